Context: an optimization exercise on an open-source flow, tuned for small area. The choices shown serve that exercise and are no tape-out recipe. Function was checked by simulation only, so behaviour that the tests miss may differ from the original. The runs stand in the order in which they began. Some may have run side by side, so a run need not build on the results above it, and the first need not be the original design. Not every run is shown, and edits may drop behaviour that the tests do not exercise.

==> flow/config.mk <==
export PLATFORM = sky130hd
export DESIGN_NAME = aes_round_key_store
export DESIGN_NICKNAME = aes_round_key_store
export VERILOG_FILES = /design/flow/design.v
export SDC_FILE = /design/flow/constraint.sdc
export NUM_CORES = 4
export LEC_CHECK = 0
export CAP_MARGIN = 20
export CORE_MARGIN = 2
export CORE_UTILIZATION = 45
export PLACE_DENSITY = 0.6
export SLEW_MARGIN = 20
==> flow/constraint.sdc <==
create_clock -name core_clock -period 5.0 [get_ports {clk}]
set_input_delay 1.0000 -clock core_clock [delete_from_list [all_inputs] [get_ports {clk}]]
set_output_delay 1.0000 -clock core_clock [all_outputs]
set_load 0.01 [all_outputs]
==> flow/design.v <==
package aes_pkg;
    localparam int unsigned AES_KEY_W      = 128;
    localparam int unsigned AES_NUM_ROUNDS = 10;
    localparam int unsigned AES_IDX_W      = 4;
    typedef enum logic [0:0] {
        ST_IDLE,
        ST_STREAM
    } stream_state_e;
endpackage
module aes_rk_mem #(
    parameter int unsigned KEY_W    = 128,
    parameter int unsigned NUM_KEYS = 11,
    parameter int unsigned IDX_W    = 4
) (
    input  logic             clk,
    input  logic             rst,
    input  logic             we,
    input  logic [IDX_W-1:0] waddr,
    input  logic [KEY_W-1:0] wdata,
    input  logic             re,
    input  logic [IDX_W-1:0] raddr,
    output logic [KEY_W-1:0] rdata
);
    logic [KEY_W-1:0] mem_q [NUM_KEYS];
    always_ff @(posedge clk) begin
        if (we && (32'(waddr) < NUM_KEYS)) begin
            mem_q[waddr] <= wdata;
        end
    end
    always_ff @(posedge clk) begin
        if (rst) begin
            rdata <= '0;
        end else if (re && (32'(raddr) < NUM_KEYS)) begin
            rdata <= mem_q[raddr];
        end
    end
endmodule
module aes_round_key_store #(
    parameter int unsigned KEY_W    = aes_pkg::AES_KEY_W,
    parameter int unsigned NUM_KEYS = aes_pkg::AES_NUM_ROUNDS + 1,
    parameter int unsigned IDX_W    = aes_pkg::AES_IDX_W
) (
    input  logic             clk,
    input  logic             rst,
    input  logic             wr_en,
    input  logic [IDX_W-1:0] wr_index,
    input  logic [KEY_W-1:0] wr_key,
    output logic             keys_ready,
    input  logic             start,
    input  logic             decrypt,
    output logic             busy,
    output logic             rk_valid,
    input  logic             rk_ready,
    output logic [IDX_W-1:0] rk_index,
    output logic [KEY_W-1:0] rk_key,
    output logic             rk_last,
    output logic             err_seq
);
    localparam logic [IDX_W-1:0] LAST_IDX = IDX_W'(NUM_KEYS - 1);
    aes_pkg::stream_state_e state_q, state_d;
    logic             dec_q, dec_d;
    logic [IDX_W-1:0] idx_q, idx_d;
    logic             last_q, last_d;
    logic             keys_ready_q, keys_ready_d;
    logic [IDX_W-1:0] last_wr_q, last_wr_d;
    logic             loaded_q, loaded_d;
    logic             err_q, err_d;
    logic             wr_accept;
    logic             rd_en;
    logic [IDX_W-1:0] rd_addr;
    aes_rk_mem #(
        .KEY_W    (KEY_W),
        .NUM_KEYS (NUM_KEYS),
        .IDX_W    (IDX_W)
    ) u_mem (
        .clk   (clk),
        .rst   (rst),
        .we    (wr_accept),
        .waddr (wr_index),
        .wdata (wr_key),
        .re    (rd_en),
        .raddr (rd_addr),
        .rdata (rk_key)
    );
    always_comb begin
        wr_accept    = 1'b0;
        last_wr_d    = last_wr_q;
        loaded_d     = loaded_q;
        keys_ready_d = keys_ready_q;
        err_d        = err_q;
        if (wr_en) begin
            if (state_q == aes_pkg::ST_STREAM) begin
                err_d = 1'b1;
            end else if (wr_index == '0) begin
                wr_accept    = 1'b1;
                last_wr_d    = '0;
                loaded_d     = 1'b1;
                keys_ready_d = 1'b0;
            end else if (loaded_q && (wr_index == last_wr_q)) begin
                wr_accept = 1'b1;
            end else if (loaded_q && (wr_index == last_wr_q + IDX_W'(1))
                         && (wr_index <= LAST_IDX)) begin
                wr_accept = 1'b1;
                last_wr_d = wr_index;
            end else begin
                err_d = 1'b1;
            end
            if (wr_accept && (wr_index == LAST_IDX)) begin
                keys_ready_d = 1'b1;
            end
        end
    end
    always_comb begin
        state_d = state_q;
        dec_d   = dec_q;
        idx_d   = idx_q;
        last_d  = last_q;
        rd_en   = 1'b0;
        rd_addr = idx_q;
        case (state_q)
            aes_pkg::ST_IDLE: begin
                if (start && keys_ready_q) begin
                    state_d = aes_pkg::ST_STREAM;
                    dec_d   = decrypt;
                    idx_d   = decrypt ? LAST_IDX : '0;
                    last_d  = 1'b0;
                    rd_en   = 1'b1;
                    rd_addr = idx_d;
                end
            end
            aes_pkg::ST_STREAM: begin
                if (rk_ready) begin
                    if (last_q) begin
                        state_d = aes_pkg::ST_IDLE;
                        last_d  = 1'b0;
                    end else begin
                        idx_d   = dec_q ? idx_q - IDX_W'(1) : idx_q + IDX_W'(1);
                        last_d  = dec_q ? (idx_d == '0) : (idx_d == LAST_IDX);
                        rd_en   = 1'b1;
                        rd_addr = idx_d;
                    end
                end
            end
            default: state_d = aes_pkg::ST_IDLE;
        endcase
    end
    always_ff @(posedge clk) begin
        if (rst) begin
            state_q      <= aes_pkg::ST_IDLE;
            dec_q        <= 1'b0;
            idx_q        <= '0;
            last_q       <= 1'b0;
            keys_ready_q <= 1'b0;
            last_wr_q    <= '0;
            loaded_q     <= 1'b0;
            err_q        <= 1'b0;
        end else begin
            state_q      <= state_d;
            dec_q        <= dec_d;
            idx_q        <= idx_d;
            last_q       <= last_d;
            keys_ready_q <= keys_ready_d;
            last_wr_q    <= last_wr_d;
            loaded_q     <= loaded_d;
            err_q        <= err_d;
        end
    end
    assign busy       = (state_q == aes_pkg::ST_STREAM);
    assign rk_valid   = (state_q == aes_pkg::ST_STREAM);
    assign rk_index   = idx_q;
    assign rk_last    = last_q;
    assign keys_ready = keys_ready_q;
    assign err_seq    = err_q;
endmodule
==> flow/run.sh <==
#!/bin/bash
# synth_recipe.tcl (not shown) runs the flow's synth.tcl, then flattens the netlist and writes it again
# the make line also repeats each setting of config.mk as NAME=value (left out here)
make -C /OpenROAD-flow-scripts/flow DESIGN_CONFIG=/design/flow/config.mk WORK_HOME=/design/flow/orfs CLKGATE_MAP_FILE= SYNTH_SCRIPT=/design/flow/synth_recipe.tcl finish
==> results of run 1 <==
[cell usage after synthesis]
cell type  instances
nand2b_2           1
mux4_2           256
a31oi_2            1
and4_1             2
nand2_1          138
nand3b_1           1
nor4_1             1
mux2i_1          131
nor2_1            13
or2_0              1
xor2_1             5
o31ai_1            1
dfxtp_1          142
or3_1            128
a21boi_0           2
a31oi_4            1
nand3_1           10
buf_1              1
nor3_1             3
ha_1               5
a22oi_1            2
and3b_1            1
nor4b_1            1
a21o_1             3
buf_2             77
a31oi_1            1
nor2b_1            7
nand2b_1           2
fa_1               1
a21oi_1            9
xnor2_1            6
o21ai_0            1
mux2_2           128
o211ai_1         129
and2_1             1
o21ba_2            1
or4_4              2
and3_1             8
a31o_2             1
inv_1              3
edfxtp_1        1408
o2111ai_1        128
a211oi_1           3
clkbuf_1          81
buf_4             31
[cells in the final DEF (no fill, tap or decap), types with 6 or more instances in the layout]
cell	synthesis	layout
mux4_2	256	256
nor2_1	13	11
clkbuf_1	81	57
clkinv_8	0	8
bufinv_16	0	8
clkbuf_16	0	163
xnor2_1	6	6
a21oi_1	9	9
or3_1	128	128
mux2_2	128	128
dfxtp_1	142	142
nand3_1	10	10
clkinv_1	0	22
buf_4	31	34
clkdlybuf4s50_1	0	274
clkinv_2	0	13
nand2_1	138	138
o2111ai_1	128	128
edfxtp_1	1408	1408
and3_4	0	7
nor2b_1	7	7
buf_12	0	49
clkbuf_8	0	18
o211ai_1	129	129
mux2i_1	131	131
[metrics by stage]
step / util [%] / setup slack, ps / instance area, um2 / std cells / hold slack (ps)
after floorplan: - / -249 / 58700 / 2878 / 448
after global placement: 49.4 / 358 / 64000 / 4787 / 461
after detailed placement: 49.4 / 495 / 64000 / 4787 / 464
after CTS: 53.4 / 1320 / 69100 / 5084 / 477
after global routing: 53.4 / 1090 / 69100 / 5084 / 497
final: 53.4 / 1290 / 69200 / 5086 / 472
[kinds of logic after synthesis]
| kind of cell | Yosys count |
|---|---|
| compound gates | 283 |
| xor+xnor | 11 |
| fa+ha+maj | 6 |
| buf+inv | 193 |
| flops | 1550 |
| mux | 515 |
| simple gates | 320 |
[how the worst min path moves through the flow]
stage                                  start                             to  slack (ps)
5_1_grt         u_mem.rdata[70]$_SDFFE_PP0P_   u_mem.rdata[70]$_SDFFE_PP0P_         500
3_5_place_dp   u_mem.rdata[103]$_SDFFE_PP0P_  u_mem.rdata[103]$_SDFFE_PP0P_         460
2_1_floorplan      last_wr_q[3]$_SDFFE_PP0P_      last_wr_q[3]$_SDFFE_PP0P_         450
4_1_cts         u_mem.rdata[16]$_SDFFE_PP0P_   u_mem.rdata[16]$_SDFFE_PP0P_         480
6_report       u_mem.rdata[124]$_SDFFE_PP0P_  u_mem.rdata[124]$_SDFFE_PP0P_         470
3_3_place_gp       last_wr_q[3]$_SDFFE_PP0P_      last_wr_q[3]$_SDFFE_PP0P_         460
[state kept, by name (all words and copies together), names as in the netlist]
name / count
u_mem.mem_q: 1408
err_q: 1
idx_q: 4
loaded_q: 1
last_wr_q: 4
last_q: 1
u_mem.rdata: 128
dec_q: 1
state_q: 1
keys_ready_q: 1
[worst max-delay path, stage by stage]
cell             delay, ps
clkdlybuf4s50_1        650
a21boi_0               240
o211ai_1               140
or4_4                  560
a31oi_2                460
nand3_1                240
clkinvlp_4             390
buf_4                  430
[routing by layer]
layer	wire length [um]	part of all wire (%)	global-route usage (%)	up-vias
li1	-	-	-	12600
met1	57700	42	27.9	15700
met2	70800	51	35.6	886
met3	7250	5.2	3.14	183
met4	2540	1.8	5.91	4
met5	27	0.020	0	-
[layout make-up]
cell class                      instances  area, um2
Clock inverter                         59        597
Fill cell                           10100      60300
Timing Repair Buffer                  357       3980
Tap cell                             1742       2180
Inverter                                3       15.0
Antenna cell                            2       5.00
Sequential cell                      1550      45100
Clock buffer                          238       4540
Multi-Input combinational cell       1135      12700
==> metrics.md, run 1 <==
| Metric | Value |
|---|---|
| Chip height | about 370 um |
| Mux share of post-synthesis cell area | approximately 15% |
| Hold_buf cts | 0 |
| Area Overhead vs Synth | 17.9% |
| Adder-Cell Fraction of Synth Area | less than 1% |
| Post-synth net total | 3022 |
| Layout cell share with drive strength beyond 1 | between 20% and 30% |
| CTS HTree Levels | 4 |
| Clk slew on worst S/H paths | 60 ps |
| Number of port buffers | about 270 |
| Pre-Repair DR Iteration Count | 5 |
| Xor-xnor portion of the synthesized cell area | less than 1% |
| DRT iter0 DRCs | ~2600 |
| Final hold vios | 0 |
| Cells on worst reg2reg path | 8 |
| Worst Hold Class | reg2reg |
| Final min period | about 3700 ps |
| Max Cap Viol | 0 |
| # rows | 132 |
| Global-route wire length before repair | a little over 200000 um |
| Die Span X | between 300 and 400 um |
| DR WL/cell | around 27 um |
| Crit path to | u_mem.mem_q[10][18]$_DFFE_PP_ |
| Num ports | ~280 |
| R2r setup slk | about 1600 ps |
| Worst setup SP type | input port |
| Synth warnings | 2 |
| NumNets Final | approximately 3400 |
| Yosys cell types | 45 |
| WL final | around 140000 um |
| Max clock buf depth | 3 |
| Part of the cycle the worst path needs | around 74% |
| Register area share after synthesis | between 70% and 80% |
| Final setup fails | 0 |
| Number of global-route vias before repair | slightly above 30000 |
| Critical path origin | wr_index[0] |
| Post-CTS Setup Inserts | 0 |
| Crit Path Class | in2reg |
| Worst Skew | ~24 ps |
| Post-route ant nets | 0 |
| F_max | around 270 MHz |
| Post-detail-place hpwl | between 70000 and 80000 um |
| RSZ-0062 raised after global routing | false |
| Area share of the largest cell type after synthesis | 72.1% |
| Gr usage total | between 20% and 30% |
| GR Overflow Total | 0 |
| Max_slew headroom | 41.0% |
| Critical Path AT | 4140 ps |
| Hold depth | 2 |
| Setup crit end kind | flop |
| Worst slew pin tran | a little under 900 ps |
| CTS tree | done |
| Largest cells by area after synthesis | edfxtp_1 72%, mux4_2 9.8%, dfxtp_1 4.8% |
| Outcome | no timing/DRC/antenna violations |
| # DRC | 0 |
| Starting Density | around 45% |
| Initial antenna violation count | 7 |
| Simple-gate portion of the synthesized area | under 10% |
| Cell Area, Synth | 58700 um2 |
| Die area | approximately 130000 um2 |
| Total vias in the final route | 29400 |
| Syn_area_per_cell | around 20 um2 |
| Synthesized instance count | 2878 |
| CTS root buf | clkbuf_16 |
| Setup TNS Final | 0 ps |
| Pin count of the biggest net entering global routing | 130 |
| CP Max Fanout | 22 |
| Worst-Skew Late Latency | ~800 ps |
| Synth Register Bits | 1550 |
| Routed vias/inst | around 5.8 |
| CTS sink cnt | about 1600 |
| CTS buffer count | around 160 |
| Final GP Congestion | a little under 0.8 |
| Slew Limit Fails | 0 |
| R2R Path End | u_mem.rdata[27]$_SDFFE_PP0P_ |
| Core footprint | about 130000 um2 |
| CP required | between 5000 and 6000 ps |
| Post-CTS sizing | 0 |
| Compound-Gate Fraction of Synth Area | ~3.9% |
| Largest family of logic cells by synthesized area | multiplexers |
| Cell taking the most area after synthesis | edfxtp_1 |
| Worst flop-to-flop path startpoint | dec_q$_SDFFE_PP0P_ |
Power of run 1 is not shown: the default activity estimate is doubtful for this run.
==> inputs of run 2 (changes only) <==
==> flow/design.v (replaced) <==
package aes_pkg;
    localparam int unsigned AES_KEY_W      = 128;
    localparam int unsigned AES_NUM_ROUNDS = 10;
    localparam int unsigned AES_IDX_W      = 4;
    typedef enum logic [0:0] {
        ST_IDLE,
        ST_STREAM
    } stream_state_e;
endpackage
module aes_rk_mem #(
    parameter int unsigned KEY_W    = 128,
    parameter int unsigned NUM_KEYS = 11
) (
    input  logic                clk,
    input  logic [NUM_KEYS-1:0] we,
    input  logic [KEY_W-1:0]    wdata,
    input  logic [NUM_KEYS-1:0] rsel,
    output logic [KEY_W-1:0]    rdata
);
    logic [KEY_W-1:0] mem_q [NUM_KEYS];
    always_ff @(posedge clk) begin
        for (int i = 0; i < NUM_KEYS; i++) begin
            if (we[i]) mem_q[i] <= wdata;
        end
    end
    always_comb begin
        rdata = '0;
        for (int i = 0; i < NUM_KEYS; i++) begin
            rdata = rdata | (mem_q[i] & {KEY_W{rsel[i]}});
        end
    end
endmodule
module aes_round_key_store #(
    parameter int unsigned KEY_W    = aes_pkg::AES_KEY_W,
    parameter int unsigned NUM_KEYS = aes_pkg::AES_NUM_ROUNDS + 1,
    parameter int unsigned IDX_W    = aes_pkg::AES_IDX_W
) (
    input  logic             clk,
    input  logic             rst,
    input  logic             wr_en,
    input  logic [IDX_W-1:0] wr_index,
    input  logic [KEY_W-1:0] wr_key,
    output logic             keys_ready,
    input  logic             start,
    input  logic             decrypt,
    output logic             busy,
    output logic             rk_valid,
    input  logic             rk_ready,
    output logic [IDX_W-1:0] rk_index,
    output logic [KEY_W-1:0] rk_key,
    output logic             rk_last,
    output logic             err_seq
);
    localparam logic [IDX_W-1:0] LAST_IDX = IDX_W'(NUM_KEYS - 1);
    localparam logic [IDX_W-1:0] NONE_IDX = '1;
    logic             busy_q;
    logic             dec_q;
    logic [IDX_W-1:0] idx_q;
    logic [IDX_W-1:0] last_wr_q;
    logic             err_q;
    logic                wr_ok;
    logic                wr_accept;
    logic [NUM_KEYS-1:0] we;
    logic [NUM_KEYS-1:0] rsel;
    logic                begin_stream;
    assign keys_ready = (last_wr_q == LAST_IDX);
    assign wr_ok = (wr_index == '0) ||
                   ((wr_index <= LAST_IDX) &&
                    ((wr_index == last_wr_q) || (wr_index == last_wr_q + IDX_W'(1))));
    assign wr_accept = wr_en && !busy_q && wr_ok;
    always_comb begin
        for (int i = 0; i < NUM_KEYS; i++) begin
            we[i]   = wr_accept && (wr_index == IDX_W'(i));
            rsel[i] = (idx_q == IDX_W'(i));
        end
    end
    aes_rk_mem #(
        .KEY_W    (KEY_W),
        .NUM_KEYS (NUM_KEYS)
    ) u_mem (
        .clk   (clk),
        .we    (we),
        .wdata (wr_key),
        .rsel  (rsel),
        .rdata (rk_key)
    );
    assign begin_stream = !busy_q && start && keys_ready;
    always_ff @(posedge clk) begin
        if (rst) begin
            busy_q    <= 1'b0;
            dec_q     <= 1'b0;
            idx_q     <= '0;
            last_wr_q <= NONE_IDX;
            err_q     <= 1'b0;
        end else begin
            if (wr_en && !(wr_ok && !busy_q)) err_q <= 1'b1;
            if (wr_accept) last_wr_q <= wr_index;
            if (begin_stream) begin
                busy_q <= 1'b1;
                dec_q  <= decrypt;
                idx_q  <= decrypt ? LAST_IDX : '0;
            end else if (busy_q && rk_ready) begin
                if (rk_last) busy_q <= 1'b0;
                else         idx_q  <= dec_q ? idx_q - IDX_W'(1) : idx_q + IDX_W'(1);
            end
        end
    end
    assign busy     = busy_q;
    assign rk_valid = busy_q;
    assign rk_index = idx_q;
    assign rk_last  = dec_q ? rsel[0] : rsel[NUM_KEYS-1];
    assign err_seq  = err_q;
endmodule
==> metrics.md, run 2 <==
| Metric | Value |
|---|---|
| Critical path's slowest cell | buf_4 |
| Gr usage total | a little under a quarter |
| Chip height | between 300 and 400 um |
| Pre-Repair DR Iteration Count | 9 |
| Register Area | ~43000 um2 |
| Pin count of the biggest net entering global routing | 78 |
| Syn_area_per_cell | around 20 um2 |
| Slew Limit Fails | 0 |
| CTS HTree Levels | 4 |
| Fill count | roughly 8700 |
| CTS tree | done |
| Core footprint | approximately 110000 um2 |
| Worst setup SP type | flop |
| Crit Path Class | reg2out |
| Ys flop type | edfxtp_1 |
| Number of port buffers | between 200 and 300 |
| Final hold vios | 0 |
| Max Cap Viol | 0 |
| Routed vias/inst | between 6 and 7 |
| Crit-path leading delay family | buffers and inverters |
| R2r setup slk | about 1600 ps |
| Yosys cell types | 45 |
| Cell Chain, Critical Path | inv_1 > ha_1 > and3b_4 > buf_4 > a22o_1 > a221oi_1 > nand3_1 > clkdlybuf4s50_1 |
| Critical Path AT | slightly below 4000 ps |
| Fin cells | between 4000 and 5000 |
| Clk slew on worst S/H paths | roughly 60 ps |
| Setup ws final | ~120 ps |
| Worst slew pin tran | ~1200 ps |
| GR Overflow Total | 0 |
| Max_slew headroom | a little over a fifth |
| Asr flop ratio synth | 0% |
| DRT iter0 DRCs | between 3000 and 4000 |
| Pre-CTS WS | approximately 650 ps |
| Post-CTS Setup Inserts | 0 |
| Outcome | no timing/DRC/antenna violations |
| F_max | 205 MHz |
| Post-synth net total | approximately 2700 |
| Multi-input gate area | ~7700 um2 |
| Initial antenna violation count | 19 |
| Post-route ant nets | 0 |
| R2R Path End | u_mem.mem_q[4][101]$_DFFE_PP_ |
| Largest stage delay on the critical path | 610 ps |
| Die Span X | 340 um |
| CTS root buf | clkbuf_16 |
| Commonest non-fill, non-tap cell in the layout | edfxtp_1 |
| RSZ-0062 raised after global routing | false |
| Placed cells | roughly 4300 |
| Critical path origin | idx_q[1]$_SDFFE_PP0P_ |
| Worst Hold Class | reg2reg |
| Most frequent cells in the layout | 1408 x edfxtp_1, 274 x clkdlybuf4s50_1, 214 x a22oi_1 |
| Number of synthesized flops with an enable pin | 1408 |
| Worst Skew | about 17 ps |
| Layout cell share with drive strength beyond 1 | between 10% and 20% |
| Cells on worst reg2reg path | 10 |
| Area share of the largest cell type after synthesis | 83.4% |
| Final setup fails | 0 |
| Number of flip-flops in the largest register | around 1400 |
| Synth Register Bits | 1419 |
| Biggest register | u_mem.mem_q |
| Register area share after synthesis | between 80% and 90% |
| # DRC | 0 |
| Synthesized instance count | approximately 2600 |
| Part of the cycle the worst path needs | 97.6% |
| Biggest regs | u_mem.mem_q (1408), idx_q (4), last_wr_q (4) |
| Total vias in the final route | between 20000 and 30000 |
| Worst flop-to-flop path startpoint | last_wr_q[0]$_SDFFE_PP1P_ |
| Post-detail-place hpwl | slightly above 70000 um |
| Top-count cell post-synth | edfxtp_1 |
| Global-route wire length before repair | 196000 um |
| Hold_buf cts | 0 |
| Number of global-route vias before repair | between 20000 and 30000 |
| NumNets Final | 3072 |
| Area Overhead vs Synth | 19.5% |
| Worst-Skew Late Latency | 750 ps |
| CTS sink cnt | between 1000 and 1500 |
| Cell Area, Synth | 50700 um2 |
| Hold_ws | just over 500 ps |
| Crit path to | rk_key[56] |
| Synth cell count leaders | 1408 x edfxtp_1, 214 x a22oi_1, 149 x a221oi_1, 149 x a22o_1, 112 x a222oi_1 |
| Buf/Inv on CP | 3 |
| DR WL/cell | about 30 um |
| Largest cells by area after synthesis | edfxtp_1 83%, a22oi_1 3.2%, a221oi_1 2.6% |
| Final min period | a little under 5000 ps |
| CP Depth | 8 |
| Setup TNS Final | 0 ps |
| Setup crit end kind | primary output |
| Final GP Congestion | 0.785 |
| # rows | approximately 120 |
| Synth warnings | 3 |
| Die area | 115000 um2 |
| Max clock buf depth | 3 |
| WL final | ~140000 um |
| Starting Density | 45.2% |
| Cell taking the most area after synthesis | edfxtp_1 |
| Num ports | roughly 280 |
| CP Max Fanout | 41 |
| CP required | 4000 ps |
| CTS buffer count | around 140 |
==> run 2: cell types whose count changed after synthesis, moves of 38 or more <==
cell / change
dfxtp_1: -131
mux2_2: -128
a221oi_1: +149
a22o_1: +149
nand3_1: +40
mux4_2: -256
a222oi_1: +112
nand2_1: -38
o2111ai_1: -128
mux2i_1: -112
or3_1: -126
o211ai_1: -129
a22oi_1: +212
==> run 2: worst min path at each step <==
stage | to | from | cells past startpoint | slack (ps)
finish | err_q$_SDFFE_PP0P_ | err_q$_SDFFE_PP0P_ | 1 | 510
global route | err_q$_SDFFE_PP0P_ | err_q$_SDFFE_PP0P_ | 1 | 550
CTS | err_q$_SDFFE_PP0P_ | err_q$_SDFFE_PP0P_ | 1 | 510
detailed placement | err_q$_SDFFE_PP0P_ | err_q$_SDFFE_PP0P_ | 1 | 490
global placement | err_q$_SDFFE_PP0P_ | err_q$_SDFFE_PP0P_ | 1 | 490
floorplan | last_wr_q[3]$_SDFFE_PP1P_ | last_wr_q[3]$_SDFFE_PP1P_ | 1 | 510
==> run 2: timing repair <==
action                     CTS  global route
setup endpoints to repair    0            39
hold endpoints to repair     0             0
resized for setup            0             2
==> run 2: cell type report <==
cell class	instances	share of cell area (%)
antenna	8	0.0330
clock buffer	182	6.29
timing repair buffer	374	6.69
clock inverter	77	0.989
tap	1500	3.10
multi-input combinational	984	12.7
inverter	5	0.0310
sequential	1419	70.1
==> run 2: logic make-up after synthesis <==
kind of cell | share of synthesized area [%]
XOR/XNOR | 0.190
flip-flops | 83.9
multiplexers | 0.375
adder cells (fa/ha/maj) | 0.148
AO/OA/AOI/OAI | 10.9
buffers and inverters | 1.41
AND/OR/NAND/NOR | 3.10
==> run 2: metal layers <==
layer  global-route usage, %  up-vias  share of wire, %
met4                    6.02       28               1.9
met2                    38.0     1245                49
met1                    31.7    14600                41
met3                    4.57      191               8.0
li1                        -    11800                 -
met5                       0        -              0.13
==> run 2: metrics by stage <==
| step | cell area (um2) | utilization (%) |
|---|---|---|
| 2_1_floorplan | 50800 | - |
| 3_3_place_gp | 56100 | 50.1 |
| 3_5_place_dp | 56100 | 50.1 |
| 4_1_cts | 60600 | 54.0 |
| 5_1_grt | 60600 | 54.1 |
| 6_report | 60600 | 54.1 |
Power of run 2 is not shown: the default activity estimate is doubtful for this run.
==> inputs of run 3 (changes only) <==
--- a/flow/config.mk
+++ b/flow/config.mk
@@ -9,4 +9,5 @@
 export CORE_MARGIN = 2
-export CORE_UTILIZATION = 45
-export PLACE_DENSITY = 0.6
+export CORE_UTILIZATION = 65
+export CTS_BUF_LIST = sky130_fd_sc_hd__clkbuf_4 sky130_fd_sc_hd__clkbuf_8
+export PLACE_DENSITY = 0.75
 export SLEW_MARGIN = 20
==> metrics.md, run 3 <==
| Metric | Value |
|---|---|
| Hold_buf cts | 0 |
| DR WL/cell | approximately 30 um |
| CP Depth | 7 |
| Top-count cell post-synth | edfxtp_1 |
| Worst Skew | 62.0 ps |
| Ys flop type | edfxtp_1 |
| Most frequent cells in the layout | 1408 x edfxtp_1, 274 x clkdlybuf4s50_1, 214 x a22oi_1 |
| GR Overflow Total | 0 |
| Slew Limit Fails | 0 |
| RSZ-0062 raised after global routing | false |
| Area share of the largest cell type after synthesis | 83.4% |
| Largest cells by area after synthesis | edfxtp_1 83%, a22oi_1 3.2%, a221oi_1 2.6% |
| Layout cell share with drive strength beyond 1 | between 10% and 20% |
| Post-synth net total | approximately 2700 |
| Starting Density | 65.5% |
| Register Area | approximately 43000 um2 |
| Routed vias/inst | between 6 and 7 |
| Total vias in the final route | ~29000 |
| Cell Chain, Critical Path | buf_4 > and3b_4 > buf_12 > a22oi_1 > and4_1 > nand2_1 > clkdlybuf4s50_1 |
| Outcome | no timing/DRC/antenna violations |
| Post-route ant nets | 0 |
| # DRC | 0 |
| Worst setup SP type | flop |
| CTS HTree Levels | 4 |
| Worst-Skew Late Latency | between 800 and 900 ps |
| Num ports | between 200 and 300 |
| Synth warnings | 3 |
| Number of flip-flops in the largest register | around 1400 |
| Hold_ws | 515 ps |
| Setup crit end kind | primary output |
| Global-route wire length before repair | between 150000 and 200000 um |
| Hold depth | 1 |
| Biggest regs | u_mem.mem_q (1408), idx_q (4), last_wr_q (4) |
| Multi-input gate area | around 7700 um2 |
| F_max | about 200 MHz |
| Crit-path leading delay family | buffers and inverters |
| Number of synthesized flops with an enable pin | about 1400 |
| Number of global-route vias before repair | ~29000 |
| Cell Area, Synth | between 50000 and 60000 um2 |
| Synth cell count leaders | 1408 x edfxtp_1, 214 x a22oi_1, 149 x a221oi_1, 149 x a22o_1, 112 x a222oi_1 |
| Cell taking the most area after synthesis | edfxtp_1 |
| Commonest non-fill, non-tap cell in the layout | edfxtp_1 |
| Gr usage total | approximately 31% |
| CTS sink cnt | approximately 1400 |
| Final min period | ~5000 ps |
| Max clock buf depth | 3 |
| Largest stage delay on the critical path | about 660 ps |
| Syn_area_per_cell | between 15 and 20 um2 |
| CP required | 4000 ps |
| Buf/Inv on CP | 3 |
| Max_slew headroom | between 30% and 40% |
| Final hold vios | 0 |
| Number of port buffers | around 270 |
| DRT iter0 DRCs | 4153 |
| Biggest register | u_mem.mem_q |
| R2r setup slk | 1400 ps |
| Cells on worst reg2reg path | 9 |
| # rows | slightly above 100 |
| Synthesized instance count | 2571 |
| Asr flop ratio synth | 0% |
| Max Cap Viol | 0 |
| Die Span X | 283 um |
| Part of the cycle the worst path needs | a little over nine tenths |
| Yosys cell types | 45 |
| Critical Path AT | approximately 3900 ps |
| CTS tree | done |
| Core footprint | roughly 77000 um2 |
| CTS buffer count | approximately 210 |
| Register area share after synthesis | 83.9% |
| Fill count | 4152 |
| Pre-Repair DR Iteration Count | 9 |
| CTS root buf | clkbuf_8 |
| Post-detail-place hpwl | 65200 um |
| Die area | between 80000 and 90000 um2 |
| Area Overhead vs Synth | 17.6% |
| Chip height | about 280 um |
| Initial antenna violation count | 27 |
| WL final | around 130000 um |
| Synth Register Bits | 1419 |
| Pin count of the biggest net entering global routing | 84 |
| Clk slew on worst S/H paths | 60 ps |
| Worst slew pin tran | slightly below 1000 ps |
| Worst Hold Class | reg2reg |
| Final setup fails | 0 |
| Critical path's slowest cell | dfxtp_4 |
| CP Max Fanout | 59 |
| Final GP Congestion | between 0.8 and 0.9 |
| NumNets Final | around 3100 |
| Crit Path Class | reg2out |
[run 3: cell types whose count changed in the layout (fill, tap and decap cells not counted), sizes merged]
cell and change:
and3b +2, clkinvlp +4, clkinv +9, clkbuf +107, diode +7, buf +1
bufinv -5, inv -2
[run 3: repair_timing]
| action | 4_1_cts | 5_1_grt |
|---|---|---|
| cloned | 0 | 5 |
| setup buffers | 0 | 2 |
| endpoints found under the setup margin | 1 | 16 |
| pin swaps | 0 | 3 |
| resized for setup | 1 | 8 |
[run 3: metal layers]
metal	vias up	wire [um]	track usage, %	part of all wire [%]
met5	-	169	0	0.13
met4	24	4040	12.3	3.2
met3	269	13500	6.78	11
met2	1855	63000	51.2	50
met1	14600	46000	41.3	36
li1	11900	-	-	-
[run 3: final timing paths]
check	start	end
worst max register to register	last_wr_q[0]$_SDFFE_PP1P_	u_mem.mem_q[8][87]$_DFFE_PP_
worst min register to register	err_q$_SDFFE_PP0P_	err_q$_SDFFE_PP0P_
worst min-delay path	err_q$_SDFFE_PP0P_	err_q$_SDFFE_PP0P_
worst max-delay path	idx_q[2]$_SDFFE_PP0P_	rk_key[43]
[run 3: cell families (layout without fill, tap and decap cells)]
kind of cell / after synthesis / in the layout / share of synthesized area, %
compound gates: 657 / 657 / 10.9
xor+xnor: 11 / 11 / 0.190
fa+ha+maj: 6 / 6 / 0.148
buf+inv: 170 / 752 / 1.41
flops: 1419 / 1419 / 83.9
mux: 19 / 19 / 0.375
other cells: 0 / 15 / 0
simple gates: 289 / 293 / 3.10
[run 3: final cells by class]
type,count,share of cell area (%)
Sequential cell,1419,71.3
Antenna cell,15,0.0629
Inverter,5,0.0315
Timing Repair Buffer,376,6.81
Multi-Input combinational cell,986,13.0
Clock buffer,288,5.86
Clock inverter,83,0.804
Tap cell,1040,2.18
[run 3: metrics by stage]
stage	area, um2	utilization [%]	cells	setup WS, ps	TNS, ps
2_1_floorplan	50800	-	2571	-1580	-1539820
6_report	59600	77.1	4212	101	0
4_1_cts	59500	76.9	4190	14.1	0
3_3_place_gp	55500	71.8	3819	626	0
5_1_grt	59600	77.1	4208	40.5	0
3_5_place_dp	55500	71.8	3819	542	0
[run 3: worst reg2reg max path, delay by kind of cell, from the launching register on]
kind	cells	cell delay, ps
and+or+nand+nor	3	1030
xor gates and xnor gates	1	150
AOI/OAI and AO/OA	1	410
buffers and inverters	3	810
adders and majority gates	1	320
DFF	1	510
Power of run 3 is not shown: the default activity estimate is doubtful for this run.
==> inputs of run 4 (changes only) <==
--- a/flow/design.v
+++ b/flow/design.v
@@ -9,2 +9,49 @@
 endpackage
+module aes_rk_slot #(
+    parameter int unsigned KEY_W = 128
+) (
+    input  logic             clk,
+    input  logic             we,
+    input  logic             keep,
+    input  logic [KEY_W-1:0] wdata,
+    output logic [KEY_W-1:0] q
+);
+    always_ff @(posedge clk) begin
+        q <= (q & {KEY_W{keep}}) | (wdata & {KEY_W{we}});
+    end
+endmodule
+module aes_rk_aoi222 (
+    input  logic [2:0] a,
+    input  logic [2:0] b,
+    output logic       y
+);
+    assign y = !((a[0] & b[0]) | (a[1] & b[1]) | (a[2] & b[2]));
+endmodule
+module aes_rk_nand3 (
+    input  logic [2:0] a,
+    output logic       y
+);
+    assign y = !(&a);
+endmodule
+module aes_rk_ao221 (
+    input  logic [1:0] a,
+    input  logic [1:0] b,
+    input  logic       c,
+    output logic       y
+);
+    assign y = (a[0] & b[0]) | (a[1] & b[1]) | c;
+endmodule
+module aes_rk_rdbit (
+    input  logic [10:0] d,
+    input  logic [10:0] sel,
+    output logic        y
+);
+    logic [2:0] n;
+    logic       m;
+    aes_rk_aoi222 u_g0 (.a(d[2:0]),  .b(sel[2:0]),  .y(n[0]));
+    aes_rk_aoi222 u_g1 (.a(d[5:3]),  .b(sel[5:3]),  .y(n[1]));
+    aes_rk_aoi222 u_g2 (.a(d[8:6]),  .b(sel[8:6]),  .y(n[2]));
+    aes_rk_nand3  u_g3 (.a(n), .y(m));
+    aes_rk_ao221  u_g4 (.a(d[10:9]), .b(sel[10:9]), .c(m), .y(y));
+endmodule
 module aes_rk_mem #(
@@ -15,2 +62,3 @@
     input  logic [NUM_KEYS-1:0] we,
+    input  logic [NUM_KEYS-1:0] keep,
     input  logic [KEY_W-1:0]    wdata,
@@ -19,13 +67,22 @@
 );
-    logic [KEY_W-1:0] mem_q [NUM_KEYS];
-    always_ff @(posedge clk) begin
-        for (int i = 0; i < NUM_KEYS; i++) begin
-            if (we[i]) mem_q[i] <= wdata;
+    logic [KEY_W-1:0] slot_q [NUM_KEYS];
+    for (genvar i = 0; i < NUM_KEYS; i++) begin : g_slot
+        aes_rk_slot #(.KEY_W(KEY_W)) u_slot (
+            .clk   (clk),
+            .we    (we[i]),
+            .keep  (keep[i]),
+            .wdata (wdata),
+            .q     (slot_q[i])
+        );
+    end
+    for (genvar b = 0; b < KEY_W; b++) begin : g_rd
+        logic [NUM_KEYS-1:0] col;
+        for (genvar i = 0; i < NUM_KEYS; i++) begin : g_col
+            assign col[i] = slot_q[i][b];
         end
-    end
-    always_comb begin
-        rdata = '0;
-        for (int i = 0; i < NUM_KEYS; i++) begin
-            rdata = rdata | (mem_q[i] & {KEY_W{rsel[i]}});
-        end
+        aes_rk_rdbit u_rd (
+            .d   (col),
+            .sel (rsel),
+            .y   (rdata[b])
+        );
     end
@@ -63,2 +120,3 @@
     logic [NUM_KEYS-1:0] we;
+    logic [NUM_KEYS-1:0] keep;
     logic [NUM_KEYS-1:0] rsel;
@@ -73,2 +131,3 @@
             we[i]   = wr_accept && (wr_index == IDX_W'(i));
+            keep[i] = !we[i] && !rst;
             rsel[i] = (idx_q == IDX_W'(i));
@@ -82,2 +141,3 @@
         .we    (we),
+        .keep  (keep),
         .wdata (wr_key),
--- a/flow/config.mk
+++ b/flow/config.mk
@@ -9,5 +9,5 @@
 export CORE_MARGIN = 2
-export CORE_UTILIZATION = 65
-export CTS_BUF_LIST = sky130_fd_sc_hd__clkbuf_4 sky130_fd_sc_hd__clkbuf_8
-export PLACE_DENSITY = 0.75
+export CORE_UTILIZATION = 45
+export PLACE_DENSITY = 0.6
 export SLEW_MARGIN = 20
+export SYNTH_HIERARCHICAL = 1
==> metrics.md, run 4 <==
| Metric | Value |
|---|---|
| Final min period | between 4000 and 5000 ps |
| Critical Path AT | a little under 4000 ps |
| Final GP Congestion | roughly 0.76 |
| WL final | around 170000 um |
| Synth warnings | 10 |
| Critical path origin | idx_q[0]$_SDFFE_PP0P_ |
| Max Cap Viol | 0 |
| Synthesized instance count | 3916 |
| Clk slew on worst S/H paths | roughly 60 ps |
| CTS tree | done |
| Crit path to | rk_key[53] |
| Cell Area, Synth | 50100 um2 |
| Biggest regs | u_mem.g_slot.u_slot.q (1408), idx_q (4), last_wr_q (4) |
| Final hold vios | 0 |
| Num ports | ~280 |
| Area Overhead vs Synth | 17.3% |
| CTS sink cnt | approximately 1400 |
| Max clock buf depth | 3 |
| Ys flop type | dfxtp_1 |
| Fill count | 9577 |
| Worst Skew | 24.0 ps |
| Worst slew pin tran | about 960 ps |
| Top-count cell post-synth | dfxtp_1 |
| Pre-Repair DR Iteration Count | 10 |
| Post-route ant nets | 0 |
| Yosys cell types | between 40 and 50 |
| Core footprint | ~110000 um2 |
| Final setup fails | 0 |
| R2r setup slk | 1560 ps |
| NumNets Final | ~4300 |
| Die Span X | approximately 340 um |
| DR WL/cell | 30.2 um |
| Cell taking the most area after synthesis | dfxtp_1 |
| Setup ws final | 40.2 ps |
| Number of flip-flops in the largest register | around 1400 |
| Routed vias/inst | approximately 6.9 |
| Worst Hold Class | reg2reg |
| Synth Register Bits | between 1000 and 1500 |
| Total vias in the final route | approximately 40000 |
| Die area | approximately 110000 um2 |
| # rows | 122 |
| CP required | around 4000 ps |
| Register area share after synthesis | between 50% and 60% |
| Max_slew headroom | 35.9% |
| Hold_buf cts | 0 |
| Setup crit end kind | primary output |
| Asr flop ratio synth | 0% |
| # DRC | 0 |
| R2R Path End | u_mem.g_slot[4].u_slot.q[93]$_DFF_P_ |
| Slew Limit Fails | 0 |
| Biggest register | u_mem.g_slot.u_slot.q |
| DRT iter0 DRCs | about 6200 |
| Commonest non-fill, non-tap cell in the layout | dfxtp_1 |
| Number of port buffers | between 200 and 300 |
| Starting Density | between 40% and 50% |
| Post-detail-place hpwl | about 90000 um |
| CTS root buf | clkbuf_16 |
| Worst setup SP type | flop |
| Synth cell count leaders | 1419 x dfxtp_1, 1408 x a22o_1, 384 x a222oi_1, 166 x buf_6, 129 x nand3_1 |
| CTS HTree Levels | 4 |
| Crit Path Class | reg2out |
| Layout cell share with drive strength beyond 1 | under 10% |
| GR Overflow Total | 0 |
| Syn_area_per_cell | around 13 um2 |
| Pin count of the biggest net entering global routing | around 130 |
| Part of the cycle the worst path needs | just under 100% |
| Worst flop-to-flop path startpoint | last_wr_q[0]$_SDFFE_PP1P_ |
| Largest cells by area after synthesis | dfxtp_1 57%, a22o_1 25%, a222oi_1 7.7% |
| Cells on worst reg2reg path | 9 |
| Gr usage total | approximately 29% |
| Initial antenna violation count | 12 |
| Pre-CTS WS | ~650 ps |
| Number of synthesized flops with an enable pin | 0 |
| F_max | 202 MHz |
| Post-synth net total | around 4100 |
| Outcome | no timing/DRC/antenna violations |
| Global-route wire length before repair | about 250000 um |
| CTS buffer count | 147 |
| Chip height | ~340 um |
| CP Max Fanout | 27 |
| Hold_ws | 481 ps |
| Number of global-route vias before repair | a little under 40000 |
| Worst-Skew Late Latency | ~770 ps |
| Most frequent cells in the layout | 1419 x dfxtp_1, 1408 x a22o_1, 384 x a222oi_1 |
| Area share of the largest cell type after synthesis | a little under three fifths |
run 4: logic make-up after synthesis:
kind of cell,share of synthesized area [%]
AOI/OAI and AO/OA,35.3
xor gates and xnor gates,0.172
adders and majority gates,0.150
buffers and inverters,5.45
DFF,56.7
muxes,0.0999
and+or+nand+nor,2.12
run 4: layout make-up:
class                      instances  area, um2  area share [%]
clock inverter                    47        574           0.977
clock buffer                     216       4270            7.26
tap                             1488       1860            3.17
antenna                            5       12.5          0.0213
timing repair buffer             380       4320            7.35
multi-input combinational       2187      19300            32.9
inverter                           3       11.3          0.0192
sequential                      1419      28400            48.3
run 4: critical path, cell delays in order (launching register included):
cell and delay (ps):
dfxtp_1 480, ha_1 500, and2_4 550, buf_4 480, a222oi_1 150, nand3_1 270
a221o_1 180, clkdlybuf4s50_1 540
run 4: worst min-delay path by stage:
| stage | start | end | slack [ps] | cells past startpoint |
|---|---|---|---|---|
| after global routing | u_mem.g_slot[1].u_slot.q[54]$_DFF_P_ | u_mem.g_slot[1].u_slot.q[54]$_DFF_P_ | 490 | 1 |
| final | u_mem.g_slot[7].u_slot.q[125]$_DFF_P_ | u_mem.g_slot[7].u_slot.q[125]$_DFF_P_ | 480 | 1 |
| after global placement | u_mem.g_slot[9].u_slot.q[125]$_DFF_P_ | u_mem.g_slot[9].u_slot.q[125]$_DFF_P_ | 460 | 1 |
| after floorplan | u_mem.g_slot[0].u_slot.q[125]$_DFF_P_ | u_mem.g_slot[0].u_slot.q[125]$_DFF_P_ | 450 | 1 |
| after detailed placement | u_mem.g_slot[10].u_slot.q[125]$_DFF_P_ | u_mem.g_slot[10].u_slot.q[125]$_DFF_P_ | 470 | 1 |
| after CTS | u_mem.g_slot[10].u_slot.q[125]$_DFF_P_ | u_mem.g_slot[10].u_slot.q[125]$_DFF_P_ | 490 | 1 |
run 4: stage by stage:
step | cells | util (%) | cell area [um2] | TNS, ps
after floorplan | 3916 | - | 50100 | 0
after global placement | 5464 | 48.7 | 53800 | 0
after detailed placement | 5464 | 48.7 | 53800 | 0
after CTS | 5727 | 53.1 | 58600 | 0
after global routing | 5745 | 53.2 | 58800 | -114
final | 5745 | 53.2 | 58800 | 0
run 4: per-module statistics from Yosys, one instance, submodules excluded, excerpt:
module / cells inside / area (um2)
aes_rk_ao221: 1 / 10.0
aes_rk_aoi222: 1 / 10.0
aes_rk_nand3: 1 / 5.00
aes_round_key_store: 152 / 1160
run 4: repair_timing:
action                     in CTS  in global routing
setup endpoints to repair       1                 72
setup buffers                   0                  1
gates resized for setup         1                 12
gates cloned                    0                 12
pin swaps                       1                  9
run 4: per-layer routing:
layer  track usage (%)  part of all wire, %
met5                 0                0.019
met4              9.11                  2.4
met3              5.51                  9.6
met2              42.7                   44
met1              41.1                   44
Power of run 4 is not shown: the default activity estimate is doubtful for this run.
==> inputs of run 5 (changes only) <==
--- a/flow/design.v
+++ b/flow/design.v
@@ -16,7 +16,18 @@
     input  logic [KEY_W-1:0] wdata,
-    output logic [KEY_W-1:0] q
+    output logic [KEY_W-1:0] q,
+    output logic             flag
 );
     always_ff @(posedge clk) begin
-        q <= (q & {KEY_W{keep}}) | (wdata & {KEY_W{we}});
+        q    <= ~((q | {KEY_W{we}}) & (wdata | {KEY_W{keep}}));
+        flag <= ~((flag | we) & keep);
     end
+endmodule
+module aes_rk_xor #(
+    parameter int unsigned W = 128
+) (
+    input  logic [W-1:0] a,
+    input  logic         b,
+    output logic [W-1:0] y
+);
+    assign y = a ^ {W{b}};
 endmodule
@@ -67,3 +78,6 @@
 );
-    logic [KEY_W-1:0] slot_q [NUM_KEYS];
+    logic [KEY_W-1:0]    slot_q [NUM_KEYS];
+    logic [NUM_KEYS-1:0] flag_q;
+    logic [KEY_W-1:0]    rdata_x;
+    logic                rflag;
     for (genvar i = 0; i < NUM_KEYS; i++) begin : g_slot
@@ -74,3 +88,4 @@
             .wdata (wdata),
-            .q     (slot_q[i])
+            .q     (slot_q[i]),
+            .flag  (flag_q[i])
         );
@@ -85,5 +100,11 @@
             .sel (rsel),
-            .y   (rdata[b])
+            .y   (rdata_x[b])
         );
     end
+    aes_rk_rdbit u_rd_flag (
+        .d   (flag_q),
+        .sel (rsel),
+        .y   (rflag)
+    );
+    aes_rk_xor #(.W(KEY_W)) u_rx (.a(rdata_x), .b(rflag), .y(rdata));
 endmodule
@@ -114,3 +135,3 @@
     logic             dec_q;
-    logic [IDX_W-1:0] idx_q;
+    logic [NUM_KEYS-1:0] sel_q;    
     logic [IDX_W-1:0] last_wr_q;
@@ -121,3 +142,2 @@
     logic [NUM_KEYS-1:0] keep;
-    logic [NUM_KEYS-1:0] rsel;
     logic                begin_stream;
@@ -131,4 +151,3 @@
             we[i]   = wr_accept && (wr_index == IDX_W'(i));
-            keep[i] = !we[i] && !rst;
-            rsel[i] = (idx_q == IDX_W'(i));
+            keep[i] = !we[i];
         end
@@ -143,3 +162,3 @@
         .wdata (wr_key),
-        .rsel  (rsel),
+        .rsel  (sel_q),
         .rdata (rk_key)
@@ -151,3 +170,3 @@
             dec_q     <= 1'b0;
-            idx_q     <= '0;
+            sel_q     <= NUM_KEYS'(1);
             last_wr_q <= NONE_IDX;
@@ -160,6 +179,6 @@
                 dec_q  <= decrypt;
-                idx_q  <= decrypt ? LAST_IDX : '0;
+                sel_q  <= decrypt ? NUM_KEYS'(1) << LAST_IDX : NUM_KEYS'(1);
             end else if (busy_q && rk_ready) begin
                 if (rk_last) busy_q <= 1'b0;
-                else         idx_q  <= dec_q ? idx_q - IDX_W'(1) : idx_q + IDX_W'(1);
+                else         sel_q  <= dec_q ? sel_q >> 1 : sel_q << 1;
             end
@@ -169,4 +188,9 @@
     assign rk_valid = busy_q;
-    assign rk_index = idx_q;
-    assign rk_last  = dec_q ? rsel[0] : rsel[NUM_KEYS-1];
+    assign rk_last  = dec_q ? sel_q[0] : sel_q[NUM_KEYS-1];
+    always_comb begin
+        rk_index = '0;
+        for (int i = 0; i < NUM_KEYS; i++) begin
+            if (sel_q[i]) rk_index = rk_index | IDX_W'(i);
+        end
+    end
     assign err_seq  = err_q;
==> flow/flow/run.sh (new file) <==
#!/bin/bash
# Own layout flow: the standard flow (standard.sh, unchanged synthesis and
# steps), with the port buffers that global placement inserts made from the
# smallest buffer cell instead of the default choice.
set -euo pipefail
export BUFFER_PORTS_ARGS="-buffer_cell sky130_fd_sc_hd__buf_1"
bash standard.sh > standard.log 2>&1
==> flow/standard.sh (new file) <==
#!/bin/bash
# synth_recipe.tcl (not shown) runs the flow's synth.tcl, then flattens the netlist and writes it again
# the make line also repeats each setting of config.mk as NAME=value (left out here)
make -C /OpenROAD-flow-scripts/flow DESIGN_CONFIG=/design/flow/config.mk WORK_HOME=/design/flow/orfs CLKGATE_MAP_FILE= SYNTH_SCRIPT=/design/flow/synth_recipe.tcl "${@:-finish}"
--- a/flow/config.mk
+++ b/flow/config.mk
@@ -9,5 +9,8 @@
 export CORE_MARGIN = 2
-export CORE_UTILIZATION = 45
-export PLACE_DENSITY = 0.6
-export SLEW_MARGIN = 20
+export CORE_UTILIZATION = 65
+export CTS_BUF_LIST = sky130_fd_sc_hd__clkbuf_16
+export CTS_CLUSTER_DIAMETER = 60
+export CTS_CLUSTER_SIZE = 20
+export PLACE_DENSITY = 0.75
+export SLEW_MARGIN = 50
 export SYNTH_HIERARCHICAL = 1
removed: flow/run.sh
==> metrics.md, run 5 <==
| Metric | Value |
|---|---|
| WL final | between 150000 and 200000 um |
| Cell Area, Synth | ~48000 um2 |
| Register area share after synthesis | between 50% and 60% |
| Routed met1 length | roughly 62000 um |
| DRT iter0 DRCs | between 8000 and 9000 |
| CTS buffer count | 85 |
| Finished Core Util | 70.7% |
| Setup TNS Final | 0 ps |
| Cell Chain, Critical Path | buf_4 > a222oi_1 > nand3_1 > a221o_1 > xor2_1 > buf_1 |
| Asr flop ratio synth | 0% |
| Number of port buffers | between 200 and 300 |
| Setup crit end kind | primary output |
| Final setup fails | 0 |
| Routed vias/inst | ~8.0 |
| Die Span X | around 280 um |
| Max Cap Viol | 0 |
| Uppermost layer routed | met5 |
| Post-synth net total | between 4000 and 5000 |
| Commonest non-fill, non-tap cell in the layout | dfxtp_1 |
| Synth Register Bits | 1437 |
| F_max | between 200 and 250 MHz |
| Layout cell share with drive strength beyond 1 | 5.56% |
| Syn_area_per_cell | 11.8 um2 |
| Synth warnings | 10 |
| Worst setup SP type | flop |
| Ys flop type | dfxtp_1 |
| Hold_buf cts | 0 |
| Met3 wire length | just over 20000 um |
| Top-count cell post-synth | dfxtp_1 |
| CTS root buf | clkbuf_16 |
| Number of global-route vias before repair | about 40000 |
| CP Max Fanout | 47 |
| Pre-Repair DR Iteration Count | 13 |
| Number of flip-flops in the largest register | ~1400 |
| RSZ-0062 raised after global routing | false |
| Starting Density | 65.8% |
| Biggest regs | u_mem.g_slot.u_slot.q (1408), sel_q (11), u_mem.g_slot.u_slot.flag (11) |
| DR WL/cell | roughly 30 um |
| Most frequent cells in the layout | 1426 x dfxtp_1, 1408 x o22ai_1, 387 x a222oi_1 |
| Yosys cell types | 49 |
| Worst Hold Class | reg2reg |
| Cell taking the most area after synthesis | dfxtp_1 |
| Largest stage delay on the critical path | between 800 and 900 ps |
| CTS HTree Levels | 3 |
| GR Overflow Total | 0 |
| # DRC | 0 |
| Met2 Wirelength | between 60000 and 70000 um |
| CTS tree | done |
| NumNets Final | between 4000 and 5000 |
| Total vias in the final route | about 42000 |
| Post-route ant nets | 0 |
| Outcome | no timing/DRC/antenna violations |
| Part of the cycle the worst path needs | 86.7% |
| Final GP Congestion | just over 0.8 |
| Post-detail-place hpwl | between 70000 and 80000 um |
| Area share of the largest cell type after synthesis | around three fifths |
| Max clock buf depth | 3 |
| Gr usage total | roughly two fifths |
| CTS sink cnt | approximately 1400 |
| Pin count of the biggest net entering global routing | 105 |
| Synth cell count leaders | 1437 x dfxtp_1, 1408 x o22ai_1, 387 x a222oi_1, 145 x buf_2 |
| Post-CTS sizing | 0 |
| Synthesized instance count | between 4000 and 5000 |
| Crit Path Class | reg2out |
| Fill count | ~5400 |
| Critical Path AT | 3330 ps |
| Post-CTS Setup Inserts | 0 |
| Worst Skew | 22.9 ps |
| Largest cells by area after synthesis | dfxtp_1 60%, o22ai_1 18%, a222oi_1 8.0% |
| Final hold vios | 0 |
| Worst slew pin tran | slightly below 800 ps |
| Slew Limit Fails | 0 |
| Initial antenna violation count | 12 |
| Final min period | about 4300 ps |
| Biggest register | u_mem.g_slot.u_slot.q |
| Num ports | approximately 280 |
| Critical path's slowest cell | dfxtp_4 |
| Max_slew headroom | 47.6% |
| Core footprint | about 73000 um2 |
| Chip height | about 280 um |
| Global-route wire length before repair | 236000 um |
| Area Overhead vs Synth | 7.51% |
| Die area | between 70000 and 80000 um2 |
| CP required | around 4000 ps |
| Number of synthesized flops with an enable pin | 0 |
| # rows | just under 100 |
| Worst-Skew Late Latency | between 600 and 700 ps |
| Clk slew on worst S/H paths | 80 ps |
-- run 5: cell count changes after synthesis, sizes merged, moves of 8 or more --
cell | before | now
clkbuf | 4 | 15
nand2 | 4 | 12
a22o | 1408 | 0
o22ai | 1 | 1408
a31oi | 12 | 1
dfxtp | 1419 | 1437
and2 | 13 | 1
xor2 | 2 | 128
o21ai | 4 | 14
-- run 5: final timing paths --
path / slack [ps] / start / to / cells after the start
max: 670 / sel_q[4]$_SDFFE_PP0P_ / rk_key[127] / 6
min: 450 / u_mem.g_slot[4].u_slot.q[123]$_DFF_P_ / u_mem.g_slot[4].u_slot.q[123]$_DFF_P_ / 1
max reg2reg: 1820 / last_wr_q[0]$_SDFFE_PP1P_ / u_mem.g_slot[1].u_slot.q[115]$_DFF_P_ / 10
min reg2reg: 450 / u_mem.g_slot[4].u_slot.q[123]$_DFF_P_ / u_mem.g_slot[4].u_slot.q[123]$_DFF_P_ / 1
-- run 5: cell families after synthesis --
| logic type | after synthesis | share of synthesized area (%) |
|---|---|---|
| and+or+nand+nor | 207 | 2.23 |
| xor gates and xnor gates | 135 | 2.49 |
| DFF | 1437 | 59.7 |
| muxes | 12 | 0.252 |
| AOI/OAI and AO/OA | 1959 | 29.5 |
| buffers and inverters | 339 | 5.76 |
| adders and majority gates | 2 | 0.0520 |
-- run 5: through the flow --
| stage | hold slack (ps) | cells | area, um2 | setup WS (ps) |
|---|---|---|---|---|
| floorplan | 411 | 4091 | 48200 | 429 |
| global placement | 425 | 5058 | 48800 | 1220 |
| detailed placement | 433 | 5080 | 49400 | 1140 |
| CTS | 445 | 5188 | 51700 | 797 |
| global route | 454 | 5198 | 51800 | 700 |
| finish | 446 | 5198 | 51800 | 666 |
-- run 5: worst max-delay path: cells and delay by family (launching register included) --
family	cells	cell delay [ps]
flops	1	830
compound gates	2	310
xor+xnor	1	410
simple gates	1	130
buf+inv	2	940
-- run 5: modules after synthesis, one instance, submodules excluded, excerpt --
module,area (um2),cells inside
aes_rk_ao221,10.0,1
aes_rk_aoi222,10.0,1
aes_rk_nand3,5.00,1
aes_round_key_store,1280,158
-- run 5: per-layer routing --
metal	global-route usage, %	vias up
li1	-	17500
met1	54.9	20500
met2	58.3	3101
met5	0	-
met4	14.8	6
met3	8.13	402
-- run 5: layout make-up --
type / instances / area, um2 / share of cell area (%)
Sequential cell: 1437 / 28800 / 55.6
Multi-Input combinational cell: 2315 / 16700 / 32.3
Inverter: 4 / 22.5 / 0.0435
Tap cell: 959 / 1200 / 2.32
Clock buffer: 89 / 2230 / 4.30
Timing Repair Buffer: 366 / 2630 / 5.09
Clock inverter: 19 / 128 / 0.246
Antenna cell: 9 / 22.5 / 0.0435
Power of run 5 is not shown: the default activity estimate is doubtful for this run.
==> inputs of run 6 (changes only) <==
--- a/flow/config.mk
+++ b/flow/config.mk
@@ -11,4 +11,4 @@
 export CTS_BUF_LIST = sky130_fd_sc_hd__clkbuf_16
-export CTS_CLUSTER_DIAMETER = 60
-export CTS_CLUSTER_SIZE = 20
+export CTS_CLUSTER_DIAMETER = 80
+export CTS_CLUSTER_SIZE = 30
 export PLACE_DENSITY = 0.75
==> metrics.md, run 6 <==
| Metric | Value |
|---|---|
| Outcome | no timing/DRC/antenna violations |
| CTS sink cnt | 1437 |
| NumNets Final | between 4000 and 5000 |
| Biggest register | u_mem.g_slot.u_slot.q |
| Ys flop type | dfxtp_1 |
| Compound-Gate Fraction of Synth Area | 29.5% |
| Mux share of post-synthesis cell area | less than 1% |
| Starting Density | between 60 and 70% |
| R2R Path End | u_mem.g_slot[1].u_slot.q[112]$_DFF_P_ |
| Max clock buf depth | 3 |
| Syn_area_per_cell | around 12 um2 |
| Synth warnings | 10 |
| Gr usage total | a little under two fifths |
| Post-detail-place hpwl | roughly 80000 um |
| CP required | about 4000 ps |
| Initial antenna violation count | 12 |
| CTS buffer count | 54 |
| Chip height | approximately 280 um |
| Hold_sp | u_mem.g_slot[7].u_slot.q[123]$_DFF_P_ |
| Cells on worst reg2reg path | 10 |
| Clk slew on worst S/H paths | ~110 ps |
| Critical Path AT | ~3400 ps |
| Critical path's slowest cell | dfxtp_4 |
| CTS tree | done |
| Final min period | 4360 ps |
| Post-synth net total | 4231 |
| Met2 Wirelength | between 60000 and 70000 um |
| Xor-xnor portion of the synthesized cell area | 2.49% |
| DR WL/cell | between 20 and 30 um |
| Uppermost layer routed | met5 |
| Area share of the largest cell type after synthesis | between 50% and 60% |
| Final hold vios | 0 |
| Final GP Congestion | 0.810 |
| Most frequent cells in the layout | 1426 x dfxtp_1, 1408 x o22ai_1, 387 x a222oi_1 |
| # DRC | 0 |
| Met3 wire length | slightly above 20000 um |
| Pin count of the biggest net entering global routing | 105 |
| Synth Register Bits | about 1400 |
| GR Overflow Total | 0 |
| Largest cells by area after synthesis | dfxtp_1 60%, o22ai_1 18%, a222oi_1 8.0% |
| Post-CTS sizing | 0 |
| R2r setup slk | approximately 1800 ps |
| Crit Path Class | reg2out |
| Max Cap Viol | 0 |
| DRT iter0 DRCs | roughly 7400 |
| Crit path to | rk_key[127] |
| Register area share after synthesis | between 50 and 60% |
| Final setup fails | 0 |
| Routed vias/inst | 7.97 |
| Top-count cell post-synth | dfxtp_1 |
| Worst Skew | roughly 31 ps |
| Die area | approximately 76000 um2 |
| Pre-Repair DR Iteration Count | 11 |
| Part of the cycle the worst path needs | between 80% and 90% |
| Yosys cell types | 49 |
| Setup crit end kind | primary output |
| Largest stage delay on the critical path | ~850 ps |
| # rows | 99 |
| Post-route ant nets | 0 |
| CTS root buf | clkbuf_16 |
| WL final | 154000 um |
| Synth cell count leaders | 1437 x dfxtp_1, 1408 x o22ai_1, 387 x a222oi_1, 145 x buf_2 |
| CTS HTree Levels | 2 |
| CP Depth | 6 |
| Number of port buffers | around 270 |
| RSZ-0062 raised after global routing | false |
| Worst flop-to-flop path startpoint | last_wr_q[0]$_SDFFE_PP1P_ |
| Cell Chain, Critical Path | buf_4 > a222oi_1 > nand3_1 > a221o_1 > xor2_1 > buf_1 |
| Crit-path leading delay family | buffers and inverters |
| Cell taking the most area after synthesis | dfxtp_1 |
| Critical path origin | sel_q[4]$_SDFFE_PP0P_ |
| Worst slew pin tran | 785 ps |
| Layout cell share with drive strength beyond 1 | between 4 and 5% |
| Hold_buf cts | 0 |
| Largest family of logic cells by synthesized area | compound AO/OA/AOI/OAI gates |
| Buf/Inv on CP | 2 |
| Worst Hold Class | reg2reg |
| Worst setup SP type | flop |
| Adder-Cell Fraction of Synth Area | 0.0520% |
| Asr flop ratio synth | 0% |
| Simple-gate portion of the synthesized area | approximately 2.2% |
| CP Max Fanout | between 40 and 50 |
| Number of global-route vias before repair | between 30000 and 40000 |
| Synthesized instance count | just over 4000 |
| Num ports | around 280 |
| Area Overhead vs Synth | 5.60% |
| Setup TNS Final | 0 ps |
| Cell Area, Synth | between 40000 and 50000 um2 |
| Post-CTS Setup Inserts | 0 |
| Global-route wire length before repair | roughly 230000 um |
| F_max | 229 MHz |
| Biggest regs | u_mem.g_slot.u_slot.q (1408), sel_q (11), u_mem.g_slot.u_slot.flag (11) |
| Die Span X | about 280 um |
| Max_slew headroom | 47.6% |
| Number of flip-flops in the largest register | between 1000 and 1500 |
| Worst-Skew Late Latency | approximately 700 ps |
| Core footprint | 73200 um2 |
| Number of synthesized flops with an enable pin | 0 |
| Routed met1 length | just over 60000 um |
| Total vias in the final route | between 40000 and 50000 |
| Slew Limit Fails | 0 |
| Commonest non-fill, non-tap cell in the layout | dfxtp_1 |
## run 6: cell counts after synthesis
Identical to the previous run, type by type.
## run 6: cells by family after synthesis
group           Yosys count
fa+ha+maj                 2
flops                  1437
xor+xnor                135
mux                      12
simple gates            207
compound gates         1959
buf+inv                 339
## run 6: through the flow
stage / instances / area, um2 / hold slack, ps / setup slack (ps) / util, %
after global routing: 5151 / 50900 / 460 / 635 / 69.5
after detailed placement: 5080 / 49400 / 433 / 1140 / 67.4
final: 5152 / 50900 / 450 / 637 / 69.5
after floorplan: 4091 / 48200 / 411 / 429 / -
after CTS: 5142 / 50800 / 450 / 779 / 69.4
after global placement: 5058 / 48800 / 425 / 1220 / 66.7
## run 6: modules after synthesis, one instance, submodules excluded, a selection
module               cell area [um2]  flops+latches  cells inside
aes_round_key_store             1280             18           158
aes_rk_nand3                    5.00              0             1
aes_rk_ao221                    10.0              0             1
aes_rk_aoi222                   10.0              0             1
## run 6: how the worst min path moves through the flow
stage / end / cells after the start
after floorplan: u_mem.g_slot[0].u_slot.flag$_DFF_P_ / 1
after global placement: u_mem.g_slot[3].u_slot.flag$_DFF_P_ / 1
after detailed placement: u_mem.g_slot[2].u_slot.flag$_DFF_P_ / 1
after CTS: u_mem.g_slot[2].u_slot.flag$_DFF_P_ / 1
after global routing: u_mem.g_slot[7].u_slot.q[50]$_DFF_P_ / 1
final: u_mem.g_slot[7].u_slot.q[123]$_DFF_P_ / 1
## run 6: layout make-up
type                       instances  area, um2
sequential                      1437      28800
fill                            5535      22300
multi-input combinational       2315      16700
timing repair buffer             366       2630
clock buffer                      55       1380
tap                              959       1200
clock inverter                     7       56.3
inverter                           4       22.5
antenna                            9       22.5
## run 6: metal layers
| metal | up-vias | GRT usage (%) |
|---|---|---|
| met5 | - | 0 |
| met4 | 6 | 13.4 |
| met3 | 407 | 8.33 |
| met2 | 3074 | 57.7 |
| met1 | 20200 | 54.4 |
| li1 | 17400 | - |
Power of run 6 is not shown: the default activity estimate is doubtful for this run.
==> inputs of run 7 (changes only) <==
--- a/flow/design.v
+++ b/flow/design.v
@@ -135,3 +135,3 @@
     logic             dec_q;
-    logic [NUM_KEYS-1:0] sel_q;    
+    logic [IDX_W-1:0] idx_q;
     logic [IDX_W-1:0] last_wr_q;
@@ -142,2 +142,3 @@
     logic [NUM_KEYS-1:0] keep;
+    logic [NUM_KEYS-1:0] rsel;
     logic                begin_stream;
@@ -152,2 +153,3 @@
             keep[i] = !we[i];
+            rsel[i] = (idx_q == IDX_W'(i));
         end
@@ -162,3 +164,3 @@
         .wdata (wr_key),
-        .rsel  (sel_q),
+        .rsel  (rsel),
         .rdata (rk_key)
@@ -170,3 +172,3 @@
             dec_q     <= 1'b0;
-            sel_q     <= NUM_KEYS'(1);
+            idx_q     <= '0;
             last_wr_q <= NONE_IDX;
@@ -179,6 +181,6 @@
                 dec_q  <= decrypt;
-                sel_q  <= decrypt ? NUM_KEYS'(1) << LAST_IDX : NUM_KEYS'(1);
+                idx_q  <= decrypt ? LAST_IDX : '0;
             end else if (busy_q && rk_ready) begin
                 if (rk_last) busy_q <= 1'b0;
-                else         sel_q  <= dec_q ? sel_q >> 1 : sel_q << 1;
+                else         idx_q  <= dec_q ? idx_q - IDX_W'(1) : idx_q + IDX_W'(1);
             end
@@ -188,9 +190,4 @@
     assign rk_valid = busy_q;
-    assign rk_last  = dec_q ? sel_q[0] : sel_q[NUM_KEYS-1];
-    always_comb begin
-        rk_index = '0;
-        for (int i = 0; i < NUM_KEYS; i++) begin
-            if (sel_q[i]) rk_index = rk_index | IDX_W'(i);
-        end
-    end
+    assign rk_index = idx_q;
+    assign rk_last  = dec_q ? rsel[0] : rsel[NUM_KEYS-1];
     assign err_seq  = err_q;
==> metrics.md, run 7 <==
| Metric | Value |
|---|---|
| Outcome | no timing/DRC/antenna violations |
| NumNets Final | 4303 |
| Hold_buf cts | 0 |
| Post-CTS Setup Inserts | 0 |
| Critical path's slowest cell | a222oi_1 |
| Syn_area_per_cell | approximately 12 um2 |
| Number of global-route vias before repair | 39500 |
| Number of flip-flops in the largest register | 1408 |
| Area share of the largest cell type after synthesis | 59.7% |
| Crit-path leading delay family | compound AO/OA/AOI/OAI gates |
| Pre-Repair DR Iteration Count | 11 |
| Max Cap Viol | 0 |
| GR Overflow Total | 0 |
| Worst flop-to-flop path startpoint | last_wr_q[0]$_SDFFE_PP1P_ |
| R2r setup slk | ~1500 ps |
| Max_slew headroom | between 30% and 40% |
| Synthesized instance count | a little over 4000 |
| Gr usage total | approximately 40% |
| Cell Chain, Critical Path | inv_1 > ha_1 > and2_4 > buf_12 > a222oi_1 > nand3_1 > a221o_1 > xor2_1 > buf_1 |
| Routed vias/inst | approximately 8.0 |
| Cell taking the most area after synthesis | dfxtp_1 |
| Worst Skew | roughly 27 ps |
| Critical Path AT | ~3800 ps |
| Slew Limit Fails | 0 |
| F_max | approximately 210 MHz |
| Synth Register Bits | approximately 1400 |
| Crit Path Class | reg2out |
| Core footprint | about 73000 um2 |
| Total vias in the final route | a little over 40000 |
| Placed cells | around 5100 |
| Largest cells by area after synthesis | dfxtp_1 60%, o22ai_1 18%, a222oi_1 8.1% |
| Pin count of the biggest net entering global routing | between 100 and 150 |
| Starting Density | roughly two thirds |
| Post-synth net total | ~4200 |
| Ys flop type | dfxtp_1 |
| Register area share after synthesis | roughly three fifths |
| Setup TNS Final | 0 ps |
| Fill count | between 5000 and 6000 |
| Setup crit end kind | primary output |
| Number of synthesized flops with an enable pin | 0 |
| Worst setup SP type | flop |
| Post-route ant nets | 0 |
| WL final | about 160000 um |
| Most frequent cells in the layout | 1430 x dfxtp_1, 1408 x o22ai_1, 387 x a222oi_1 |
| Chip height | about 280 um |
| CTS root buf | clkbuf_16 |
| Top-count cell post-synth | dfxtp_1 |
| Area Overhead vs Synth | 5.84% |
| Die area | between 70000 and 80000 um2 |
| Biggest register | u_mem.g_slot.u_slot.q |
| Number of port buffers | approximately 270 |
| Commonest non-fill, non-tap cell in the layout | dfxtp_1 |
| RSZ-0062 raised after global routing | false |
| Worst slew pin tran | about 900 ps |
| Final hold vios | 0 |
| # DRC | 0 |
| Final min period | around 4800 ps |
| Global-route wire length before repair | between 200000 and 250000 um |
| CP Max Fanout | ~110 |
| Synth warnings | 10 |
| Synth cell count leaders | 1430 x dfxtp_1, 1408 x o22ai_1, 387 x a222oi_1, 144 x buf_2, 137 x nand3_1 |
| Num ports | between 200 and 300 |
| CP required | about 4000 ps |
| Cell Area, Synth | roughly 48000 um2 |
| Post-detail-place hpwl | around 80000 um |
| Hold_sp | u_mem.g_slot[10].u_slot.q[87]$_DFF_P_ |
| Buf/Inv on CP | 3 |
| Part of the cycle the worst path needs | 95.8% |
| Biggest regs | u_mem.g_slot.u_slot.q (1408), u_mem.g_slot.u_slot.flag (11) |
| Initial antenna violation count | 15 |
| CTS buffer count | 54 |
| Post-CTS sizing | 0 |
| Worst Hold Class | reg2reg |
| Final GP Congestion | roughly 0.83 |
| Asr flop ratio synth | 0% |
| Layout cell share with drive strength beyond 1 | 4.41% |
| Yosys cell types | 45 |
| Largest stage delay on the critical path | about 530 ps |
| CTS HTree Levels | 2 |
| DRT iter0 DRCs | between 7000 and 8000 |
| CTS tree | done |
| Critical path origin | idx_q[0]$_SDFFE_PP0P_ |
| Final setup fails | 0 |
| DR WL/cell | approximately 30 um |
| Fin cells | 5136 |
| Max clock buf depth | 3 |
| # rows | between 90 and 100 |
| Worst-Skew Late Latency | 680 ps |
| Die Span X | about 280 um |
| CTS sink cnt | between 1000 and 1500 |
| Clk slew on worst S/H paths | ~120 ps |
run 7: cell types whose count changed in the layout (fill, tap and decap cells not counted), sizes merged, moves of 5 or more:
cell    change
a211oi      -9
and2       +11
buf         -6
dfxtp       -7
mux2i      -10
nand2       -5
nor2       -13
o211ai      +5
run 7: cells by family after synthesis:
family	synth area share [%]
adder cells (fa/ha/maj)	0.157
XOR/XNOR	2.54
AO/OA/AOI/OAI	29.6
multiplexers	0.0209
flip-flops	59.7
AND/OR/NAND/NOR	2.20
buffers and inverters	5.78
run 7: final cells by class:
type                    count  area [um2]  area share [%]
diodes                      9        22.5          0.0444
clock buffers              55        1380            2.71
clock inverters            10         116           0.229
inverters                   9        38.8          0.0764
multi-input cells        2304       16700            33.0
flip-flops and latches   1430       28600            56.4
well taps                 959        1200            2.36
repair buffers            360        2640            5.19
run 7: per-module statistics from Yosys (local to each module, per instance), a selection:
| module | copies in the design | cells inside | flip-flops and latches | area, um2 |
|---|---|---|---|---|
| aes_rk_ao221 | 129 | 1 | 0 | 10.0 |
| aes_rk_nand3 | 129 | 1 | 0 | 5.00 |
| aes_rk_aoi222 | 387 | 1 | 0 | 10.0 |
| aes_round_key_store | 1 | 140 | 11 | 1060 |
run 7: metrics by stage:
stage / setup WS [ps] / hold WS, ps / utilization, % / cell area (um2)
finish: 208 / 450 / 69.5 / 50700
detailed placement: 935 / 435 / 67.4 / 49100
CTS: 332 / 452 / 69.4 / 50600
floorplan: 4.91 / 411 / - / 47900
global placement: 886 / 429 / 66.8 / 48700
global route: 116 / 459 / 69.5 / 50700
run 7: per-layer routing:
metal	vias to the layer above	GRT usage (%)	routed length [um]
li1	17300	-	-
met1	20300	52.1	60200
met2	2844	62.9	72200
met3	420	6.91	17400
met4	18	16.8	5500
met5	-	0	118
run 7: path summary, 6_finish.rpt:
| path | to | depth (start not counted) |
|---|---|---|
| hold reg to reg | u_mem.g_slot[10].u_slot.q[87]$_DFF_P_ | 1 |
| setup / recovery | rk_key[12] | 9 |
| setup reg to reg | u_mem.g_slot[5].u_slot.q[27]$_DFF_P_ | 9 |
| hold / removal | u_mem.g_slot[10].u_slot.q[87]$_DFF_P_ | 1 |
Power of run 7 is not shown: the default activity estimate is doubtful for this run.
==> inputs of run 8 (changes only) <==
--- a/flow/design.v
+++ b/flow/design.v
@@ -135,3 +135,3 @@
     logic             dec_q;
-    logic [IDX_W-1:0] idx_q;
+    logic [NUM_KEYS-1:0] sel_q;    
     logic [IDX_W-1:0] last_wr_q;
@@ -142,3 +142,2 @@
     logic [NUM_KEYS-1:0] keep;
-    logic [NUM_KEYS-1:0] rsel;
     logic                begin_stream;
@@ -153,3 +152,2 @@
             keep[i] = !we[i];
-            rsel[i] = (idx_q == IDX_W'(i));
         end
@@ -164,3 +162,3 @@
         .wdata (wr_key),
-        .rsel  (rsel),
+        .rsel  (sel_q),
         .rdata (rk_key)
@@ -172,3 +170,3 @@
             dec_q     <= 1'b0;
-            idx_q     <= '0;
+            sel_q     <= NUM_KEYS'(1);
             last_wr_q <= NONE_IDX;
@@ -181,6 +179,6 @@
                 dec_q  <= decrypt;
-                idx_q  <= decrypt ? LAST_IDX : '0;
+                sel_q  <= decrypt ? NUM_KEYS'(1) << LAST_IDX : NUM_KEYS'(1);
             end else if (busy_q && rk_ready) begin
                 if (rk_last) busy_q <= 1'b0;
-                else         idx_q  <= dec_q ? idx_q - IDX_W'(1) : idx_q + IDX_W'(1);
+                else         sel_q  <= dec_q ? sel_q >> 1 : sel_q << 1;
             end
@@ -190,4 +188,9 @@
     assign rk_valid = busy_q;
-    assign rk_index = idx_q;
-    assign rk_last  = dec_q ? rsel[0] : rsel[NUM_KEYS-1];
+    assign rk_last  = dec_q ? sel_q[0] : sel_q[NUM_KEYS-1];
+    always_comb begin
+        rk_index = '0;
+        for (int i = 0; i < NUM_KEYS; i++) begin
+            if (sel_q[i]) rk_index = rk_index | IDX_W'(i);
+        end
+    end
     assign err_seq  = err_q;
--- a/flow/config.mk
+++ b/flow/config.mk
@@ -9,3 +9,3 @@
 export CORE_MARGIN = 2
-export CORE_UTILIZATION = 65
+export CORE_UTILIZATION = 75
 export CTS_BUF_LIST = sky130_fd_sc_hd__clkbuf_16
@@ -13,3 +13,3 @@
 export CTS_CLUSTER_SIZE = 30
-export PLACE_DENSITY = 0.75
+export PLACE_DENSITY = 0.85
 export SLEW_MARGIN = 50
==> metrics.md, run 8 <==
| Metric | Value |
|---|---|
| Num ports | between 200 and 300 |
| Biggest register | u_mem.g_slot.u_slot.q |
| Final min period | around 4500 ps |
| Chip height | about 260 um |
| Fill count | about 4000 |
| CTS HTree Levels | 2 |
| Critical path's slowest cell | dfxtp_4 |
| Core footprint | around 63000 um2 |
| CP Max Fanout | 50 |
| Hold_buf cts | 0 |
| CP required | ~4000 ps |
| Die Span X | about 260 um |
| # DRC | 0 |
| Slew Limit Fails | 0 |
| Worst-Skew Late Latency | 690 ps |
| Final GP Congestion | approximately 0.8 |
| Ys flop type | dfxtp_1 |
| Area Overhead vs Synth | 4.83% |
| Final hold vios | 0 |
| Number of global-route vias before repair | slightly above 40000 |
| Post-synth net total | roughly 4200 |
| Cell Area, Synth | 48200 um2 |
| Biggest regs | u_mem.g_slot.u_slot.q (1408), sel_q (11), u_mem.g_slot.u_slot.flag (11) |
| Pin count of the biggest net entering global routing | approximately 110 |
| Yosys cell types | 49 |
| RSZ-0062 raised after global routing | false |
| Worst slew pin tran | a little under 800 ps |
| Routed vias/inst | roughly 8.4 |
| Total vias in the final route | around 42000 |
| CTS buffer count | 54 |
| GR Overflow Total | 0 |
| Synthesized instance count | 4091 |
| NumNets Final | approximately 4300 |
| Number of flip-flops in the largest register | 1408 |
| Cells on worst reg2reg path | 11 |
| F_max | ~220 MHz |
| Synth warnings | 10 |
| Largest stage delay on the critical path | ~870 ps |
| CP Depth | 6 |
| Cell taking the most area after synthesis | dfxtp_1 |
| Pre-Repair DR Iteration Count | 14 |
| WL final | ~160000 um |
| Syn_area_per_cell | 11.8 um2 |
| CTS root buf | clkbuf_16 |
| Worst setup SP type | flop |
| Outcome | no timing/DRC/antenna violations |
| Clk slew on worst S/H paths | about 110 ps |
| Part of the cycle the worst path needs | between 80% and 90% |
| Setup ws final | between 500 and 600 ps |
| DR WL/cell | just over 30 um |
| Synth Register Bits | 1437 |
| Max_slew headroom | 48.6% |
| Max clock buf depth | 3 |
| Number of synthesized flops with an enable pin | 0 |
| Final setup fails | 0 |
| Global-route wire length before repair | ~230000 um |
| Post-CTS Setup Inserts | 0 |
| Worst Skew | between 30 and 40 ps |
| Largest cells by area after synthesis | dfxtp_1 60%, o22ai_1 18%, a222oi_1 8.0% |
| Max Cap Viol | 0 |
| Commonest non-fill, non-tap cell in the layout | dfxtp_1 |
| Synth cell count leaders | 1437 x dfxtp_1, 1408 x o22ai_1, 387 x a222oi_1, 145 x buf_2 |
| Setup crit end kind | primary output |
| Most frequent cells in the layout | 1426 x dfxtp_1, 1408 x o22ai_1, 387 x a222oi_1 |
| Post-CTS sizing | 0 |
| Top-count cell post-synth | dfxtp_1 |
| Gr usage total | 44.5% |
| CTS sink cnt | ~1400 |
| Worst Hold Class | reg2reg |
| Critical Path AT | 3490 ps |
| Crit-path leading delay family | flip-flops |
| Die area | ~66000 um2 |
| Post-detail-place hpwl | a little under 80000 um |
| Starting Density | between 70% and 80% |
| Area share of the largest cell type after synthesis | between 50 and 60% |
| DRT iter0 DRCs | about 10000 |
| Crit Path Class | reg2out |
| Register area share after synthesis | around three fifths |
| Buf/Inv on CP | 2 |
| Setup TNS Final | 0 ps |
| CTS tree | done |
| Number of port buffers | between 200 and 300 |
| Cell Chain, Critical Path | a222oi_1 > nand3_1 > a221o_4 > buf_12 > xor2_1 > buf_1 |
| Asr flop ratio synth | 0% |
| Pre-CTS WS | roughly 1100 ps |
| Initial antenna violation count | 21 |
| Hold depth | 1 |
| Post-route ant nets | 0 |
| Layout cell share with drive strength beyond 1 | ~4.5% |
| # rows | between 90 and 100 |
==> run 8: modules after synthesis, one instance, submodules excluded, excerpt <==
| module | area, um2 | copies in the design |
|---|---|---|
| aes_rk_ao221 | 10.0 | 129 |
| aes_rk_aoi222 | 10.0 | 387 |
| aes_rk_nand3 | 5.00 | 129 |
| aes_round_key_store | 1280 | 1 |
==> run 8: final timing paths <==
check | from | end | slack [ps]
worst min-delay path | u_mem.g_slot[6].u_slot.q[34]$_DFF_P_ | u_mem.g_slot[6].u_slot.q[34]$_DFF_P_ | 450
worst max register to register | last_wr_q[0]$_SDFFE_PP1P_ | u_mem.g_slot[8].u_slot.q[99]$_DFF_P_ | 1780
worst min register to register | u_mem.g_slot[6].u_slot.q[34]$_DFF_P_ | u_mem.g_slot[6].u_slot.q[34]$_DFF_P_ | 450
worst max-delay path | sel_q[6]$_SDFFE_PP0P_ | rk_key[34] | 510
==> run 8: cell type report <==
class	count	area (um2)	area share [%]
flip-flops and latches	1437	28800	57.1
multi-input cells	2315	16700	33.2
repair buffers	359	2340	4.64
clock buffers	55	1380	2.73
well taps	846	1060	2.10
clock inverters	10	88.8	0.176
diodes	21	52.6	0.104
inverters	4	20.0	0.0397
==> run 8: stage by stage <==
step	cell area (um2)	hold slack, ps	utilization, %	instances
after floorplan	48200	411	-	4091
after global placement	48600	425	76.8	4948
after detailed placement	49000	431	77.3	4961
after CTS	50400	449	79.6	5026
after global routing	50500	460	79.7	5038
final	50500	452	79.7	5047
==> run 8: logic make-up (layout without fill, tap and decap cells) <==
kind of cell	count (synthesis)	in the layout	share of synthesized area, %
AOI/OAI and AO/OA	1959	1959	29.5
DFF	1437	1437	59.7
adders and majority gates	2	2	0.0520
buffers and inverters	339	428	5.76
xor gates and xnor gates	135	135	2.49
muxes	12	12	0.252
and+or+nand+nor	207	207	2.23
other	0	21	0
==> run 8: layer usage <==
layer | GRT usage [%] | vias up | part of all wire, %
met5 | 0.219 | - | 0.053
met4 | 21.4 | 14 | 4.5
met3 | 11.5 | 678 | 15
met2 | 66.5 | 3905 | 44
met1 | 60.6 | 20400 | 36
li1 | - | 17400 | -
Power of run 8 is not shown: the default activity estimate is doubtful for this run.
==> inputs of run 9 (changes only) <==
--- a/flow/design.v
+++ b/flow/design.v
@@ -135,3 +135,3 @@
     logic             dec_q;
-    logic [NUM_KEYS-1:0] sel_q;    
+    logic [IDX_W-1:0] idx_q;
     logic [IDX_W-1:0] last_wr_q;
@@ -142,2 +142,3 @@
     logic [NUM_KEYS-1:0] keep;
+    logic [NUM_KEYS-1:0] rsel;
     logic                begin_stream;
@@ -152,2 +153,3 @@
             keep[i] = !we[i];
+            rsel[i] = (idx_q == IDX_W'(i));
         end
@@ -162,3 +164,3 @@
         .wdata (wr_key),
-        .rsel  (sel_q),
+        .rsel  (rsel),
         .rdata (rk_key)
@@ -170,3 +172,3 @@
             dec_q     <= 1'b0;
-            sel_q     <= NUM_KEYS'(1);
+            idx_q     <= '0;
             last_wr_q <= NONE_IDX;
@@ -179,6 +181,6 @@
                 dec_q  <= decrypt;
-                sel_q  <= decrypt ? NUM_KEYS'(1) << LAST_IDX : NUM_KEYS'(1);
+                idx_q  <= decrypt ? LAST_IDX : '0;
             end else if (busy_q && rk_ready) begin
                 if (rk_last) busy_q <= 1'b0;
-                else         sel_q  <= dec_q ? sel_q >> 1 : sel_q << 1;
+                else         idx_q  <= dec_q ? idx_q - IDX_W'(1) : idx_q + IDX_W'(1);
             end
@@ -188,9 +190,4 @@
     assign rk_valid = busy_q;
-    assign rk_last  = dec_q ? sel_q[0] : sel_q[NUM_KEYS-1];
-    always_comb begin
-        rk_index = '0;
-        for (int i = 0; i < NUM_KEYS; i++) begin
-            if (sel_q[i]) rk_index = rk_index | IDX_W'(i);
-        end
-    end
+    assign rk_index = idx_q;
+    assign rk_last  = dec_q ? rsel[0] : rsel[NUM_KEYS-1];
     assign err_seq  = err_q;
--- a/flow/config.mk
+++ b/flow/config.mk
@@ -9,3 +9,3 @@
 export CORE_MARGIN = 2
-export CORE_UTILIZATION = 75
+export CORE_UTILIZATION = 65
 export CTS_BUF_LIST = sky130_fd_sc_hd__clkbuf_16
@@ -13,4 +13,4 @@
 export CTS_CLUSTER_SIZE = 30
-export PLACE_DENSITY = 0.85
-export SLEW_MARGIN = 50
+export PLACE_DENSITY = 0.75
+export SLEW_MARGIN = 35
 export SYNTH_HIERARCHICAL = 1
==> metrics.md, run 9 <==
| Metric | Value |
|---|---|
| Max_slew headroom | a little under a third |
| Area share of the largest cell type after synthesis | approximately three fifths |
| Chip height | about 280 um |
| Total vias in the final route | slightly above 40000 |
| Post-route ant nets | 0 |
| NumNets Final | between 4000 and 5000 |
| Post-detail-place hpwl | around 75000 um |
| Pre-Repair DR Iteration Count | 13 |
| Layout cell share with drive strength beyond 1 | under 10% |
| Setup TNS Final | 0 ps |
| DR WL/cell | between 30 and 40 um |
| Starting Density | between 60% and 70% |
| Met2 usage | between 60% and 70% |
| CTS root buf | clkbuf_16 |
| Outcome | no timing/DRC/antenna violations |
| Fill count | 5575 |
| Routed vias/inst | between 7 and 8 |
| CTS tree | done |
| Hold_sp | u_mem.g_slot[3].u_slot.q[94]$_DFF_P_ |
| Gr usage total | approximately two fifths |
| Synth Register Bits | ~1400 |
| Final min period | about 4900 ps |
| Largest cells by area after synthesis | dfxtp_1 60%, o22ai_1 18%, a222oi_1 8.1% |
| Cell Area, Synth | about 48000 um2 |
| GR Layer Usage met3 | under 10% |
| Max clock buf depth | 3 |
| CP Max Fanout | 22 |
| Initial antenna violation count | 15 |
| Pin count of the biggest net entering global routing | around 130 |
| # rows | between 90 and 100 |
| Max Cap Viol | 0 |
| Clk slew on worst S/H paths | approximately 110 ps |
| Part of the cycle the worst path needs | between 90% and 100% |
| Hold_buf cts | 0 |
| CTS sink cnt | approximately 1400 |
| CTS buffer count | 55 |
| Worst setup SP type | flop |
| Worst-Skew Late Latency | approximately 700 ps |
| Die Span X | approximately 280 um |
| Setup crit end kind | primary output |
| CP required | approximately 4000 ps |
| Most Crowded Layer GR | met2 |
| DRT iter0 DRCs | 7662 |
| Post-synth net total | 4217 |
| Number of flip-flops in the largest register | roughly 1400 |
| F_max | around 200 MHz |
| Global-route wire length before repair | 232000 um |
| Number of port buffers | roughly 270 |
| # DRC | 0 |
| GR Overflow Total | 0 |
| Top-count cell post-synth | dfxtp_1 |
| Most frequent cells in the layout | 1430 x dfxtp_1, 1408 x o22ai_1, 387 x a222oi_1 |
| Worst Skew | slightly above 20 ps |
| WL final | around 160000 um |
| Met1 GRT Util | between 50 and 60% |
| Syn_area_per_cell | 11.8 um2 |
| Critical path origin | idx_q[0]$_SDFFE_PP0P_ |
| RSZ-0062 raised after global routing | false |
| Cell taking the most area after synthesis | dfxtp_1 |
| Number of synthesized flops with an enable pin | 0 |
| Commonest non-fill, non-tap cell in the layout | dfxtp_1 |
| Final setup fails | 0 |
| Area Overhead vs Synth | 4.98% |
| Slew Limit Fails | 0 |
| Ys flop type | dfxtp_1 |
| Asr flop ratio synth | 0% |
| Final hold vios | 0 |
| Core footprint | around 73000 um2 |
| Final GP Congestion | slightly above 0.8 |
| Die area | about 76000 um2 |
| Number of global-route vias before repair | between 30000 and 40000 |
| Critical Path AT | between 3000 and 4000 ps |
| Worst flop-to-flop path startpoint | last_wr_q[0]$_SDFFE_PP1P_ |
| Worst slew pin tran | just over 1000 ps |
| Biggest register | u_mem.g_slot.u_slot.q |
| Yosys cell types | between 40 and 50 |
| Num ports | approximately 280 |
| Biggest regs | u_mem.g_slot.u_slot.q (1408), u_mem.g_slot.u_slot.flag (11) |
| Register area share after synthesis | 59.7% |
| Crit Path Class | reg2out |
| CTS HTree Levels | 2 |
| Synthesized instance count | between 4000 and 5000 |
| Synth warnings | 10 |
| Worst Hold Class | reg2reg |
| Synth cell count leaders | 1430 x dfxtp_1, 1408 x o22ai_1, 387 x a222oi_1, 144 x buf_2, 137 x nand3_1 |
-- run 9: cell count changes after synthesis, moves of 5 or more --
cell	before	now
a211oi_1	9	0
and2_1	0	12
and3_1	0	5
dfxtp_1	1437	1430
inv_1	3	9
mux2i_1	11	1
nor2_1	24	11
o211ai_1	0	5
-- run 9: stage by stage --
stage	std cells	setup WS (ps)	cell area [um2]	hold WS [ps]	utilization, %
2_1_floorplan	4073	4.91	47900	411	-
3_3_place_gp	5043	886	48700	429	66.8
3_5_place_dp	5043	798	48700	436	66.8
4_1_cts	5109	160	50200	452	68.8
5_1_grt	5124	10.1	50300	461	69.0
6_report	5133	109	50300	450	69.0
-- run 9: layout make-up --
type / count / area, um2 / share of cell area, %
antenna: 15 / 37.5 / 0.0746
tap: 959 / 1200 / 2.38
multi-input combinational: 2306 / 16700 / 33.3
inverter: 9 / 38.8 / 0.0771
timing repair buffer: 348 / 2200 / 4.38
sequential: 1430 / 28600 / 56.9
clock inverter: 11 / 103 / 0.204
clock buffer: 55 / 1380 / 2.73
-- run 9: metal layers --
| metal | vias to the layer above | share of wire (%) |
|---|---|---|
| met5 | - | 0.051 |
| met4 | 12 | 3.7 |
| met3 | 445 | 11 |
| met2 | 2895 | 46 |
| met1 | 20300 | 39 |
| li1 | 17300 | - |
-- run 9: logic make-up (layout without fill, tap and decap cells) --
family,count (synthesis),after routing,synth area share (%)
flip-flops,1430,1430,59.7
XOR/XNOR,139,139,2.54
adder cells (fa/ha/maj),6,6,0.157
AO/OA/AOI/OAI,1958,1960,29.6
AND/OR/NAND/NOR,200,200,2.20
multiplexers,1,1,0.0209
other,0,15,0
buffers and inverters,339,423,5.78
-- run 9: per-module statistics from Yosys, one instance, submodules excluded, a selection --
module	cells inside	cell area [um2]	flip-flops and latches
aes_rk_nand3	1	5.00	0
aes_rk_ao221	1	10.0	0
aes_rk_aoi222	1	10.0	0
aes_round_key_store	140	1060	11
-- run 9: worst paths after layout --
path / endpoint / cells past startpoint / slack [ps]
setup / recovery: rk_key[79] / 10 / 110
hold / removal: u_mem.g_slot[3].u_slot.q[94]$_DFF_P_ / 1 / 450
setup reg to reg: u_mem.g_slot[8].u_slot.q[48]$_DFF_P_ / 9 / 1300
hold reg to reg: u_mem.g_slot[3].u_slot.q[94]$_DFF_P_ / 1 / 450
-- run 9: what timing repair did --
action,in CTS,in global routing
setup buffers,0,7
resized for setup,0,1
endpoints found under the setup margin,0,16
-- run 9: worst max-delay path, cell delays in order (launching register included) --
cell and delay (ps):
dfxtp_1 450, inv_1 110, ha_1 270, and2_4 270
a222oi_1 400, nand3_2 360, a221o_4 570, buf_12 200
buf_4 130, xor2_1 230, buf_1 190
Power of run 9 is not shown: the default activity estimate is doubtful for this run.
==> inputs of run 10 (changes only) <==
--- a/flow/config.mk
+++ b/flow/config.mk
@@ -9,3 +9,3 @@
 export CORE_MARGIN = 2
-export CORE_UTILIZATION = 65
+export CORE_UTILIZATION = 85
 export CTS_BUF_LIST = sky130_fd_sc_hd__clkbuf_16
@@ -13,3 +13,3 @@
 export CTS_CLUSTER_SIZE = 30
-export PLACE_DENSITY = 0.75
+export PLACE_DENSITY = 0.9
 export SLEW_MARGIN = 35
==> metrics.md, run 10 <==
| Metric | Value |
|---|---|
| Ys flop type | dfxtp_1 |
| Cell taking the most area after synthesis | dfxtp_1 |
| Worst slew pin tran | roughly 1100 ps |
| Number of port buffers | around 270 |
| CTS tree | done |
| Cell Area, Synth | roughly 48000 um2 |
| Worst setup SP type | flop |
| Post-detail-place hpwl | between 70000 and 80000 um |
| Worst-Skew Late Latency | approximately 700 ps |
| Cell Chain, Critical Path | nor2b_1 > and2_4 > buf_4 > a222oi_1 > nand3_1 > a221o_1 > xor2_1 > buf_1 |
| Final hold vios | 0 |
| Asr flop ratio synth | 0% |
| Num ports | about 280 |
| CP Max Fanout | 61 |
| Simple-gate portion of the synthesized area | around 2.2% |
| Global-route wire length before repair | between 200000 and 250000 um |
| DR WL/cell | between 30 and 40 um |
| # rows | 87 |
| Synthesized instance count | 4073 |
| Crit Path Class | reg2out |
| Chip height | roughly 240 um |
| CP required | 4000 ps |
| Most frequent cells in the layout | 1430 x dfxtp_1, 1408 x o22ai_1, 387 x a222oi_1 |
| RSZ-0062 raised after global routing | false |
| Layout Check Fail Reasons | negative setup slack |
| DRT iter0 DRCs | 12700 |
| Buf/Inv on CP | 2 |
| WL final | ~160000 um |
| Die area | 58300 um2 |
| Pre-Repair DR Iteration Count | 23 |
| Yosys cell types | 45 |
| Slew Limit Fails | 0 |
| Max clock buf depth | 3 |
| Starting Density | between 80% and 90% |
| Synth cell count leaders | 1430 x dfxtp_1, 1408 x o22ai_1, 387 x a222oi_1, 144 x buf_2, 137 x nand3_1 |
| CTS root buf | clkbuf_16 |
| CTS sink cnt | around 1400 |
| Setup crit end kind | primary output |
| Largest stage delay on the critical path | roughly 800 ps |
| Setup ws final | -15.6 ps |
| Register area share after synthesis | 59.7% |
| Commonest non-fill, non-tap cell in the layout | dfxtp_1 |
| Syn_area_per_cell | about 12 um2 |
| Setup TNS Final | -15.6 ps |
| NumNets Final | between 4000 and 5000 |
| Routed vias/inst | approximately 9 |
| Synth Register Bits | between 1000 and 1500 |
| Number of synthesized flops with an enable pin | 0 |
| Xor-xnor portion of the synthesized cell area | around 2.5% |
| Final min period | roughly 5000 ps |
| Largest family of logic cells by synthesized area | compound AO/OA/AOI/OAI gates |
| Worst Hold Class | reg2reg |
| # DRC | 0 |
| CTS buffer count | 53 |
| Area share of the largest cell type after synthesis | between 50% and 60% |
| Worst Skew | approximately 15 ps |
| Largest cells by area after synthesis | dfxtp_1 60%, o22ai_1 18%, a222oi_1 8.1% |
| Die Span X | between 200 and 250 um |
| Compound-Gate Fraction of Synth Area | 29.6% |
| Hold_buf cts | 0 |
| Outcome | complete, but fails checks |
| Core footprint | between 50000 and 60000 um2 |
| Final GP Congestion | about 0.85 |
| Biggest register | u_mem.g_slot.u_slot.q |
| Max Cap Viol | 0 |
| Clk slew on worst S/H paths | roughly 110 ps |
| Finished Core Util | approximately nine tenths |
| Part of the cycle the worst path needs | 100% |
| Crit-path leading delay family | buffers and inverters |
| Post-route ant nets | 0 |
| Number of global-route vias before repair | approximately 44000 |
| Hold_ws | between 400 and 500 ps |
| Critical Path AT | 4020 ps |
| R2r setup slk | roughly 1300 ps |
| Total vias in the final route | 44600 |
| Gr usage total | a little over half |
| Biggest regs | u_mem.g_slot.u_slot.q (1408), u_mem.g_slot.u_slot.flag (11) |
| Area Overhead vs Synth | 4.30% |
| Critical path's slowest cell | buf_4 |
| Final setup fails | 1 |
| CTS HTree Levels | 2 |
| Max_slew headroom | 29.7% |
| Layout cell share with drive strength beyond 1 | ~4.1% |
| Top-count cell post-synth | dfxtp_1 |
| GR Overflow Total | 0 |
| Pin count of the biggest net entering global routing | roughly 130 |
| Mux share of post-synthesis cell area | less than 1% |
| Number of flip-flops in the largest register | between 1000 and 1500 |
| Initial antenna violation count | 19 |
| Adder-Cell Fraction of Synth Area | less than 1% |
| Synth warnings | 10 |
| Post-synth net total | between 4000 and 5000 |
| F_max | approximately 200 MHz |
run 10: cell counts after synthesis:
Identical to the previous run, type by type.
run 10: per-module statistics from Yosys, one instance, submodules excluded, a selection:
module,cells,flip-flops and latches,copies in the design,area [um2]
aes_rk_ao221,1,0,129,10.0
aes_round_key_store,140,11,1,1060
aes_rk_aoi222,1,0,387,10.0
aes_rk_nand3,1,0,129,5.00
run 10: worst register-to-register path, stage by stage (launching register included):
cell and delay (ps):
dfxtp_1 480, inv_1 110, ha_1 310, xor2_1 180, o211ai_1 170, nor4_2 500
or2_4 440, and3_4 740, buf_4 460, o22ai_1 190
run 10: path summary, 6_finish.rpt:
check / cells past startpoint / from / endpoint
max reg2reg: 9 / last_wr_q[0]$_SDFFE_PP1P_ / u_mem.g_slot[1].u_slot.q[81]$_DFF_P_
min: 1 / u_mem.g_slot[9].u_slot.q[64]$_DFF_P_ / u_mem.g_slot[9].u_slot.q[64]$_DFF_P_
min reg2reg: 1 / u_mem.g_slot[9].u_slot.q[64]$_DFF_P_ / u_mem.g_slot[9].u_slot.q[64]$_DFF_P_
max: 8 / idx_q[2]$_SDFFE_PP0P_ / rk_key[73]
run 10: cells by family (layout without fill, tap and decap cells):
group | after synthesis | in the layout
AO/OA/AOI/OAI | 1958 | 1958
other | 0 | 26
buffers and inverters | 339 | 420
adder cells (fa/ha/maj) | 6 | 6
XOR/XNOR | 139 | 139
AND/OR/NAND/NOR | 200 | 200
flip-flops | 1430 | 1430
multiplexers | 1 | 1
run 10: what timing repair did:
| action | in CTS | in global routing |
|---|---|---|
| setup buffers | 0 | 0 |
| setup endpoints to repair | 0 | 4 |
| resized for setup | 0 | 4 |
run 10: through the flow:
stage / std cells / instance area, um2 / setup slack (ps)
after floorplan: 4073 / 47900 / 4.91
after global placement: 4850 / 48500 / 1040
after detailed placement: 4850 / 48500 / 860
after CTS: 4910 / 49900 / 151
after global routing: 4921 / 50000 / 29.2
final: 4936 / 50000 / -15.6
run 10: per-layer routing:
metal  up-vias  global-route usage [%]  part of all wire (%)
met1     20600                    66.6                    32
li1      17300                       -                     -
met5         -                   0.245                 0.024
met2      5326                    78.8                    42
met4         8                    38.1                   7.7
met3      1374                    17.1                    18
run 10: final cells by class:
type / instances / area [um2]
timing repair buffer: 351 / 2180
multi-input combinational: 2304 / 16700
antenna: 26 / 65.1
tap: 756 / 946
sequential: 1430 / 28600
fill: 2520 / 6050
clock buffer: 55 / 1380
clock inverter: 5 / 26.3
inverter: 9 / 36.3
Power of run 10 is not shown: the default activity estimate is doubtful for this run.
==> inputs of run 11 (changes only) <==
--- a/flow/design.v
+++ b/flow/design.v
@@ -135,3 +135,3 @@
     logic             dec_q;
-    logic [IDX_W-1:0] idx_q;
+    logic [NUM_KEYS-1:0] sel_q;    
     logic [IDX_W-1:0] last_wr_q;
@@ -142,3 +142,2 @@
     logic [NUM_KEYS-1:0] keep;
-    logic [NUM_KEYS-1:0] rsel;
     logic                begin_stream;
@@ -153,3 +152,2 @@
             keep[i] = !we[i];
-            rsel[i] = (idx_q == IDX_W'(i));
         end
@@ -164,3 +162,3 @@
         .wdata (wr_key),
-        .rsel  (rsel),
+        .rsel  (sel_q),
         .rdata (rk_key)
@@ -172,3 +170,3 @@
             dec_q     <= 1'b0;
-            idx_q     <= '0;
+            sel_q     <= NUM_KEYS'(1);
             last_wr_q <= NONE_IDX;
@@ -181,6 +179,6 @@
                 dec_q  <= decrypt;
-                idx_q  <= decrypt ? LAST_IDX : '0;
+                sel_q  <= decrypt ? NUM_KEYS'(1) << LAST_IDX : NUM_KEYS'(1);
             end else if (busy_q && rk_ready) begin
                 if (rk_last) busy_q <= 1'b0;
-                else         idx_q  <= dec_q ? idx_q - IDX_W'(1) : idx_q + IDX_W'(1);
+                else         sel_q  <= dec_q ? sel_q >> 1 : sel_q << 1;
             end
@@ -190,4 +188,9 @@
     assign rk_valid = busy_q;
-    assign rk_index = idx_q;
-    assign rk_last  = dec_q ? rsel[0] : rsel[NUM_KEYS-1];
+    assign rk_last  = dec_q ? sel_q[0] : sel_q[NUM_KEYS-1];
+    always_comb begin
+        rk_index = '0;
+        for (int i = 0; i < NUM_KEYS; i++) begin
+            if (sel_q[i]) rk_index = rk_index | IDX_W'(i);
+        end
+    end
     assign err_seq  = err_q;
--- a/flow/config.mk
+++ b/flow/config.mk
@@ -9,3 +9,3 @@
 export CORE_MARGIN = 2
-export CORE_UTILIZATION = 85
+export CORE_UTILIZATION = 75
 export CTS_BUF_LIST = sky130_fd_sc_hd__clkbuf_16
@@ -13,3 +13,3 @@
 export CTS_CLUSTER_SIZE = 30
-export PLACE_DENSITY = 0.9
+export PLACE_DENSITY = 0.85
 export SLEW_MARGIN = 35
==> metrics.md, run 11 <==
| Metric | Value |
|---|---|
| Number of port buffers | between 200 and 300 |
| Worst Hold Class | reg2reg |
| Initial antenna violation count | 28 |
| Worst setup SP type | flop |
| Ys flop type | dfxtp_1 |
| Compound-Gate Fraction of Synth Area | 29.5% |
| Synthesized instance count | roughly 4000 |
| Post-detail-place hpwl | roughly 75000 um |
| Syn_area_per_cell | roughly 12 um2 |
| Final GP Congestion | 0.820 |
| Pre-Repair DR Iteration Count | 12 |
| Buf/Inv on CP | 2 |
| Max_slew headroom | roughly 32% |
| Hold EP | u_mem.g_slot[10].u_slot.q[53]$_DFF_P_ |
| Top-count cell post-synth | dfxtp_1 |
| Die Span X | roughly 260 um |
| Cell taking the most area after synthesis | dfxtp_1 |
| Largest stage delay on the critical path | 1000 ps |
| Largest family of logic cells by synthesized area | compound AO/OA/AOI/OAI gates |
| Register Area | around 29000 um2 |
| Number of flip-flops in the largest register | between 1000 and 1500 |
| Commonest non-fill, non-tap cell in the layout | dfxtp_1 |
| Post-CTS Setup Inserts | 0 |
| Layout cell share with drive strength beyond 1 | under 10% |
| NumNets Final | about 4300 |
| Asr flop ratio synth | 0% |
| Synth warnings | 10 |
| F_max | around 220 MHz |
| Post-synth net total | 4231 |
| Area Overhead vs Synth | 4.15% |
| GR Overflow Total | 0 |
| Starting Density | between 70% and 80% |
| R2r setup slk | around 1800 ps |
| Core footprint | 63300 um2 |
| Number of synthesized flops with an enable pin | 0 |
| Max clock buf depth | 3 |
| Total vias in the final route | ~42000 |
| Largest cells by area after synthesis | dfxtp_1 60%, o22ai_1 18%, a222oi_1 8.0% |
| Hold depth | 1 |
| Gr usage total | ~44% |
| Post-CTS sizing | 0 |
| Final setup fails | 0 |
| Die area | 66300 um2 |
| Xor-xnor portion of the synthesized cell area | between 2 and 2.5% |
| Max Cap Viol | 0 |
| CTS tree | done |
| Routed vias/inst | approximately 8.4 |
| Global-route wire length before repair | approximately 230000 um |
| Worst slew pin tran | ~1000 ps |
| Setup TNS Final | 0 ps |
| Cells on worst reg2reg path | 10 |
| Pin count of the biggest net entering global routing | about 140 |
| Post-route ant nets | 0 |
| Synth Register Bits | 1437 |
| DR WL/cell | just over 30 um |
| Biggest regs | u_mem.g_slot.u_slot.q (1408), sel_q (11), u_mem.g_slot.u_slot.flag (11) |
| Chip height | 257 um |
| R2R Path End | u_mem.g_slot[1].u_slot.flag$_DFF_P_ |
| Critical path's slowest cell | dfxtp_4 |
| Area share of the largest cell type after synthesis | between 50% and 60% |
| Slew Limit Fails | 0 |
| Mux share of post-synthesis cell area | 0.252% |
| CP Max Fanout | a little over 60 |
| Number of global-route vias before repair | 40300 |
| # DRC | 0 |
| Multi-input gate area | ~17000 um2 |
| Setup crit end kind | primary output |
| Fill count | between 4000 and 5000 |
| Part of the cycle the worst path needs | 92.2% |
| CTS HTree Levels | 2 |
| Clk slew on worst S/H paths | 110 ps |
| Final min period | 4610 ps |
| Worst-Skew Late Latency | between 600 and 700 ps |
| WL final | approximately 160000 um |
| Critical Path AT | between 3000 and 4000 ps |
| Cell Chain, Critical Path | a222oi_1 > nand3_1 > a221o_4 > buf_12 > xor2_1 > buf_1 |
| Outcome | no timing/DRC/antenna violations |
| Hold_sp | u_mem.g_slot[10].u_slot.q[53]$_DFF_P_ |
| CTS sink cnt | about 1400 |
| Most frequent cells in the layout | 1426 x dfxtp_1, 1408 x o22ai_1, 387 x a222oi_1 |
| Cell Area, Synth | 48200 um2 |
| Final hold vios | 0 |
| Biggest register | u_mem.g_slot.u_slot.q |
| CP required | 4000 ps |
| Simple-gate portion of the synthesized area | between 2 and 2.5% |
| CTS root buf | clkbuf_16 |
| Adder-Cell Fraction of Synth Area | 0.0520% |
| Crit-path leading delay family | flip-flops |
| Hold_buf cts | 0 |
| Register area share after synthesis | 59.7% |
| Yosys cell types | 49 |
| Crit Path Class | reg2out |
| Num ports | ~280 |
| RSZ-0062 raised after global routing | false |
| Synth cell count leaders | 1437 x dfxtp_1, 1408 x o22ai_1, 387 x a222oi_1, 145 x buf_2 |
| Worst flop-to-flop path startpoint | last_wr_q[0]$_SDFFE_PP1P_ |
| DRT iter0 DRCs | between 9000 and 10000 |
| Worst Skew | 29.9 ps |
| # rows | between 90 and 100 |
| CTS buffer count | between 50 and 60 |
-- run 11: cell count changes in the layout (fill, tap and decap cells not counted), moves of 5 or more --
cell	delta
a211oi_1	+9
and2_4	-10
buf_12	-11
buf_4	+7
dfxtp_4	+11
mux2i_1	+10
nand3_4	-5
nor2_1	+13
o211ai_1	-5
-- run 11: how the worst max path moves through the flow --
stage	start	endpoint	slack [ps]	cells after the start
after floorplan	sel_q[6]$_SDFFE_PP0P_	rk_key[100]	430	6
final	sel_q[8]$_SDFFE_PP0P_	rk_key[16]	390	6
after global routing	sel_q[1]$_SDFFE_PP0P_	rk_key[107]	430	6
after CTS	sel_q[8]$_SDFFE_PP0P_	rk_key[16]	570	6
after detailed placement	wr_index[0]	u_mem.g_slot[1].u_slot.flag$_DFF_P_	880	9
after global placement	wr_index[0]	u_mem.g_slot[1].u_slot.flag$_DFF_P_	960	9
-- run 11: layout make-up --
cell class / count / share of cell area [%]
Tap cell: 846 / 2.11
Timing Repair Buffer: 347 / 4.01
Multi-Input combinational cell: 2315 / 33.4
Inverter: 4 / 0.0399
Clock inverter: 12 / 0.187
Clock buffer: 55 / 2.74
Sequential cell: 1437 / 57.4
Antenna cell: 22 / 0.110
-- run 11: cell families after synthesis --
| group | after synthesis |
|---|---|
| DFF | 1437 |
| buffers and inverters | 339 |
| adders and majority gates | 2 |
| xor gates and xnor gates | 135 |
| muxes | 12 |
| AOI/OAI and AO/OA | 1959 |
| and+or+nand+nor | 207 |
-- run 11: metrics by stage --
step                      hold slack, ps  setup WS, ps  area [um2]  instances  utilization, %
after global routing                 460           427       50100       5027            79.2
after floorplan                      411           429       48200       4091               -
after detailed placement             433           883       48600       4948            76.8
after global placement               425           959       48600       4948            76.8
final                                451           392       50200       5038            79.2
after CTS                            449           573       50100       5015            79.1
-- run 11: per-layer routing --
metal / GRT usage, % / part of all wire [%]
met1: 60.0 / 37
met2: 66.1 / 44
met3: 12.4 / 15
met4: 20.1 / 4.4
met5: 0 / 0.081
-- run 11: Yosys stat by module (local to each module, per instance), a selection --
module | cells inside | copies in the design
aes_round_key_store | 158 | 1
aes_rk_ao221 | 1 | 129
aes_rk_aoi222 | 1 | 387
aes_rk_nand3 | 1 | 129
Power of run 11 is not shown: the default activity estimate is doubtful for this run.
==> inputs of run 12 (changes only) <==
--- a/flow/config.mk
+++ b/flow/config.mk
@@ -14,3 +14,3 @@
 export PLACE_DENSITY = 0.85
-export SLEW_MARGIN = 35
+export SLEW_MARGIN = 28
 export SYNTH_HIERARCHICAL = 1
==> metrics.md, run 12 <==
| Metric | Value |
|---|---|
| Outcome | no timing/DRC/antenna violations |
| F_max | 218 MHz |
| Placement Cell Area | roughly 50000 um2 |
| Compound-Gate Fraction of Synth Area | between 20% and 30% |
| Core footprint | ~63000 um2 |
| Post-synth net total | roughly 4200 |
| CTS tree | done |
| CTS root buf | clkbuf_16 |
| Number of synthesized flops with an enable pin | 0 |
| Max clock buf depth | 3 |
| Register Area | between 20000 and 30000 um2 |
| Biggest regs | u_mem.g_slot.u_slot.q (1408), sel_q (11), u_mem.g_slot.u_slot.flag (11) |
| Number of flip-flops in the largest register | 1408 |
| Cell taking the most area after synthesis | dfxtp_1 |
| Top-count cell post-synth | dfxtp_1 |
| Routed vias/inst | between 8 and 9 |
| CTS sink cnt | ~1400 |
| Worst Skew | ~40 ps |
| Pin count of the biggest net entering global routing | ~140 |
| Layout cell share with drive strength beyond 1 | roughly 4.2% |
| Starting Density | 76.1% |
| Largest cells by area after synthesis | dfxtp_1 60%, o22ai_1 18%, a222oi_1 8.0% |
| Met2 Wirelength | 68300 um |
| Final hold vios | 0 |
| Largest family of logic cells by synthesized area | compound AO/OA/AOI/OAI gates |
| Design area | about 50000 um2 |
| CTS buffer count | 54 |
| Most frequent cells in the layout | 1426 x dfxtp_1, 1408 x o22ai_1, 387 x a222oi_1 |
| # rows | 92 |
| Worst slew pin tran | between 1000 and 1500 ps |
| Number of global-route vias before repair | around 41000 |
| Worst Hold Class | reg2reg |
| Post-CTS Setup Inserts | 0 |
| Multi-input gate area | roughly 17000 um2 |
| Critical Path AT | about 3600 ps |
| Fill count | just over 4000 |
| Clk slew on worst S/H paths | 110 ps |
| Pre-Repair DR Iteration Count | 17 |
| # DRC | 0 |
| Crit Path Class | reg2out |
| Synth Register Bits | roughly 1400 |
| Die area | 66300 um2 |
| Setup crit end kind | primary output |
| Gr usage total | 44.5% |
| Max Cap Viol | 0 |
| CTS HTree Levels | 2 |
| Max_slew headroom | 30.9% |
| Synth cell count leaders | 1437 x dfxtp_1, 1408 x o22ai_1, 387 x a222oi_1, 145 x buf_2 |
| Part of the cycle the worst path needs | 91.9% |
| Routed met1 length | 56400 um |
| Commonest non-fill, non-tap cell in the layout | dfxtp_1 |
| Area share of the largest cell type after synthesis | between 50% and 60% |
| CP required | approximately 4000 ps |
| Setup TNS Final | 0 ps |
| Final GP Congestion | between 0.8 and 0.9 |
| Mux share of post-synthesis cell area | less than 1% |
| Syn_area_per_cell | between 10 and 15 um2 |
| Num ports | between 200 and 300 |
| Yosys cell types | 49 |
| Register area share after synthesis | 59.7% |
| Hold_buf cts | 0 |
| Adder-Cell Fraction of Synth Area | less than 1% |
| Simple-gate portion of the synthesized area | under 10% |
| Chip height | about 260 um |
| Area Overhead vs Synth | 4.11% |
| Met3 wire length | 24100 um |
| Die Span X | around 260 um |
| Asr flop ratio synth | 0% |
| RSZ-0062 raised after global routing | false |
| Initial antenna violation count | 26 |
| NumNets Final | 4298 |
| Worst setup SP type | flop |
| Ys flop type | dfxtp_1 |
| WL final | around 160000 um |
| Synthesized instance count | 4091 |
| Xor-xnor portion of the synthesized cell area | between 2 and 2.5% |
| Post-detail-place hpwl | around 75000 um |
| Post-CTS sizing | 0 |
| DR WL/cell | approximately 31 um |
| GR Overflow Total | 0 |
| Synth warnings | 10 |
| Total vias in the final route | 42300 |
| DRT iter0 DRCs | around 10000 |
| Post-route ant nets | 0 |
| Biggest register | u_mem.g_slot.u_slot.q |
| Number of port buffers | approximately 270 |
| Slew Limit Fails | 0 |
| Final setup fails | 0 |
| CP Max Fanout | 57 |
| Cell Area, Synth | slightly below 50000 um2 |
| Final min period | roughly 4600 ps |
| Uppermost layer routed | met5 |
| Worst-Skew Late Latency | 690 ps |
| Global-route wire length before repair | approximately 230000 um |
==> run 12: final cells by class <==
class / count / share of cell area [%]
Timing Repair Buffer: 346 / 3.99
Sequential cell: 1437 / 57.5
Clock buffer: 55 / 2.74
Clock inverter: 11 / 0.185
Tap cell: 846 / 2.11
Multi-Input combinational cell: 2315 / 33.4
Antenna cell: 21 / 0.105
Inverter: 4 / 0.0399
==> run 12: metal layers <==
metal / GRT usage, % / up-vias
met4: 20.0 / 20
met2: 66.3 / 3868
met3: 12.9 / 606
li1: - / 17400
met5: 0 / -
met1: 60.4 / 20400
==> run 12: Yosys stat by module, one instance, submodules excluded, excerpt <==
module | flops+latches | cells inside
aes_rk_ao221 | 0 | 1
aes_rk_aoi222 | 0 | 1
aes_rk_nand3 | 0 | 1
aes_round_key_store | 18 | 158
==> run 12: logic make-up (layout without fill, tap and decap cells) <==
family / count (synthesis) / count (layout)
other: 0 / 21
muxes: 12 / 12
AOI/OAI and AO/OA: 1959 / 1959
and+or+nand+nor: 207 / 207
DFF: 1437 / 1437
buffers and inverters: 339 / 416
xor gates and xnor gates: 135 / 135
adders and majority gates: 2 / 2
==> run 12: worst max-delay path, stage by stage (launching register included) <==
cell	delay, ps
dfxtp_4	950
buf_4	810
a222oi_1	180
nand3_1	170
a221o_1	140
xor2_1	320
buf_1	240
==> run 12: path summary, 6_finish.rpt <==
kind | to | depth (start not counted) | from | slack, ps
worst max-delay path | rk_key[108] | 6 | sel_q[1]$_SDFFE_PP0P_ | 410
worst max register to register | u_mem.g_slot[1].u_slot.q[62]$_DFF_P_ | 10 | last_wr_q[0]$_SDFFE_PP1P_ | 1730
worst min register to register | u_mem.g_slot[8].u_slot.flag$_DFF_P_ | 1 | u_mem.g_slot[8].u_slot.flag$_DFF_P_ | 450
worst min-delay path | u_mem.g_slot[8].u_slot.flag$_DFF_P_ | 1 | u_mem.g_slot[8].u_slot.flag$_DFF_P_ | 450
==> run 12: through the flow <==
step | util, % | setup slack (ps) | instances | hold WS, ps
floorplan | - | 429 | 4091 | 411
global placement | 76.8 | 959 | 4948 | 425
detailed placement | 76.8 | 873 | 4948 | 433
CTS | 79.1 | 553 | 5014 | 450
global route | 79.2 | 457 | 5026 | 462
finish | 79.2 | 405 | 5035 | 451
Power of run 12 is not shown: the default activity estimate is doubtful for this run.

-- afterwards: timing with drivers on the ports --
No port has a modelled driver above. Below, the same layouts with a new extraction and two added sets of constraints.
Step 1 assumes that a clkbuf_16 drives the clock port and a buf_2 every other input.
Step 2, shift: input delay + t, output delay - t, t = (earliest + latest rising clock arrival at the registers) / 2. This alone moves slack from input paths to output paths.
Three values: no drivers, after step 1, after step 2; two values: the first two.
run	t, ns	setup slack, ns	hold slack, ns	worst slew at a driven data input, ns
run 1	0.851	1.290 / 1.340 / 0.489	0.472 / 0.472 / 0.472	0.16
run 2	0.803	0.121 / 0.054 / 0.525	0.505 / 0.505 / 0.505	0.16
run 3	0.890	0.101 / 0.036 / 0.461	0.515 / 0.515 / 0.515	0.13
run 4	0.830	0.040 / -0.030 / 0.548	0.481 / 0.481 / 0.481	0.18
run 5	0.720	0.666 / 0.595 / 1.045	0.446 / 0.446 / 0.446	0.12
run 6	0.732	0.637 / 0.565 / 1.028	0.450 / 0.450 / 0.450	0.13
run 7	0.733	0.208 / 0.141 / 0.789	0.450 / 0.450 / 0.450	0.14
run 8	0.743	0.508 / 0.438 / 0.984	0.452 / 0.452 / 0.452	0.14
run 9	0.739	0.109 / 0.039 / 0.634	0.450 / 0.450 / 0.450	0.13
run 10	0.751	-0.016 / -0.080 / 0.619	0.451 / 0.451 / 0.451	0.16
run 11	0.743	0.392 / 0.322 / 1.012	0.451 / 0.451 / 0.451	0.14
run 12	0.740	0.405 / 0.335 / 0.705	0.451 / 0.451 / 0.451	0.13
For run 1, which loses most, drivers alone change the setup slack by +0.050 ns; drivers and shift together by -0.801 ns.
